This design comes from an exercise in tuning for small area, a short achievable clock period and few clock cycles per item on the open sky130 flow, not from production work. At most, simulation tests tie the RTL to the original design; equivalence was not proved. Order is by start time. A run may have started before the one above it ended, and the first run may already hold edits. Not every run is shown, and edits may drop behaviour that the tests do not exercise. No functional check of the RTL was part of runs 2 and 6. Power figures rest on the tool's default switching activity, not on a simulated workload.

[design/flow/design.v]
package dpqc_pkg;
    localparam int DPQC_TABLE_DEPTH = 32;
    typedef enum logic [2:0] {
        ACT_FORMERR = 3'd0,
        ACT_NOTIMP  = 3'd1,
        ACT_REFUSED = 3'd2,
        ACT_FORWARD = 3'd3,
        ACT_DELIVER = 3'd4,
        ACT_DROP    = 3'd5
    } t_action;
    localparam logic [2:0] RC_NONE    = 3'd0;
    localparam logic [2:0] RC_FORMERR = 3'd1;
    localparam logic [2:0] RC_NOTIMP  = 3'd4;
    localparam logic [2:0] RC_REFUSED = 3'd5;
    localparam logic REQ_QUERY  = 1'b0;
    localparam logic REQ_ANSWER = 1'b1;
    typedef struct packed {
        logic        req_type;
        logic [15:0] txn_id;
        logic        flag_qr;
        logic        flag_z;
        logic        flag_cd;
        logic [15:0] question_count;
        logic [15:0] answer_count;
        logic [15:0] query_type;
        logic [15:0] query_class;
        logic        name_blocked;
        logic [15:0] client_port;
        logic [31:0] client_addr;
    } t_req;
    typedef struct packed {
        t_action     action;
        logic [2:0]  rcode;
        logic [15:0] dest_port;
        logic [31:0] dest_addr;
    } t_rsp;
    typedef struct packed {
        logic [15:0] id;
        logic [15:0] port;
        logic [31:0] addr;
    } t_slot;
    typedef struct packed {
        t_rsp rsp;
        logic forward;
    } t_cls;
endpackage
module dpqc_classify (
    input  dpqc_pkg::t_req i_req,
    output logic [2:0]     o_act
);
    logic w_formerr;
    logic w_notimp;
    assign w_formerr = i_req.flag_qr || i_req.flag_z || i_req.flag_cd
                    || (i_req.question_count == 16'd0)
                    || (i_req.answer_count != 16'd0)
                    || (i_req.query_type == 16'd0)
                    || (i_req.query_class == 16'd0);
    assign w_notimp  = (i_req.query_type != 16'd1) || (i_req.query_class != 16'd1);
    always_comb begin
        if (i_req.req_type == dpqc_pkg::REQ_ANSWER) begin
            o_act = dpqc_pkg::ACT_DELIVER;
        end else if (w_formerr) begin
            o_act = dpqc_pkg::ACT_FORMERR;
        end else if (w_notimp) begin
            o_act = dpqc_pkg::ACT_NOTIMP;
        end else if (i_req.name_blocked) begin
            o_act = dpqc_pkg::ACT_REFUSED;
        end else begin
            o_act = dpqc_pkg::ACT_FORWARD;
        end
    end
endmodule
module dpqc_slot_mem #(
    parameter int TABLE_DEPTH = dpqc_pkg::DPQC_TABLE_DEPTH,
    parameter int IDX_W       = $clog2(TABLE_DEPTH)
) (
    input  logic                   i_clk,
    input  logic                   i_wr_en,
    input  logic [IDX_W-1:0]       i_wr_addr,
    input  dpqc_pkg::t_slot        i_wr_data,
    input  logic                   i_full,
    input  logic [15:0]            i_q_id,
    output logic [TABLE_DEPTH-1:0] o_sel,
    output logic                   o_hit,
    input  logic [TABLE_DEPTH-1:0] i_rd_sel,
    output logic [47:0]            o_rd_pa
);
    logic [15:0] r_id   [TABLE_DEPTH];
    logic [47:0] r_pa   [TABLE_DEPTH];
    logic [TABLE_DEPTH-1:0] w_written;
    logic [TABLE_DEPTH-1:0] w_match;
    logic        w_qz;
    for (genvar i = 0; i < TABLE_DEPTH; i++) begin : g_slot
        always_ff @(posedge i_clk) begin
            if (i_wr_en && (i_wr_addr == IDX_W'(i))) begin
                r_id[i] <= i_wr_data.id;
                r_pa[i] <= {i_wr_data.port, i_wr_data.addr};
            end
        end
        assign w_written[i] = i_full || (i_wr_addr > IDX_W'(i));
        assign w_match[i]   = w_written[i] ? (r_id[i] == i_q_id) : w_qz;
    end
    assign w_qz = (i_q_id == 16'd0);
    always_comb begin
        logic w_found;
        w_found = 1'b0;
        for (int i = 0; i < TABLE_DEPTH; i++) begin
            o_sel[i] = w_match[i] && !w_found && w_written[i];
            w_found  = w_found || w_match[i];
        end
        o_hit = w_found;
    end
    always_comb begin
        o_rd_pa = '0;
        for (int i = 0; i < TABLE_DEPTH; i++) begin
            o_rd_pa = o_rd_pa | (r_pa[i] & {48{i_rd_sel[i]}});
        end
    end
endmodule
module dns_proxy_query_classifier_table #(
    parameter int TABLE_DEPTH = dpqc_pkg::DPQC_TABLE_DEPTH
) (
    input  logic        i_clk,
    input  logic        i_rst_n,
    input  logic        i_req_valid,
    output logic        o_req_ready,
    input  logic        i_req_type,
    input  logic [15:0] i_req_txn_id,
    input  logic        i_req_flag_qr,
    input  logic        i_req_flag_z,
    input  logic        i_req_flag_cd,
    input  logic [15:0] i_req_question_count,
    input  logic [15:0] i_req_answer_count,
    input  logic [15:0] i_req_query_type,
    input  logic [15:0] i_req_query_class,
    input  logic        i_req_name_blocked,
    input  logic [15:0] i_req_client_port,
    input  logic [31:0] i_req_client_addr,
    output logic        o_rsp_valid,
    input  logic        i_rsp_ready,
    output logic [2:0]  o_rsp_action,
    output logic [2:0]  o_rsp_rcode,
    output logic [15:0] o_rsp_dest_port,
    output logic [31:0] o_rsp_dest_addr
);
    dpqc_pkg::t_req w_req;
    assign w_req.req_type       = i_req_type;
    assign w_req.txn_id         = i_req_txn_id;
    assign w_req.flag_qr        = i_req_flag_qr;
    assign w_req.flag_z         = i_req_flag_z;
    assign w_req.flag_cd        = i_req_flag_cd;
    assign w_req.question_count = i_req_question_count;
    assign w_req.answer_count   = i_req_answer_count;
    assign w_req.query_type     = i_req_query_type;
    assign w_req.query_class    = i_req_query_class;
    assign w_req.name_blocked   = i_req_name_blocked;
    assign w_req.client_port    = i_req_client_port;
    assign w_req.client_addr    = i_req_client_addr;
    localparam int IDX_W = $clog2(TABLE_DEPTH);
    logic               r1_v, r2_v, r_out_v, r_skid_v;
    logic [IDX_W-1:0]   r_wr_slot;
    logic               r_full;
    logic [2:0]             r1_act;
    logic [15:0]            r1_id;
    logic [47:0]            r1_pa;
    logic [2:0]             r2_act;
    logic [TABLE_DEPTH-1:0] r2_sel;
    logic [47:0]            r2_pa;
    logic [2:0]             r_skid_act;
    logic [47:0]            r_skid_pa;
    logic [2:0]             r_out_act;
    logic [2:0]             r_out_rcode;
    logic [47:0]            r_out_pa;
    logic [2:0]             w_act;
    logic                   w_adv;
    logic                   w_out_free;
    logic                   w_wr_en;
    dpqc_pkg::t_slot        w_wr_data;
    logic [TABLE_DEPTH-1:0] w_sel;
    logic                   w_hit;
    logic [47:0]            w_rd_pa;
    logic [2:0]             w_res_act;
    logic [47:0]            w_res_pa;
    logic [2:0]             w_nxt_act;
    logic [47:0]            w_nxt_pa;
    logic [2:0]             w_nxt_rcode;
    dpqc_classify u_classify (
        .i_req (w_req),
        .o_act (w_act)
    );
    assign w_adv       = !r_skid_v;
    assign o_req_ready = w_adv;
    assign w_out_free  = !r_out_v || i_rsp_ready;
    assign w_wr_en        = r1_v && (r1_act == dpqc_pkg::ACT_FORWARD) && w_adv;
    assign w_wr_data.id   = r1_id;
    assign w_wr_data.port = r1_pa[47:32];
    assign w_wr_data.addr = r1_pa[31:0];
    dpqc_slot_mem #(
        .TABLE_DEPTH (TABLE_DEPTH),
        .IDX_W       (IDX_W)
    ) u_slot_mem (
        .i_clk     (i_clk),
        .i_wr_en   (w_wr_en),
        .i_wr_addr (r_wr_slot),
        .i_wr_data (w_wr_data),
        .i_full    (r_full),
        .i_q_id    (r1_id),
        .o_sel     (w_sel),
        .o_hit     (w_hit),
        .i_rd_sel  (r2_sel),
        .o_rd_pa   (w_rd_pa)
    );
    assign w_res_act = r2_act;
    assign w_res_pa  = r2_pa | w_rd_pa;
    assign w_nxt_act = r_skid_v ? r_skid_act : w_res_act;
    assign w_nxt_pa  = r_skid_v ? r_skid_pa  : w_res_pa;
    always_comb begin
        case (w_nxt_act)
            dpqc_pkg::ACT_FORMERR: w_nxt_rcode = dpqc_pkg::RC_FORMERR;
            dpqc_pkg::ACT_NOTIMP:  w_nxt_rcode = dpqc_pkg::RC_NOTIMP;
            dpqc_pkg::ACT_REFUSED: w_nxt_rcode = dpqc_pkg::RC_REFUSED;
            default:               w_nxt_rcode = dpqc_pkg::RC_NONE;
        endcase
    end
    always_ff @(posedge i_clk) begin
        if (!i_rst_n) begin
            r1_v      <= 1'b0;
            r2_v      <= 1'b0;
            r_out_v   <= 1'b0;
            r_skid_v  <= 1'b0;
            r_wr_slot <= '0;
            r_full    <= 1'b0;
        end else begin
            if (w_adv) begin
                r1_v <= i_req_valid;
                r2_v <= r1_v;
            end
            if (w_wr_en) begin
                r_wr_slot <= r_wr_slot + IDX_W'(1);
                if (r_wr_slot == IDX_W'(TABLE_DEPTH - 1)) begin
                    r_full <= 1'b1;
                end
            end
            if (w_out_free) begin
                r_out_v <= r_skid_v || r2_v;
            end
            r_skid_v <= r_skid_v ? !w_out_free : (r2_v && !w_out_free);
        end
    end
    always_ff @(posedge i_clk) begin
        if (w_adv) begin
            r1_act <= w_act;
            r1_id  <= w_req.txn_id;
            r1_pa  <= {w_req.client_port, w_req.client_addr};
            if (r1_act[2]) begin
                r2_act <= w_hit ? dpqc_pkg::ACT_DELIVER : dpqc_pkg::ACT_DROP;
                r2_sel <= w_sel;
                r2_pa  <= '0;
            end else begin
                r2_act <= r1_act;
                r2_sel <= '0;
                r2_pa  <= (r1_act == dpqc_pkg::ACT_FORWARD) ? 48'd0 : r1_pa;
            end
            r_skid_act <= w_res_act;
            r_skid_pa  <= w_res_pa;
        end
        if (w_out_free) begin
            r_out_act   <= w_nxt_act;
            r_out_rcode <= w_nxt_rcode;
            r_out_pa    <= w_nxt_pa;
        end
    end
    assign o_rsp_valid     = r_out_v;
    assign o_rsp_action    = r_out_act;
    assign o_rsp_rcode     = r_out_rcode;
    assign o_rsp_dest_port = r_out_pa[47:32];
    assign o_rsp_dest_addr = r_out_pa[31:0];
endmodule
[design/flow/run.sh]
#!/bin/bash
# synth_recipe.tcl (not shown) runs the flow's synth.tcl, then flattens the netlist and writes it again
# the make line also repeats each setting of config.mk as NAME=value (left out here)
make -C /OpenROAD-flow-scripts/flow DESIGN_CONFIG=/design/flow/config.mk WORK_HOME=/design/flow/orfs CLKGATE_MAP_FILE= SYNTH_SCRIPT=/design/flow/synth_recipe.tcl finish
[design/flow/config.mk]
export PLATFORM = sky130hd
export DESIGN_NAME = dns_proxy_query_classifier_table
export DESIGN_NICKNAME = dns_proxy_query_classifier_table
export VERILOG_FILES = /design/flow/design.v
export SDC_FILE = /design/flow/constraint.sdc
export NUM_CORES = 4
export LEC_CHECK = 0
export CAP_MARGIN = 20
export CORE_MARGIN = 2
export CORE_UTILIZATION = 40
export PLACE_DENSITY = 0.6
export SLEW_MARGIN = 20
[design/flow/constraint.sdc]
create_clock -name core_clock -period 6.0 [get_ports {i_clk}]
set_input_delay 1.2000 -clock core_clock [delete_from_list [all_inputs] [get_ports {i_clk}]]
set_output_delay 1.2000 -clock core_clock [all_outputs]
set_load 0.01 [all_outputs]
==> results of run 1 <==
## power by group
group	internal [mW]	switching [mW]	leakage [nW]
Sequential	17.8	0.193	21.2
Combinational	0.329	0.432	6.35
Clock	7.58	6.02	3.41
Total	25.7	6.65	31.0
## area by class of cell
| cell class | count | area [sq um] |
|---|---|---|
| Multi-Input combinational cell | 2063 | 15920 |
| Antenna cell | 3 | 7.507 |
| Timing Repair Buffer | 353 | 3616 |
| Clock inverter | 111 | 1101 |
| Fill cell | 18160 | 115000 |
| Inverter | 12 | 52.55 |
| Tap cell | 2838 | 3551 |
| Clock buffer | 293 | 5919 |
| Sequential cell | 2312 | 68820 |
## kinds of logic after synthesis
kind of cell               count (synthesis)  synth area share
DFF                                     2312            0.8011
xor gates and xnor gates                 515           0.05251
adders and majority gates                  6         0.0008739
muxes                                      9          0.001209
AOI/OAI and AO/OA                        884           0.08429
buffers and inverters                    275           0.01652
other                                      1        0.00004365
and+or+nand+nor                          648           0.04345
## worst max-delay path, stage by stage (launching register included)
cell and delay, ns:
dfxtp_4 0.55, nor2_1 0.21, nand4_1 0.53, buf_6 0.36
nor2_1 0.13, nand2_1 0.32, nor2_4 0.80, buf_4 0.62
## synth_stat cells (5+ instances only)
cell type | n | area (sq um)
nand4_1 | 168 | 1051
nor4_1 | 112 | 700.7
a22o_1 | 193 | 1690
edfxtp_1 | 2251 | 67590
inv_1 | 12 | 45.04
a21boi_0 | 5 | 37.54
nor3_1 | 91 | 455.4
o21ai_0 | 12 | 60.06
dfxtp_1 | 61 | 1221
nor2_1 | 46 | 172.7
nand3_1 | 62 | 310.3
buf_6 | 36 | 405.4
ha_1 | 6 | 75.07
a222oi_1 | 48 | 480.5
clkbuf_1 | 155 | 581.8
xor2_1 | 280 | 2452
buf_2 | 12 | 60.06
nand2_1 | 66 | 247.7
a21oi_1 | 16 | 80.08
a221oi_1 | 192 | 1682
a2bb2oi_1 | 48 | 420.4
nor4b_2 | 5 | 75.07
a211oi_1 | 49 | 367.9
a22oi_1 | 289 | 2170
xnor2_1 | 235 | 2058
and2_1 | 57 | 356.6
o31ai_1 | 7 | 52.55
and3_1 | 7 | 43.79
or3_1 | 5 | 31.28
buf_1 | 33 | 123.9
and4_1 | 5 | 43.79
buf_4 | 27 | 202.7
## stage by stage
stage	cell area [sq um]	cells	setup slack, ns
6_report	98990	7985	2.103
2_1_floorplan	85930	4650	-2.002
4_1_cts	98890	7976	1.956
5_1_grt	98980	7983	1.997
3_3_place_gp	91870	7572	1.858
3_5_place_dp	91870	7572	1.919
## cells in the final DEF (no fill, tap or decap), types with 36 or more instances in the layout
| master | n |
|---|---|
| dfxtp_1 | 60 |
| nand4_1 | 168 |
| a222oi_1 | 48 |
| and2_1 | 55 |
| clkdlybuf4s50_1 | 191 |
| buf_12 | 36 |
| nand3_1 | 62 |
| nor4_1 | 102 |
| a211oi_1 | 49 |
| clkbuf_1 | 59 |
| nand2_1 | 66 |
| nor3_1 | 81 |
| a22o_1 | 193 |
| xnor2_1 | 235 |
| a2bb2oi_1 | 48 |
| edfxtp_1 | 2251 |
| clkbuf_16 | 220 |
| a221oi_1 | 192 |
| clkinv_1 | 40 |
| xor2_1 | 280 |
| buf_4 | 120 |
| nor2_1 | 37 |
| a22oi_1 | 289 |
## routing by layer
metal / vias up / GRT usage / wire length [um]
met5: - / 0 / 0
met4: 0 / 0.06041 / 7213
met3: 422 / 0.03950 / 27390
met2: 3062 / 0.3756 / 122800
met1: 25560 / 0.3377 / 106000
li1: 19680 / - / -
## final timing paths
check | from | to | slack (ns) | cells past startpoint
setup / recovery | r_skid_v | u_slot_mem.r_pa[27][14] | 2.10 | 7
hold / removal | r_skid_pa[34] | r_skid_pa[34] | 0.48 | 1
setup reg to reg | r_skid_v | u_slot_mem.r_pa[27][14] | 2.10 | 7
hold reg to reg | r_skid_pa[34] | r_skid_pa[34] | 0.48 | 1
## flip-flops by register name, indices dropped and copies added, names as in the netlist, 16 cells and up
name             count
u_slot_mem.r_pa   1536
u_slot_mem.r_id    512
r1_pa               48
r2_pa               48
r_out_pa            48
r_skid_pa           48
r2_sel              32
r1_id               16
==> impl_metrics.json, run 1 <==
{
  "cp-start-kind": "flip-flop",
  "num_io_pins": 193,
  "yosysWarningCount": 5,
  "worstPathArrival_ns": 4.38,
  "gr-total-overflow": 0,
  "route.vias.total": 48730,
  "syn_avg_cell_area_sq_um": 18.47,
  "routed_via_density": 6.103,
  "drv_cap": 0,
  "drive_above_1_share": 0.1023,
  "tns_ns": 0,
  "hold_viol_final": 0,
  "clkTransAtPathRegs_ns": 0.06,
  "synthArstFlopShare": 0,
  "grt_first_pass_wirelength_um": 364100,
  "synth.distinct_cells": 62,
  "first_pass_iters": 6,
  "grt_max_degree": 66,
  "crit_fanout": 26,
  "timing_worst_slew_pin_value_ns": 1.262,
  "buffer_ports.inserted": 191,
  "drtAntennaViolNets": 0,
  "syn_to_final_growth_pct": 15.23,
  "status": "no timing/DRC/antenna violations",
  "antenna_found_initial": 5,
  "cts_tree": "built",
  "skew_ns": 0.06705,
  "rows": 170,
  "synth-seq-cells": 2312,
  "initial_utilization": 0.4014,
  "crit_path_end_kind": "flip-flop",
  "grtUsageTotal": 0.2361,
  "routed_wl_um": 263400,
  "dp_hpwl_um": 130700,
  "finalSetupViolCount": 0,
  "synth_ff_type": "edfxtp_1",
  "rsz0062_at_grt": "false",
  "place_congestion": 0.8334,
  "die-area_sq_um": 218500,
  "max_freq_ghz": 0.2566,
  "fin_util": 0.4626,
  "clk_latency_ns": 0.86,
  "synth_seq_area_share": 0.8011,
  "synth.net_count": 4793,
  "cp_data_required_time_ns": 6.48,
  "p_leak_nw": 30.96,
  "htree_levels": 4,
  "finalCritPeriodShare": 0.6495,
  "path_class": "reg -> reg",
  "syn_inst": 4650,
  "final_nets": 5102,
  "cts_buffer_depth": 3,
  "post_cts_buffers": 0,
  "die_w_um": 467.4,
  "drtIter0Drc": 8069,
  "hold_slack_ns": 0.4779,
  "cts.hold.buffers_added": 0,
  "slew_headroom": 0.1589,
  "avgRoutedWirePerCell_um": 32.99,
  "grt_pass1_vias": 46780,
  "post_cts_resized": 0,
  "numCtsBuffers": 217,
  "clock_sinks": 2312,
  "powerDensity_nw_per_um2": 327.1,
  "synthesis.area_sq_um": 85900,
  "period_needed_ns": 3.897,
  "drc": 0,
  "clockRootBuffer": "clkbuf_16",
  "dieHeight_um": 467.4,
  "p_total_mw": 32.38,
  "hp-class": "reg -> reg",
  "placeableCoreArea_sq_um": 214000,
  "drv_slew": 0,
  "peakVddDrop_uv": 298.2,
  "synth_edf_count": 2251
}
Testbench counts, summed over its fixed seeds: cycles 12,024, items 12,000.
==> inputs of run 2 (changes only) <==
--- a/design/flow/design.v
+++ b/design/flow/design.v
@@ -80,40 +80,44 @@
     input  dpqc_pkg::t_slot        i_wr_data,
     input  logic                   i_full,
     input  logic [15:0]            i_q_id,
-    output logic [TABLE_DEPTH-1:0] o_sel,
-    output logic                   o_hit,
-    input  logic [TABLE_DEPTH-1:0] i_rd_sel,
+    output logic [TABLE_DEPTH-1:0] o_match,
+    output logic                   o_unw_hit,
+    input  logic [TABLE_DEPTH-1:0] i_rd_match,
     output logic [47:0]            o_rd_pa
 );
     logic [15:0] r_id   [TABLE_DEPTH];
     logic [47:0] r_pa   [TABLE_DEPTH];
     logic [TABLE_DEPTH-1:0] w_written;
-    logic [TABLE_DEPTH-1:0] w_match;
-    logic        w_qz;
+    logic [TABLE_DEPTH-1:0] w_wr_slot;
+    logic [TABLE_DEPTH-1:0] w_sel;
+    logic        w_wr_hit;
+    assign w_wr_hit = (i_wr_data.id == i_q_id);
     for (genvar i = 0; i < TABLE_DEPTH; i++) begin : g_slot
+        assign w_wr_slot[i] = i_wr_en && (i_wr_addr == IDX_W'(i));
         always_ff @(posedge i_clk) begin
-            if (i_wr_en && (i_wr_addr == IDX_W'(i))) begin
+            if (w_wr_slot[i]) begin
                 r_id[i] <= i_wr_data.id;
                 r_pa[i] <= {i_wr_data.port, i_wr_data.addr};
             end
         end
         assign w_written[i] = i_full || (i_wr_addr > IDX_W'(i));
-        assign w_match[i]   = w_written[i] ? (r_id[i] == i_q_id) : w_qz;
-    end
-    assign w_qz = (i_q_id == 16'd0);
+        assign o_match[i]   = w_wr_slot[i] ? w_wr_hit
+                                           : (w_written[i] && (r_id[i] == i_q_id));
+    end
+    assign o_unw_hit = !i_full && !(i_wr_en && (i_wr_addr == IDX_W'(TABLE_DEPTH - 1)))
+                    && (i_q_id == 16'd0);
     always_comb begin
         logic w_found;
         w_found = 1'b0;
         for (int i = 0; i < TABLE_DEPTH; i++) begin
-            o_sel[i] = w_match[i] && !w_found && w_written[i];
-            w_found  = w_found || w_match[i];
-        end
-        o_hit = w_found;
+            w_sel[i] = i_rd_match[i] && !w_found;
+            w_found  = w_found || i_rd_match[i];
+        end
     end
     always_comb begin
         o_rd_pa = '0;
         for (int i = 0; i < TABLE_DEPTH; i++) begin
-            o_rd_pa = o_rd_pa | (r_pa[i] & {48{i_rd_sel[i]}});
+            o_rd_pa = o_rd_pa | (r_pa[i] & {48{w_sel[i]}});
         end
     end
 endmodule
@@ -157,26 +161,30 @@
     assign w_req.client_port    = i_req_client_port;
     assign w_req.client_addr    = i_req_client_addr;
     localparam int IDX_W = $clog2(TABLE_DEPTH);
-    logic               r1_v, r2_v, r_out_v, r_skid_v;
+    logic               r2_v, r2_wr, r_out_v, r_skid_v;
     logic [IDX_W-1:0]   r_wr_slot;
     logic               r_full;
-    logic [2:0]             r1_act;
-    logic [15:0]            r1_id;
-    logic [47:0]            r1_pa;
     logic [2:0]             r2_act;
-    logic [TABLE_DEPTH-1:0] r2_sel;
+    logic                   r2_own;
+    logic [TABLE_DEPTH-1:0] r2_match;
+    logic                   r2_unw_hit;
+    logic [15:0]            r2_id;
     logic [47:0]            r2_pa;
     logic [2:0]             r_skid_act;
     logic [47:0]            r_skid_pa;
+    logic [2:0]             r_head_act;
+    logic [47:0]            r_head_pa;
+    logic [2:0]             r_head_rcode;
     logic [2:0]             r_out_act;
     logic [2:0]             r_out_rcode;
     logic [47:0]            r_out_pa;
     logic [2:0]             w_act;
     logic                   w_adv;
+    logic                   w_accept;
     logic                   w_out_free;
-    logic                   w_wr_en;
     dpqc_pkg::t_slot        w_wr_data;
-    logic [TABLE_DEPTH-1:0] w_sel;
+    logic [TABLE_DEPTH-1:0] w_match;
+    logic                   w_unw_hit;
     logic                   w_hit;
     logic [47:0]            w_rd_pa;
     logic [2:0]             w_res_act;
@@ -190,52 +198,56 @@
     );
     assign w_adv       = !r_skid_v;
     assign o_req_ready = w_adv;
+    assign w_accept    = i_req_valid && w_adv;
     assign w_out_free  = !r_out_v || i_rsp_ready;
-    assign w_wr_en        = r1_v && (r1_act == dpqc_pkg::ACT_FORWARD) && w_adv;
-    assign w_wr_data.id   = r1_id;
-    assign w_wr_data.port = r1_pa[47:32];
-    assign w_wr_data.addr = r1_pa[31:0];
+    assign w_wr_data.id   = r2_id;
+    assign w_wr_data.port = r2_pa[47:32];
+    assign w_wr_data.addr = r2_pa[31:0];
     dpqc_slot_mem #(
         .TABLE_DEPTH (TABLE_DEPTH),
         .IDX_W       (IDX_W)
     ) u_slot_mem (
-        .i_clk     (i_clk),
-        .i_wr_en   (w_wr_en),
-        .i_wr_addr (r_wr_slot),
-        .i_wr_data (w_wr_data),
-        .i_full    (r_full),
-        .i_q_id    (r1_id),
-        .o_sel     (w_sel),
-        .o_hit     (w_hit),
-        .i_rd_sel  (r2_sel),
-        .o_rd_pa   (w_rd_pa)
+        .i_clk      (i_clk),
+        .i_wr_en    (r2_wr),
+        .i_wr_addr  (r_wr_slot),
+        .i_wr_data  (w_wr_data),
+        .i_full     (r_full),
+        .i_q_id     (w_req.txn_id),
+        .o_match    (w_match),
+        .o_unw_hit  (w_unw_hit),
+        .i_rd_match (r2_match),
+        .o_rd_pa    (w_rd_pa)
     );
-    assign w_res_act = r2_act;
-    assign w_res_pa  = r2_pa | w_rd_pa;
+    assign w_hit     = r2_unw_hit || (|r2_match);
+    assign w_res_act = r2_act[2] ? (w_hit ? dpqc_pkg::ACT_DELIVER : dpqc_pkg::ACT_DROP)
+                                 : r2_act;
+    assign w_res_pa  = (r2_pa & {48{r2_own}}) | w_rd_pa;
     assign w_nxt_act = r_skid_v ? r_skid_act : w_res_act;
     assign w_nxt_pa  = r_skid_v ? r_skid_pa  : w_res_pa;
-    always_comb begin
-        case (w_nxt_act)
-            dpqc_pkg::ACT_FORMERR: w_nxt_rcode = dpqc_pkg::RC_FORMERR;
-            dpqc_pkg::ACT_NOTIMP:  w_nxt_rcode = dpqc_pkg::RC_NOTIMP;
-            dpqc_pkg::ACT_REFUSED: w_nxt_rcode = dpqc_pkg::RC_REFUSED;
-            default:               w_nxt_rcode = dpqc_pkg::RC_NONE;
+    function automatic logic [2:0] f_rcode(input logic [2:0] act);
+        case (act)
+            dpqc_pkg::ACT_FORMERR: f_rcode = dpqc_pkg::RC_FORMERR;
+            dpqc_pkg::ACT_NOTIMP:  f_rcode = dpqc_pkg::RC_NOTIMP;
+            dpqc_pkg::ACT_REFUSED: f_rcode = dpqc_pkg::RC_REFUSED;
+            default:               f_rcode = dpqc_pkg::RC_NONE;
         endcase
-    end
+    endfunction
+    assign w_nxt_rcode  = f_rcode(w_nxt_act);
+    assign r_head_rcode = f_rcode(r_head_act);
     always_ff @(posedge i_clk) begin
         if (!i_rst_n) begin
-            r1_v      <= 1'b0;
             r2_v      <= 1'b0;
+            r2_wr     <= 1'b0;
             r_out_v   <= 1'b0;
             r_skid_v  <= 1'b0;
             r_wr_slot <= '0;
             r_full    <= 1'b0;
         end else begin
             if (w_adv) begin
-                r1_v <= i_req_valid;
-                r2_v <= r1_v;
-            end
-            if (w_wr_en) begin
+                r2_v <= i_req_valid;
+            end
+            r2_wr <= w_accept && (w_act == dpqc_pkg::ACT_FORWARD);
+            if (r2_wr) begin
                 r_wr_slot <= r_wr_slot + IDX_W'(1);
                 if (r_wr_slot == IDX_W'(TABLE_DEPTH - 1)) begin
                     r_full <= 1'b1;
@@ -249,26 +261,24 @@
     end
     always_ff @(posedge i_clk) begin
         if (w_adv) begin
-            r1_act <= w_act;
-            r1_id  <= w_req.txn_id;
-            r1_pa  <= {w_req.client_port, w_req.client_addr};
-            if (r1_act[2]) begin
-                r2_act <= w_hit ? dpqc_pkg::ACT_DELIVER : dpqc_pkg::ACT_DROP;
-                r2_sel <= w_sel;
-                r2_pa  <= '0;
-            end else begin
-                r2_act <= r1_act;
-                r2_sel <= '0;
-                r2_pa  <= (r1_act == dpqc_pkg::ACT_FORWARD) ? 48'd0 : r1_pa;
-            end
+            r2_act     <= w_act;
+            r2_own     <= !w_act[2] && (w_act != dpqc_pkg::ACT_FORWARD);
+            r2_match   <= w_act[2] ? w_match : '0;
+            r2_unw_hit <= w_unw_hit;
+            r2_id      <= w_req.txn_id;
+            r2_pa      <= {w_req.client_port, w_req.client_addr};
             r_skid_act <= w_res_act;
             r_skid_pa  <= w_res_pa;
         end
-        if (w_out_free) begin
-            r_out_act   <= w_nxt_act;
-            r_out_rcode <= w_nxt_rcode;
-            r_out_pa    <= w_nxt_pa;
-        end
+        if (w_out_free && (r_skid_v || r2_v)) begin
+            r_head_act <= w_nxt_act;
+            r_head_pa  <= w_nxt_pa;
+        end
+    end
+    always_ff @(posedge i_clk) begin
+        r_out_act   <= w_out_free ? w_nxt_act   : r_head_act;
+        r_out_rcode <= w_out_free ? w_nxt_rcode : r_head_rcode;
+        r_out_pa    <= w_out_free ? w_nxt_pa    : r_head_pa;
     end
     assign o_rsp_valid     = r_out_v;
     assign o_rsp_action    = r_out_act;
--- a/design/flow/config.mk
+++ b/design/flow/config.mk
@@ -5,8 +5,10 @@
 export SDC_FILE = /design/flow/constraint.sdc
 export NUM_CORES = 4
 export LEC_CHECK = 0
+export ABC_CLOCK_PERIOD_IN_PS = 2600
 export CAP_MARGIN = 20
 export CORE_MARGIN = 2
 export CORE_UTILIZATION = 40
 export PLACE_DENSITY = 0.6
+export SETUP_SLACK_MARGIN = 3.4
 export SLEW_MARGIN = 20
==> impl_metrics.json, run 2 <==
{
  "status": "no timing/DRC/antenna violations",
  "regArea_sq_um": 68470,
  "fillers": 17790,
  "syn_to_final_growth_pct": 23.75,
  "routed_via_density": 6.174,
  "multi_input_area_sq_um": 21630,
  "hold_viol_final": 0,
  "avgRoutedWirePerCell_um": 34.36,
  "cp-start-kind": "flip-flop",
  "grtUsageTotal": 0.2666,
  "htree_levels": 4,
  "final_common_cell": "edfxtp_1",
  "gr-total-overflow": 0,
  "syn_avg_cell_area_sq_um": 16.66,
  "synth_ff_type": "edfxtp_1",
  "grt_first_pass_wirelength_um": 418500,
  "reg.largest.list": "u_slot_mem.r_pa (1536), u_slot_mem.r_id (512)",
  "drv_cap": 0,
  "cts_buffer_depth": 3,
  "buffer_ports.inserted": 191,
  "synthAdderAreaFrac": 0.0008506,
  "skew_ns": 0.08640,
  "drtIter0Drc": 8942,
  "routed_wl_um": 308600,
  "grt_pass1_vias": 52740,
  "dieHeight_um": 473.7,
  "post-place-cells": 8246,
  "regMostFlops": "u_slot_mem.r_pa",
  "drtAntennaViolNets": 0,
  "synth-seq-cells": 2314,
  "synth-simple-area-share": 0.05651,
  "synthTopCellsByCount": "2200 x edfxtp_1, 325 x xor2_1, 320 x nand2_1, 277 x clkbuf_1, 248 x a22oi_1",
  "rows": 172,
  "synthMuxAreaShare": 0.006465,
  "finalCritPeriodShare": 0.5061,
  "powerDensity_nw_per_um2": 309.7,
  "clk_latency_ns": 0.89,
  "hp-class": "reg -> reg",
  "dp_hpwl_um": 150000,
  "grt_max_degree": 67,
  "clockRootBuffer": "clkbuf_16",
  "final_nets": 6047,
  "place_congestion": 0.8467,
  "synth_comb_area_leader": "compound AO/OA/AOI/OAI gates",
  "worstPathArrival_ns": 3.83,
  "first_pass_iters": 8,
  "cts_tree": "built",
  "synth_top_area_frac": 0.7485,
  "clkTransAtPathRegs_ns": 0.07,
  "num_io_pins": 193,
  "fin_cells": 8981,
  "die_w_um": 473.7,
  "numCtsBuffers": 222,
  "finalSetupViolCount": 0,
  "cp_data_required_time_ns": 6.80,
  "synth.largest_area_cell": "edfxtp_1",
  "drive_above_1_share": 0.2244,
  "path_class": "reg -> reg",
  "max_freq_ghz": 0.3293,
  "synthesis.area_sq_um": 88260,
  "timing_worst_slew_pin_value_ns": 1.196,
  "layout_common_cells": "2200 x edfxtp_1, 325 x xor2_1, 303 x nand2_1, 277 x buf_4, 236 x a22oi_1",
  "crit_fanout": 8,
  "clock_sinks": 2314,
  "p_leak_nw": 35.04,
  "p_total_mw": 33.83,
  "drc": 0,
  "tns_ns": 0,
  "die-area_sq_um": 224400,
  "synth.most_common_cell": "edfxtp_1",
  "synthArstFlopShare": 0,
  "drv_slew": 0,
  "ys_top_cells_by_area": "edfxtp_1 75%, xor2_1 3.2%, dfxtp_1 2.6%",
  "synth_xor_area_frac": 0.05279,
  "synth_seq_area_share": 0.7744,
  "placeableCoreArea_sq_um": 219500,
  "rsz0062_at_grt": "true",
  "yosysWarningCount": 5,
  "synth_edf_count": 2200,
  "initial_utilization": 0.4021,
  "synth.net_count": 5439,
  "largest_reg_flops": 1536,
  "cts.hold.buffers_added": 0,
  "slew_headroom": 0.2008,
  "crit_path_end_kind": "flip-flop",
  "route.vias.total": 55450,
  "peakVddDrop_uv": 305.6,
  "period_needed_ns": 3.036,
  "syn_inst": 5296,
  "synth.distinct_cells": 70,
  "antenna_found_initial": 26,
  "synth-compound-area-share": 0.09165
}
==> run 2: cell count changes after synthesis, moves of 92 or more <==
cell	previous run	this run
nand4_1	168	76
a221oi_1	192	54
clkbuf_1	155	277
o21ai_0	12	110
nand2_1	66	320
a22o_1	193	80
==> run 2: metal layers <==
layer / track usage / wire length (um) / vias up
li1: - / - / 22350
met3: 0.06293 / 36530 / 775
met4: 0.1203 / 15660 / 20
met2: 0.4079 / 138500 / 3752
met1: 0.3616 / 117800 / 28550
met5: 0 / 133 / -
==> run 2: cell families (layout without fill, tap and decap cells) <==
| family | Yosys count | count (layout) |
|---|---|---|
| adders and majority gates | 6 | 6 |
| other | 1 | 10 |
| xor gates and xnor gates | 532 | 532 |
| buffers and inverters | 388 | 1163 |
| muxes | 51 | 51 |
| and+or+nand+nor | 954 | 984 |
| DFF | 2314 | 2314 |
| AOI/OAI and AO/OA | 1050 | 1050 |
==> run 2: through the flow <==
step | util | hold WS (ns) | worst slack (ns) | area, sq um
4_1_cts | 0.4916 | 0.4603 | 3.059 | 107900
3_5_place_dp | 0.4318 | 0.4529 | 1.605 | 94780
6_report | 0.4975 | 0.4640 | 2.964 | 109200
2_1_floorplan | - | 0.4176 | 2.578 | 89120
3_3_place_gp | 0.4318 | 0.4316 | 1.633 | 94780
5_1_grt | 0.4975 | 0.4830 | 2.950 | 109200
==> run 2: timing repair <==
item / 4_1_cts / 5_1_grt
gates cloned: 68 / 5
setup buffers: 194 / 37
pin swaps: 165 / 113
setup endpoints to repair: 1861 / 495
resized for setup: 907 / 168
==> run 2: final timing paths <==
check,start,end,slack (ns),cells after the start
hold reg to reg,r_skid_pa[15],r_skid_pa[15],0.46,2
setup reg to reg,r2_match[7],r_out_pa[14],2.96,9
setup / recovery,r2_match[7],r_out_pa[14],2.96,9
hold / removal,r_skid_pa[15],r_skid_pa[15],0.46,2
==> run 2: report_power, final <==
group | internal [mW] | total, mW | switching [mW] | leakage, nW
Clock | 7.64 | 13.8 | 6.20 | 3.50
Sequential | 17.9 | 18.0 | 0.111 | 21.0
Combinational | 0.810 | 2.03 | 1.22 | 10.6
==> run 2: layout make-up <==
cell class,count,share of cell area
repair inverters,1,0.00008019
repair buffers,688,0.07382
clock inverters,102,0.008649
multi-input cells,2624,0.1981
clock buffers,319,0.05737
well taps,2871,0.03289
diodes,9,0.0002062
inverters,53,0.001970
flip-flops and latches,2314,0.6269
==> run 2: critical path, cell delays in order, from the launching register on <==
cell	delay, ns
edfxtp_1	0.50
or3_4	0.47
or4_4	0.50
buf_6	0.16
or3_4	0.42
buf_12	0.20
o221ai_4	0.18
a2111oi_4	0.06
a31oi_2	0.26
mux2_4	0.20
==> inputs of run 3 (changes only) <==
--- a/design/flow/design.v
+++ b/design/flow/design.v
@@ -172,9 +172,6 @@
     logic [47:0]            r2_pa;
     logic [2:0]             r_skid_act;
     logic [47:0]            r_skid_pa;
-    logic [2:0]             r_head_act;
-    logic [47:0]            r_head_pa;
-    logic [2:0]             r_head_rcode;
     logic [2:0]             r_out_act;
     logic [2:0]             r_out_rcode;
     logic [47:0]            r_out_pa;
@@ -224,16 +221,14 @@
     assign w_res_pa  = (r2_pa & {48{r2_own}}) | w_rd_pa;
     assign w_nxt_act = r_skid_v ? r_skid_act : w_res_act;
     assign w_nxt_pa  = r_skid_v ? r_skid_pa  : w_res_pa;
-    function automatic logic [2:0] f_rcode(input logic [2:0] act);
-        case (act)
-            dpqc_pkg::ACT_FORMERR: f_rcode = dpqc_pkg::RC_FORMERR;
-            dpqc_pkg::ACT_NOTIMP:  f_rcode = dpqc_pkg::RC_NOTIMP;
-            dpqc_pkg::ACT_REFUSED: f_rcode = dpqc_pkg::RC_REFUSED;
-            default:               f_rcode = dpqc_pkg::RC_NONE;
+    always_comb begin
+        case (w_nxt_act)
+            dpqc_pkg::ACT_FORMERR: w_nxt_rcode = dpqc_pkg::RC_FORMERR;
+            dpqc_pkg::ACT_NOTIMP:  w_nxt_rcode = dpqc_pkg::RC_NOTIMP;
+            dpqc_pkg::ACT_REFUSED: w_nxt_rcode = dpqc_pkg::RC_REFUSED;
+            default:               w_nxt_rcode = dpqc_pkg::RC_NONE;
         endcase
-    endfunction
-    assign w_nxt_rcode  = f_rcode(w_nxt_act);
-    assign r_head_rcode = f_rcode(r_head_act);
+    end
     always_ff @(posedge i_clk) begin
         if (!i_rst_n) begin
             r2_v      <= 1'b0;
@@ -270,15 +265,11 @@
             r_skid_act <= w_res_act;
             r_skid_pa  <= w_res_pa;
         end
-        if (w_out_free && (r_skid_v || r2_v)) begin
-            r_head_act <= w_nxt_act;
-            r_head_pa  <= w_nxt_pa;
-        end
-    end
-    always_ff @(posedge i_clk) begin
-        r_out_act   <= w_out_free ? w_nxt_act   : r_head_act;
-        r_out_rcode <= w_out_free ? w_nxt_rcode : r_head_rcode;
-        r_out_pa    <= w_out_free ? w_nxt_pa    : r_head_pa;
+        if (w_out_free) begin
+            r_out_act   <= w_nxt_act;
+            r_out_rcode <= w_nxt_rcode;
+            r_out_pa    <= w_nxt_pa;
+        end
     end
     assign o_rsp_valid     = r_out_v;
     assign o_rsp_action    = r_out_act;
==> impl_metrics.json, run 3 <==
{
  "status": "no timing/DRC/antenna violations",
  "path_class": "reg -> out",
  "p_leak_nw": 33.72,
  "p_total_mw": 33.31,
  "synth.net_count": 5445,
  "synthTopCellsByCount": "2202 x edfxtp_1, 288 x clkbuf_1, 288 x xor2_1, 247 x nand2_1, 243 x xnor2_1",
  "slew_headroom": 0.2653,
  "synth.largest_area_cell": "edfxtp_1",
  "hold_viol_final": 0,
  "worstRegToRegCells": 13,
  "synth.most_common_cell": "edfxtp_1",
  "synth_ff_type": "edfxtp_1",
  "critPathLaunch": "r_out_pa[46]",
  "regToRegSetupSlack_ns": 3.12,
  "die-area_sq_um": 222600,
  "synth_seq_area_share": 0.7694,
  "powerDensity_nw_per_um2": 312.8,
  "critPathMaxStageDelay_ns": 0.59,
  "ys_top_cells_by_area": "edfxtp_1 76%, xor2_1 2.9%, xnor2_1 2.4%",
  "drive_above_1_share": 0.1898,
  "synth-seq-cells": 2263,
  "worst-path-stages": 1,
  "grt_max_degree": 62,
  "htree_levels": 4,
  "timing_worst_slew_pin_value_ns": 1.102,
  "path_buf_inv": 1,
  "clk_latency_ns": 0.90,
  "synthesis.area_sq_um": 87530,
  "final_nets": 5970,
  "fin_cells": 8879,
  "clkTransAtPathRegs_ns": 0.06,
  "place_congestion": 0.8166,
  "syn_avg_cell_area_sq_um": 16.51,
  "worstPathArrival_ns": 1.71,
  "syn_to_final_growth_pct": 21.65,
  "yosysWarningCount": 5,
  "gr-total-overflow": 0,
  "skew_ns": 0.06737,
  "crit_path_end_kind": "output port",
  "grtUsageTotal": 0.2561,
  "initial_utilization": 0.4027,
  "drv_slew": 0,
  "drv_cap": 0,
  "r2r_end": "r_out_pa[46]",
  "cp_data_required_time_ns": 4.80,
  "layout_common_cells": "2202 x edfxtp_1, 288 x xor2_1, 248 x buf_4, 243 x xnor2_1, 232 x nand2_1",
  "finalSetupViolCount": 0,
  "numCtsBuffers": 223,
  "fin_ws_ns": 3.095,
  "first_pass_iters": 6,
  "routed_via_density": 6.115,
  "grt_first_pass_wirelength_um": 404500,
  "synthArstFlopShare": 0,
  "syn_inst": 5302,
  "worstSetupEndpoint": "o_rsp_dest_port[14]",
  "drtAntennaViolNets": 0,
  "max_freq_ghz": 0.3442,
  "rsz0062_at_grt": "true",
  "rows": 171,
  "synth_top_area_frac": 0.7554,
  "regToRegStartpoint": "r2_match[25]",
  "clock_sinks": 2263,
  "peakVddDrop_uv": 336.0,
  "regMostFlops": "u_slot_mem.r_pa",
  "die_w_um": 471.8,
  "hp-class": "reg -> reg",
  "largest_reg_flops": 1536,
  "finalCritPeriodShare": 0.4842,
  "crit_fanout": 1,
  "cpMaxStageDelayCell": "edfxtp_1",
  "antenna_found_initial": 13,
  "route.vias.total": 54290,
  "dp_hpwl_um": 148900,
  "cts_tree": "built",
  "cp-start-kind": "flip-flop",
  "drc": 0,
  "drtIter0Drc": 8082,
  "synth.distinct_cells": 78,
  "cts_buffer_depth": 3,
  "buffer_ports.inserted": 191,
  "post-place-cells": 8207,
  "avgRoutedWirePerCell_um": 33.20,
  "reg.largest.list": "u_slot_mem.r_pa (1536), u_slot_mem.r_id (512)",
  "period_needed_ns": 2.905,
  "synth_edf_count": 2202,
  "grt_pass1_vias": 52450,
  "num_io_pins": 193,
  "placeableCoreArea_sq_um": 217400,
  "dieHeight_um": 471.8,
  "clockRootBuffer": "clkbuf_16",
  "path_cells": "buf_2",
  "fillers": 17960,
  "place_ws_ns": 1.851,
  "cpLargestDelayFamily": "flip-flops",
  "hold_slack_ns": 0.4523,
  "tns_ns": 0,
  "final_common_cell": "edfxtp_1",
  "routed_wl_um": 294800
}
==> run 3: per-stage QoR <==
stage	util	instance area, sq um
2_1_floorplan	-	87810
3_3_place_gp	0.4311	93720
3_5_place_dp	0.4312	93730
4_1_cts	0.4841	105200
5_1_grt	0.4898	106500
6_report	0.4899	106500
==> run 3: per-layer routing <==
layer,up-vias,track usage,wire length [um]
met2,3399,0.4060,136000
met1,28030,0.3401,112500
met3,654,0.06037,32070
met4,10,0.1044,14130
li1,22200,-,-
met5,-,0,128
==> run 3: final cells by class <==
cell class / count / area, sq um / share of cell area
inverter: 46 / 219.0 / 0.002056
timing repair inverter: 1 / 8.758 / 0.00008225
clock buffer: 314 / 6276 / 0.05894
clock inverter: 106 / 1109 / 0.01041
antenna: 3 / 7.507 / 0.00007050
tap: 2854 / 3571 / 0.03353
timing repair buffer: 615 / 6780 / 0.06367
multi-input combinational: 2677 / 21150 / 0.1986
sequential: 2263 / 67370 / 0.6327
==> run 3: tightest hold or removal path: stages (launching register included) <==
cell and delay, ns:
dfxtp_1 0.30, inv_1 0.04, a32oi_1 0.06
==> run 3: power by group <==
part           switching, mW  internal, mW  total (mW)
registers              0.125          17.5        17.6
clock network           6.08          7.98        14.1
logic                   1.04         0.600        1.64
total                   7.25          26.1        33.3
==> run 3: worst min path at each step <==
stage / startpoint / endpoint / cells past startpoint
after detailed placement: r_skid_pa[5] / r_skid_pa[5] / 2
after global placement: r_skid_pa[46] / r_skid_pa[46] / 2
after CTS: r_skid_pa[38] / r_skid_pa[38] / 2
after global routing: r_skid_pa[17] / r_skid_pa[17] / 2
final: r_skid_pa[28] / r_skid_pa[28] / 2
after floorplan: r_skid_pa[12] / r_skid_pa[12] / 2
==> run 3: kinds of logic after synthesis <==
group                      share of synthesized area
xor gates and xnor gates                     0.05313
buffers and inverters                        0.01755
DFF                                           0.7694
muxes                                       0.001387
other                                     0.00004284
and+or+nand+nor                              0.06419
adders and majority gates                  0.0008576
AOI/OAI and AO/OA                            0.09347
==> run 3: repair_timing <==
item,in CTS,in global routing
setup endpoints to repair,2075,450
hold buffers,0,0
cloned,47,5
resized for setup,658,145
pin swaps,106,72
setup buffers,161,29
Testbench counts for the RTL of run 3, summed over its fixed seeds: cycles 12,016, items 12,000.
==> inputs of run 4 (changes only) <==
--- a/design/flow/design.v
+++ b/design/flow/design.v
@@ -82,7 +82,9 @@
     input  logic [15:0]            i_q_id,
     output logic [TABLE_DEPTH-1:0] o_match,
     output logic                   o_unw_hit,
+    output logic [TABLE_DEPTH/4-1:0] o_grp,
     input  logic [TABLE_DEPTH-1:0] i_rd_match,
+    input  logic [TABLE_DEPTH/4-1:0] i_rd_grp,
     output logic [47:0]            o_rd_pa
 );
     logic [15:0] r_id   [TABLE_DEPTH];
@@ -106,12 +108,20 @@
     end
     assign o_unw_hit = !i_full && !(i_wr_en && (i_wr_addr == IDX_W'(TABLE_DEPTH - 1)))
                     && (i_q_id == 16'd0);
+    for (genvar k = 0; k < TABLE_DEPTH / 4; k++) begin : g_grp
+        assign o_grp[k] = |o_match[4*k +: 4];
+    end
     always_comb begin
+        logic w_grp_found;
         logic w_found;
-        w_found = 1'b0;
-        for (int i = 0; i < TABLE_DEPTH; i++) begin
-            w_sel[i] = i_rd_match[i] && !w_found;
-            w_found  = w_found || i_rd_match[i];
+        w_grp_found = 1'b0;
+        for (int k = 0; k < TABLE_DEPTH / 4; k++) begin
+            w_found = 1'b0;
+            for (int j = 0; j < 4; j++) begin
+                w_sel[4*k+j] = i_rd_match[4*k+j] && !w_found && !w_grp_found;
+                w_found      = w_found || i_rd_match[4*k+j];
+            end
+            w_grp_found = w_grp_found || i_rd_grp[k];
         end
     end
     always_comb begin
@@ -167,11 +177,21 @@
     logic [2:0]             r2_act;
     logic                   r2_own;
     logic [TABLE_DEPTH-1:0] r2_match;
+    logic [TABLE_DEPTH-1:0] r2_match_hold;
+    logic [TABLE_DEPTH-1:0] w_nxt_match;
+    logic [TABLE_DEPTH/4-1:0] r2_grp;
+    logic [TABLE_DEPTH/4-1:0] r2_grp_hold;
+    logic [TABLE_DEPTH/4-1:0] w_grp;
+    logic [TABLE_DEPTH/4-1:0] w_nxt_grp;
+    logic                   r_ready;
     logic                   r2_unw_hit;
     logic [15:0]            r2_id;
     logic [47:0]            r2_pa;
     logic [2:0]             r_skid_act;
     logic [47:0]            r_skid_pa;
+    logic [2:0]             r_head_act;
+    logic [47:0]            r_head_pa;
+    logic [2:0]             r_head_rcode;
     logic [2:0]             r_out_act;
     logic [2:0]             r_out_rcode;
     logic [47:0]            r_out_pa;
@@ -194,7 +214,7 @@
         .o_act (w_act)
     );
     assign w_adv       = !r_skid_v;
-    assign o_req_ready = w_adv;
+    assign o_req_ready = r_ready;
     assign w_accept    = i_req_valid && w_adv;
     assign w_out_free  = !r_out_v || i_rsp_ready;
     assign w_wr_data.id   = r2_id;
@@ -212,29 +232,36 @@
         .i_q_id     (w_req.txn_id),
         .o_match    (w_match),
         .o_unw_hit  (w_unw_hit),
+        .o_grp      (w_grp),
         .i_rd_match (r2_match),
+        .i_rd_grp   (r2_grp),
         .o_rd_pa    (w_rd_pa)
     );
-    assign w_hit     = r2_unw_hit || (|r2_match);
+    assign w_nxt_match = w_act[2] ? w_match : '0;
+    assign w_nxt_grp   = w_act[2] ? w_grp   : '0;
+    assign w_hit     = r2_unw_hit || (|r2_grp);
     assign w_res_act = r2_act[2] ? (w_hit ? dpqc_pkg::ACT_DELIVER : dpqc_pkg::ACT_DROP)
                                  : r2_act;
     assign w_res_pa  = (r2_pa & {48{r2_own}}) | w_rd_pa;
     assign w_nxt_act = r_skid_v ? r_skid_act : w_res_act;
     assign w_nxt_pa  = r_skid_v ? r_skid_pa  : w_res_pa;
-    always_comb begin
-        case (w_nxt_act)
-            dpqc_pkg::ACT_FORMERR: w_nxt_rcode = dpqc_pkg::RC_FORMERR;
-            dpqc_pkg::ACT_NOTIMP:  w_nxt_rcode = dpqc_pkg::RC_NOTIMP;
-            dpqc_pkg::ACT_REFUSED: w_nxt_rcode = dpqc_pkg::RC_REFUSED;
-            default:               w_nxt_rcode = dpqc_pkg::RC_NONE;
+    function automatic logic [2:0] f_rcode(input logic [2:0] act);
+        case (act)
+            dpqc_pkg::ACT_FORMERR: f_rcode = dpqc_pkg::RC_FORMERR;
+            dpqc_pkg::ACT_NOTIMP:  f_rcode = dpqc_pkg::RC_NOTIMP;
+            dpqc_pkg::ACT_REFUSED: f_rcode = dpqc_pkg::RC_REFUSED;
+            default:               f_rcode = dpqc_pkg::RC_NONE;
         endcase
-    end
+    endfunction
+    assign w_nxt_rcode  = f_rcode(w_nxt_act);
+    assign r_head_rcode = f_rcode(r_head_act);
     always_ff @(posedge i_clk) begin
         if (!i_rst_n) begin
             r2_v      <= 1'b0;
             r2_wr     <= 1'b0;
             r_out_v   <= 1'b0;
             r_skid_v  <= 1'b0;
+            r_ready   <= 1'b1;
             r_wr_slot <= '0;
             r_full    <= 1'b0;
         end else begin
@@ -252,24 +279,34 @@
                 r_out_v <= r_skid_v || r2_v;
             end
             r_skid_v <= r_skid_v ? !w_out_free : (r2_v && !w_out_free);
+            r_ready  <= r_skid_v ? w_out_free : !(r2_v && !w_out_free);
         end
     end
     always_ff @(posedge i_clk) begin
         if (w_adv) begin
             r2_act     <= w_act;
             r2_own     <= !w_act[2] && (w_act != dpqc_pkg::ACT_FORWARD);
-            r2_match   <= w_act[2] ? w_match : '0;
+            if (i_req_valid) begin
+                r2_match_hold <= w_nxt_match;
+                r2_grp_hold   <= w_nxt_grp;
+            end
             r2_unw_hit <= w_unw_hit;
             r2_id      <= w_req.txn_id;
             r2_pa      <= {w_req.client_port, w_req.client_addr};
             r_skid_act <= w_res_act;
             r_skid_pa  <= w_res_pa;
         end
-        if (w_out_free) begin
-            r_out_act   <= w_nxt_act;
-            r_out_rcode <= w_nxt_rcode;
-            r_out_pa    <= w_nxt_pa;
-        end
+        if (w_out_free && (r_skid_v || r2_v)) begin
+            r_head_act <= w_nxt_act;
+            r_head_pa  <= w_nxt_pa;
+        end
+    end
+    always_ff @(posedge i_clk) begin
+        r2_match    <= w_adv ? w_nxt_match : r2_match_hold;
+        r2_grp      <= w_adv ? w_nxt_grp   : r2_grp_hold;
+        r_out_act   <= w_out_free ? w_nxt_act   : r_head_act;
+        r_out_rcode <= w_out_free ? w_nxt_rcode : r_head_rcode;
+        r_out_pa    <= w_out_free ? w_nxt_pa    : r_head_pa;
     end
     assign o_rsp_valid     = r_out_v;
     assign o_rsp_action    = r_out_act;
--- a/design/flow/config.mk
+++ b/design/flow/config.mk
@@ -5,10 +5,10 @@
 export SDC_FILE = /design/flow/constraint.sdc
 export NUM_CORES = 4
 export LEC_CHECK = 0
-export ABC_CLOCK_PERIOD_IN_PS = 2600
 export CAP_MARGIN = 20
 export CORE_MARGIN = 2
 export CORE_UTILIZATION = 40
 export PLACE_DENSITY = 0.6
 export SETUP_SLACK_MARGIN = 3.4
 export SLEW_MARGIN = 20
+export TNS_END_PERCENT = 5
==> impl_metrics.json, run 4 <==
{
  "synthArstFlopShare": 0,
  "regToRegStartpoint": "r2_grp[0]",
  "p_sw_mw": 7.377,
  "routed_wl_um": 303500,
  "period_needed_ns": 2.925,
  "worstPathArrival_ns": 3.73,
  "worstRegToRegCells": 8,
  "hold_viol_final": 0,
  "final_common_cell": "edfxtp_1",
  "powerDensity_nw_per_um2": 323.7,
  "routed_via_density": 6.086,
  "drtAntennaViolNets": 0,
  "grtUsageTotal": 0.2636,
  "p_leak_nw": 34.37,
  "cts.hold.buffers_added": 0,
  "synth_seq_area_share": 0.7833,
  "clock_sinks": 2363,
  "timing_worst_slew_pin_value_ns": 1.290,
  "hp-start": "r_head_pa[34]",
  "swShare": 0.2133,
  "synthTopCellsByCount": "2208 x edfxtp_1, 348 x a22oi_1, 326 x xnor2_1, 205 x xor2_1, 170 x nand2_1",
  "dieHeight_um": 474.7,
  "die_w_um": 474.7,
  "initial_utilization": 0.4029,
  "antenna_found_initial": 15,
  "synthesis.area_sq_um": 88610,
  "cp_data_required_time_ns": 6.81,
  "placeableCoreArea_sq_um": 219900,
  "clk_latency_ns": 0.93,
  "regArea_sq_um": 69510,
  "synth-seq-cells": 2363,
  "status": "no timing/DRC/antenna violations",
  "finalCritPeriodShare": 0.4875,
  "syn_to_final_growth_pct": 20.55,
  "htree_levels": 4,
  "slew_headroom": 0.1319,
  "hold_slack_ns": 0.4612,
  "rows": 172,
  "intPower_mw": 27.20,
  "fillers": 18350,
  "clockRootBuffer": "clkbuf_16",
  "syn_avg_cell_area_sq_um": 17.43,
  "power_frac_clock": 0.435,
  "cts_buffer_depth": 3,
  "numCtsBuffers": 233,
  "peakVddDrop_uv": 356.2,
  "fin_util": 0.4857,
  "cpMaxStageDelayCell": "nor4_1",
  "grt_max_degree": 67,
  "regMostFlops": "u_slot_mem.r_pa",
  "first_pass_iters": 6,
  "grt_first_pass_wirelength_um": 413200,
  "yosysWarningCount": 5,
  "drv_slew": 0,
  "multi_input_area_sq_um": 19610,
  "synth.most_common_cell": "edfxtp_1",
  "gr-total-overflow": 0,
  "rsz0062_at_grt": "true",
  "crit_path_end_kind": "flip-flop",
  "drtIter0Drc": 8315,
  "grt_pass1_vias": 51160,
  "die-area_sq_um": 225300,
  "drv_cap": 0,
  "seqPwrFrac": 0.528,
  "min_to": "r_out_pa[34]",
  "final_nets": 5762,
  "critPathMaxStageDelay_ns": 0.99,
  "synth.net_count": 5228,
  "drive_above_1_share": 0.1984,
  "critPathLaunch": "i_req_txn_id[4]",
  "r2r_end": "r_out_pa[36]",
  "synth_edf_count": 2208,
  "worstHoldPathCells": 1,
  "layout_common_cells": "2208 x edfxtp_1, 342 x a22oi_1, 320 x xnor2_1, 272 x buf_4, 239 x clkbuf_16",
  "hp-class": "reg -> reg",
  "synth.distinct_cells": 83,
  "skew_ns": 0.1004,
  "regToRegSetupSlack_ns": 3.10,
  "drc": 0,
  "max_freq_ghz": 0.3419,
  "ys_top_cells_by_area": "edfxtp_1 75%, dfxtp_1 3.5%, xnor2_1 3.2%",
  "cp-start-kind": "primary input",
  "place_congestion": 0.8462,
  "synth.largest_area_cell": "edfxtp_1",
  "crit_fanout": 17,
  "synth_top_area_frac": 0.7483,
  "path_cells": "buf_4, buf_4, xnor2_1, nand4_1, nor4_1, a32o_1, nor2_1, nand4_1, mux2_2",
  "path_class": "in -> reg",
  "route.vias.total": 53510,
  "tns_ns": 0,
  "largest_reg_flops": 1536,
  "synth_ff_type": "edfxtp_1",
  "p_comb_frac": 0.037,
  "cts_tree": "built",
  "reg.largest.list": "u_slot_mem.r_pa (1536), u_slot_mem.r_id (512)",
  "avgRoutedWirePerCell_um": 34.53,
  "dp_hpwl_um": 169700,
  "finalSetupViolCount": 0,
  "syn_inst": 5085,
  "clkTransAtPathRegs_ns": 0.06,
  "num_io_pins": 193,
  "buffer_ports.inserted": 191
}
## run 4: layer usage
layer	global-route usage	part of all wire	vias up
li1	-	-	21590
met1	0.3650	0.39	27700
met2	0.4112	0.46	3623
met3	0.06042	0.12	592
met4	0.08670	0.037	14
met5	0	0.00035	-
## run 4: cell type report
class,instances,area share
sequential,2363,0.6508
multi-input combinational,2412,0.1836
clock buffer,326,0.06118
timing repair buffer,589,0.05566
tap,2958,0.03465
clock inverter,118,0.01319
inverter,20,0.0008199
antenna,6,0.0001406
## run 4: how the worst max path moves through the flow
stage	cells after the start	slack (ns)	endpoint
3_5_place_dp	9	1.73	r2_grp[1]
6_report	9	3.07	r2_grp[4]
5_1_grt	8	3.02	r_out_pa[39]
2_1_floorplan	8	2.97	r2_grp[0]
3_3_place_gp	8	1.77	r2_grp[5]
4_1_cts	6	3.16	r_out_pa[36]
## run 4: metrics by stage
| stage | std cells | setup WS [ns] | area, sq um | power, mW |
|---|---|---|---|---|
| floorplan | 5085 | 2.973 | 89550 | 19.16 |
| global placement | 8164 | 1.772 | 95280 | 19.79 |
| detailed placement | 8168 | 1.729 | 95370 | 19.81 |
| CTS | 8735 | 3.160 | 105700 | 34.63 |
| global route | 8786 | 3.022 | 106800 | 35.38 |
| finish | 8792 | 3.075 | 106800 | 34.58 |
## run 4: kinds of logic after synthesis
group,after synthesis,share of synthesized area
simple gates,819,0.04959
other cells,1,0.00004232
fa+ha+maj,6,0.0008472
buf+inv,319,0.01566
mux,83,0.01052
flops,2363,0.7833
compound gates,963,0.08756
xor+xnor,531,0.05249
## run 4: power groups by stage
stage	Combinational, mW	Clock, mW	Sequential (mW)
6_report	1.27	15.0	18.3
5_1_grt	1.33	15.8	18.3
3_5_place_dp	1.15	0	18.7
4_1_cts	1.21	15.1	18.3
3_3_place_gp	1.14	0	18.6
2_1_floorplan	0.493	0	18.7
## run 4: repair_timing
action / in CTS / in global routing
cloned: 10 / 3
setup buffers: 113 / 42
setup endpoints to repair: 1971 / 1003
pin swaps: 79 / 36
gates resized for setup: 398 / 117
## run 4: critical path, delay by kind of cell
family                    cells  cell delay (ns)
AOI/OAI and AO/OA             1             0.32
xor gates and xnor gates      1             0.13
buffers and inverters         2             0.61
muxes                         1             0.16
and+or+nand+nor               4             1.27
Testbench counts for the RTL of run 4, summed over its fixed seeds: cycles 12,016, items 12,000.
==> inputs of run 5 (changes only) <==
--- a/design/flow/config.mk
+++ b/design/flow/config.mk
@@ -8,6 +8,8 @@
 export CAP_MARGIN = 20
 export CORE_MARGIN = 2
 export CORE_UTILIZATION = 40
+export CTS_CLUSTER_DIAMETER = 80
+export CTS_CLUSTER_SIZE = 30
 export PLACE_DENSITY = 0.6
 export SETUP_SLACK_MARGIN = 3.4
 export SLEW_MARGIN = 20
==> impl_metrics.json, run 5 <==
{
  "worstPathArrival_ns": 3.72,
  "antenna_found_initial": 14,
  "synth-seq-cells": 2363,
  "cts_tree": "built",
  "drv_cap": 0,
  "crit_path_end_kind": "flip-flop",
  "hp-class": "reg -> reg",
  "clockRootBuffer": "clkbuf_16",
  "fin_cells": 8615,
  "yosysWarningCount": 5,
  "status": "no timing/DRC/antenna violations",
  "drtAntennaViolNets": 0,
  "period_needed_ns": 3.011,
  "drc": 0,
  "finalCritPeriodShare": 0.5018,
  "post-place-cells": 8168,
  "reg.largest.list": "u_slot_mem.r_pa (1536), u_slot_mem.r_id (512)",
  "final_common_cell": "edfxtp_1",
  "max_freq_ghz": 0.3322,
  "slew_headroom": 0.2014,
  "num_io_pins": 193,
  "cts_buffer_depth": 3,
  "grt_max_degree": 67,
  "p_leak_nw": 32.69,
  "clk_latency_ns": 0.86,
  "ys_top_cells_by_area": "edfxtp_1 75%, dfxtp_1 3.5%, xnor2_1 3.2%",
  "route.vias.total": 53220,
  "synthesis.area_sq_um": 88610,
  "synthTopCellsByCount": "2208 x edfxtp_1, 348 x a22oi_1, 326 x xnor2_1, 205 x xor2_1, 170 x nand2_1",
  "crit_fanout": 15,
  "synth_top_area_frac": 0.7483,
  "synth.most_common_cell": "edfxtp_1",
  "synth.largest_area_cell": "edfxtp_1",
  "grt_first_pass_wirelength_um": 410600,
  "hold_slack_ns": 0.4648,
  "skew_ns": 0.06686,
  "routed_via_density": 6.177,
  "path_class": "reg -> reg",
  "synthArstFlopShare": 0,
  "place_congestion": 0.8462,
  "first_pass_iters": 6,
  "clkTransAtPathRegs_ns": 0.10,
  "grtUsageTotal": 0.2619,
  "syn_inst": 5085,
  "gr-total-overflow": 0,
  "synth.distinct_cells": 83,
  "syn_avg_cell_area_sq_um": 17.43,
  "dieHeight_um": 474.7,
  "tns_ns": 0,
  "synth_edf_count": 2208,
  "rows": 172,
  "synth_ff_type": "edfxtp_1",
  "die-area_sq_um": 225300,
  "timing_worst_slew_pin_value_ns": 1.187,
  "regArea_sq_um": 69540,
  "hold_viol_final": 0,
  "buffer_ports.inserted": 191,
  "htree_levels": 3,
  "drtIter0Drc": 9025,
  "numCtsBuffers": 108,
  "finalSetupViolCount": 0,
  "grt_pass1_vias": 50030,
  "placeableCoreArea_sq_um": 219900,
  "rsz0062_at_grt": "true",
  "synth.net_count": 5228,
  "dpl_cell_area_sq_um": 95370,
  "dp_hpwl_um": 169700,
  "cp_data_required_time_ns": 6.71,
  "routed_wl_um": 303300,
  "drive_above_1_share": 0.1867,
  "peakVddDrop_uv": 306.8,
  "cp-start-kind": "flip-flop",
  "largest_reg_flops": 1536,
  "fin_area_sq_um": 103500,
  "final_nets": 5702,
  "regMostFlops": "u_slot_mem.r_pa",
  "layout_common_cells": "2208 x edfxtp_1, 339 x a22oi_1, 320 x xnor2_1, 294 x buf_4, 205 x xor2_1",
  "initial_utilization": 0.4029,
  "die_w_um": 474.7,
  "avgRoutedWirePerCell_um": 35.21,
  "syn_to_final_growth_pct": 16.85,
  "multi_input_area_sq_um": 19560,
  "powerDensity_nw_per_um2": 279.7,
  "drv_slew": 0,
  "clock_sinks": 2363,
  "fillers": 18570,
  "synth_seq_area_share": 0.7833
}
[run 5: cell count changes in the layout (fill, tap and decap cells not counted), sizes merged]
| cell | before | now |
|---|---|---|
| clkdlybuf4s50 | 119 | 147 |
| and2 | 28 | 26 |
| inv | 30 | 47 |
| clkbuf | 333 | 142 |
| clkinv | 82 | 34 |
| buf | 405 | 469 |
| dlygate4sd2 | 45 | 27 |
| bufbuf | 3 | 5 |
| clkdlybuf4s15 | 10 | 0 |
| bufinv | 22 | 3 |
[run 5: kinds of logic (layout without fill, tap and decap cells)]
| kind of cell | count (synthesis) | in the layout | synth area share |
|---|---|---|---|
| AOI/OAI and AO/OA | 963 | 963 | 0.08756 |
| DFF | 2363 | 2363 | 0.7833 |
| buffers and inverters | 319 | 878 | 0.01566 |
| muxes | 83 | 83 | 0.01052 |
| xor gates and xnor gates | 531 | 531 | 0.05249 |
| and+or+nand+nor | 819 | 826 | 0.04959 |
| other | 1 | 7 | 0.00004232 |
| adders and majority gates | 6 | 6 | 0.0008472 |
[run 5: cell type report]
type | instances | area share
clock inverters | 68 | 0.008676
well taps | 2958 | 0.03574
repair buffers | 656 | 0.06626
multi-input cells | 2410 | 0.1889
clock buffers | 134 | 0.02785
inverters | 20 | 0.0008217
diodes | 6 | 0.0001450
flip-flops and latches | 2363 | 0.6716
[run 5: worst paths after layout]
path                      from       endpoint  slack, ns  depth (start not counted)
setup / recovery     r2_grp[0]  r_head_pa[13]       2.99                         11
setup reg to reg     r2_grp[0]  r_head_pa[13]       2.99                         11
hold / removal    r_head_pa[0]    r_out_pa[0]       0.46                          2
hold reg to reg   r_head_pa[0]    r_out_pa[0]       0.46                          2
[run 5: repair_timing]
item,4_1_cts,5_1_grt
gates cloned,14,4
hold buffers,0,0
gates resized for setup,380,160
endpoints found under the setup margin,1978,1086
setup buffers,150,65
pin swaps,81,42
endpoints found under the hold margin,0,0
[run 5: layer usage]
metal  wire length, um  vias to the layer above  track usage
li1                  -                    21360            -
met1            118100                    27630       0.3647
met2            137300                     3662       0.4045
met3             35450                      563      0.05805
met4             12370                        8      0.09293
met5                52                        -            0
[run 5: worst max-delay path, stage by stage (launching register included)]
cell and delay, ns:
dfxtp_4 0.39, buf_4 0.15, nor4_4 0.37, buf_4 0.19
buf_6 0.16, and2_4 0.28, buf_6 0.29, a22oi_1 0.14
and4_1 0.20, and4_1 0.19, nand2_1 0.32, and2_1 0.20
[run 5: where the power goes]
part           switching [mW]  internal, mW  leakage, nW
Sequential              0.119          18.1         21.3
Combinational           0.814         0.482         9.53
Clock                    5.61          3.82         1.82
Total                    6.54          22.4         32.7
[run 5: through the flow]
stage,setup WS (ns),total power [mW],util
3_3_place_gp,1.772,19.79,0.4332
6_report,2.989,28.96,0.4708
3_5_place_dp,1.729,19.81,0.4336
4_1_cts,3.018,28.95,0.4644
2_1_floorplan,2.973,19.16,-
5_1_grt,2.963,29.60,0.4707
==> inputs of run 6 (changes only) <==
--- a/design/flow/design.v
+++ b/design/flow/design.v
@@ -76,6 +76,8 @@
 ) (
     input  logic                   i_clk,
     input  logic                   i_wr_en,
+    input  logic [TABLE_DEPTH-1:0] i_wr_row,
+    input  logic [TABLE_DEPTH-1:0] i_keep_row,
     input  logic [IDX_W-1:0]       i_wr_addr,
     input  dpqc_pkg::t_slot        i_wr_data,
     input  logic                   i_full,
@@ -95,12 +97,11 @@
     logic        w_wr_hit;
     assign w_wr_hit = (i_wr_data.id == i_q_id);
     for (genvar i = 0; i < TABLE_DEPTH; i++) begin : g_slot
-        assign w_wr_slot[i] = i_wr_en && (i_wr_addr == IDX_W'(i));
+        assign w_wr_slot[i] = i_wr_row[i];
         always_ff @(posedge i_clk) begin
-            if (w_wr_slot[i]) begin
-                r_id[i] <= i_wr_data.id;
-                r_pa[i] <= {i_wr_data.port, i_wr_data.addr};
-            end
+            r_id[i] <= (i_wr_data.id & {16{i_wr_row[i]}}) | (r_id[i] & {16{i_keep_row[i]}});
+            r_pa[i] <= ({i_wr_data.port, i_wr_data.addr} & {48{i_wr_row[i]}})
+                     | (r_pa[i] & {48{i_keep_row[i]}});
         end
         assign w_written[i] = i_full || (i_wr_addr > IDX_W'(i));
         assign o_match[i]   = w_wr_slot[i] ? w_wr_hit
@@ -184,6 +185,10 @@
     logic [TABLE_DEPTH/4-1:0] w_grp;
     logic [TABLE_DEPTH/4-1:0] w_nxt_grp;
     logic                   r_ready;
+    logic [TABLE_DEPTH-1:0] r_wr_row;
+    logic [TABLE_DEPTH-1:0] r_keep_row;
+    logic [TABLE_DEPTH-1:0] w_wr_row;
+    logic [IDX_W-1:0]       w_nxt_slot;
     logic                   r2_unw_hit;
     logic [15:0]            r2_id;
     logic [47:0]            r2_pa;
@@ -226,6 +231,8 @@
     ) u_slot_mem (
         .i_clk      (i_clk),
         .i_wr_en    (r2_wr),
+        .i_wr_row   (r_wr_row),
+        .i_keep_row (r_keep_row),
         .i_wr_addr  (r_wr_slot),
         .i_wr_data  (w_wr_data),
         .i_full     (r_full),
@@ -239,6 +246,11 @@
     );
     assign w_nxt_match = w_act[2] ? w_match : '0;
     assign w_nxt_grp   = w_act[2] ? w_grp   : '0;
+    assign w_nxt_slot = r_wr_slot + IDX_W'(r2_wr);
+    for (genvar i = 0; i < TABLE_DEPTH; i++) begin : g_row
+        assign w_wr_row[i] = w_accept && (w_act == dpqc_pkg::ACT_FORWARD)
+                          && (w_nxt_slot == IDX_W'(i));
+    end
     assign w_hit     = r2_unw_hit || (|r2_grp);
     assign w_res_act = r2_act[2] ? (w_hit ? dpqc_pkg::ACT_DELIVER : dpqc_pkg::ACT_DROP)
                                  : r2_act;
@@ -259,6 +271,8 @@
         if (!i_rst_n) begin
             r2_v      <= 1'b0;
             r2_wr     <= 1'b0;
+            r_wr_row  <= '0;
+            r_keep_row <= '1;
             r_out_v   <= 1'b0;
             r_skid_v  <= 1'b0;
             r_ready   <= 1'b1;
@@ -269,6 +283,8 @@
                 r2_v <= i_req_valid;
             end
             r2_wr <= w_accept && (w_act == dpqc_pkg::ACT_FORWARD);
+            r_wr_row   <= w_wr_row;
+            r_keep_row <= ~w_wr_row;
             if (r2_wr) begin
                 r_wr_slot <= r_wr_slot + IDX_W'(1);
                 if (r_wr_slot == IDX_W'(TABLE_DEPTH - 1)) begin
--- a/design/flow/config.mk
+++ b/design/flow/config.mk
@@ -8,9 +8,6 @@
 export CAP_MARGIN = 20
 export CORE_MARGIN = 2
 export CORE_UTILIZATION = 40
-export CTS_CLUSTER_DIAMETER = 80
-export CTS_CLUSTER_SIZE = 30
 export PLACE_DENSITY = 0.6
 export SETUP_SLACK_MARGIN = 3.4
 export SLEW_MARGIN = 20
-export TNS_END_PERCENT = 5
==> impl_metrics.json, run 6 <==
{
  "final_nets": 8188,
  "cp_data_required_time_ns": 6.82,
  "path_class": "reg -> reg",
  "hp-class": "reg -> reg",
  "numCtsBuffers": 229,
  "worstRegToRegCells": 9,
  "antenna_found_initial": 11,
  "routed_via_density": 6.761,
  "timing_worst_slew_pin_value_ns": 1.285,
  "drc": 0,
  "die-area_sq_um": 230500,
  "synth.distinct_cells": 84,
  "drv_slew": 0,
  "finalCritPeriodShare": 0.5242,
  "status": "no timing/DRC/antenna violations",
  "syn_to_final_growth_pct": 20.85,
  "synthTopCellsByCount": "2267 x dfxtp_1, 2137 x a22o_1, 736 x clkbuf_1, 353 x a22oi_1, 301 x xnor2_1",
  "synth_ff_type": "dfxtp_1",
  "synth_top_area_frac": 0.5005,
  "drive_above_1_share": 0.1922,
  "synth.largest_area_cell": "dfxtp_1",
  "place_congestion": 0.8890,
  "reg.largest.list": "u_slot_mem.r_pa (1536), u_slot_mem.r_id (512)",
  "powerDensity_nw_per_um2": 300.1,
  "clock_sinks": 2427,
  "drtIter0Drc": 11730,
  "syn_inst": 8079,
  "ys_top_cells_by_area": "dfxtp_1 50%, a22o_1 21%, edfxtp_1 5.3%",
  "cts_buffer_depth": 3,
  "dp_hpwl_um": 209000,
  "grt_max_degree": 74,
  "yosysWarningCount": 5,
  "synth.net_count": 8224,
  "tns_ns": 0,
  "synth-seq-cells": 2427,
  "avgRoutedWirePerCell_um": 34.57,
  "synth.most_common_cell": "dfxtp_1",
  "layout_common_cells": "2153 x dfxtp_1, 2132 x a22o_1, 314 x buf_4, 303 x a22oi_1, 300 x xnor2_1",
  "crit_fanout": 5,
  "skew_ns": 0.03661,
  "grt_pass1_vias": 71950,
  "drv_cap": 0,
  "num_io_pins": 193,
  "max_freq_ghz": 0.3180,
  "peakVddDrop_uv": 261.4,
  "regMostFlops": "u_slot_mem.r_pa",
  "cts.hold.buffers_added": 0,
  "synthArstFlopShare": 0,
  "clockRootBuffer": "clkbuf_16",
  "final_common_cell": "dfxtp_1",
  "initial_utilization": 0.4028,
  "synth_edf_count": 160,
  "worstHoldPathCells": 2,
  "synth_seq_area_share": 0.5535,
  "finalSetupViolCount": 0,
  "dieHeight_um": 480.1,
  "clkTransAtPathRegs_ns": 0.07,
  "place_ws_ns": 1.727,
  "grt_first_pass_wirelength_um": 543300,
  "largest_reg_flops": 1536,
  "htree_levels": 4,
  "rsz0062_at_grt": "true",
  "drtAntennaViolNets": 0,
  "buffer_ports.inserted": 191,
  "placeableCoreArea_sq_um": 225100,
  "gr-total-overflow": 0,
  "route.vias.total": 75980,
  "die_w_um": 480.1,
  "first_pass_iters": 8,
  "routed_wl_um": 388500,
  "syn_avg_cell_area_sq_um": 11.22,
  "period_needed_ns": 3.145,
  "hold_viol_final": 0,
  "cts_tree": "built",
  "rows": 174,
  "worstPathArrival_ns": 3.96,
  "grtUsageTotal": 0.3208,
  "fin_ws_ns": 2.855,
  "cp-start-kind": "flip-flop",
  "regToRegSetupSlack_ns": 2.85,
  "synthesis.area_sq_um": 90670,
  "p_leak_nw": 41.75,
  "clk_latency_ns": 0.89,
  "crit_path_end_kind": "flip-flop",
  "slew_headroom": 0.1432
}
[run 6: metal layers]
| layer | wire length (um) | global-route usage | up-vias | part of all wire |
|---|---|---|---|---|
| li1 | - | - | 30870 | - |
| met3 | 45590 | 0.07763 | 1167 | 0.12 |
| met5 | 41 | 0 | - | 0.00011 |
| met1 | 150600 | 0.4286 | 38210 | 0.39 |
| met2 | 164500 | 0.4663 | 5728 | 0.42 |
| met4 | 27820 | 0.1960 | 6 | 0.072 |
[run 6: final cells by class]
type	count	area, sq um
Inverter	30	123.9
Clock buffer	344	6908
Fill cell	19740	115500
Timing Repair Buffer	721	7830
Sequential cell	2427	50540
Antenna cell	4	10.01
Clock inverter	85	812.0
Multi-Input combinational cell	4634	39610
Tap cell	2992	3744
[run 6: cell families after synthesis]
family,Yosys count,synth area share
xor gates and xnor gates,532,0.05139
other,1,0.00004136
and+or+nand+nor,945,0.05523
muxes,80,0.009894
DFF,2427,0.5535
adders and majority gates,8,0.001104
AOI/OAI and AO/OA,3062,0.2837
buffers and inverters,1024,0.04510
[run 6: what timing repair did]
action | CTS | global route
gates cloned | 36 | 4
gates resized for setup | 945 | 192
setup buffers | 192 | 81
endpoints found under the setup margin | 344 | 249
pin swaps | 198 | 150
[run 6: power breakdown]
part           internal (mW)  switching (mW)  leakage, nW
sequential              16.4          0.0562         20.0
clock                   8.45            6.60         3.80
combinational          0.474           0.951         18.0
[run 6: worst max-delay path, stage by stage, from the launching register on]
cell	delay [ns]
dfxtp_4	0.41
or4_4	0.61
buf_12	0.19
nor2_4	0.09
buf_6	0.13
nand2_8	0.05
o211ai_1	0.86
nor4_4	0.11
a32oi_2	0.40
mux2_4	0.22
[run 6: through the flow]
step                      utilization  area, sq um  total power, mW  cells  hold WS [ns]
after floorplan                     -        91240            17.42   8079        0.4155
after global placement         0.4201        94560            17.99  10490        0.4347
after detailed placement       0.4201        94570            18.00  10490        0.4378
after CTS                      0.4793       107900            32.79  11150        0.4526
after global routing           0.4868       109600            33.57  11240        0.4823
final                          0.4868       109600            32.89  11240        0.4532
[run 6: path summary, 6_finish.rpt]
check            endpoint         start
max          r_out_pa[43]     r2_grp[2]
min           r_out_pa[4]  r_head_pa[4]
max reg2reg  r_out_pa[43]     r2_grp[2]
min reg2reg   r_out_pa[4]  r_head_pa[4]
==> inputs of run 7 (changes only) <==
==> design/flow/design.v: back to that of run 4 <==
--- a/design/flow/config.mk
+++ b/design/flow/config.mk
@@ -8,6 +8,8 @@
 export CAP_MARGIN = 20
 export CORE_MARGIN = 2
 export CORE_UTILIZATION = 40
+export CTS_CLUSTER_DIAMETER = 70
+export CTS_CLUSTER_SIZE = 25
 export PLACE_DENSITY = 0.6
 export SETUP_SLACK_MARGIN = 3.4
 export SLEW_MARGIN = 20
==> impl_metrics.json, run 7 <==
{
  "synthArstFlopShare": 0,
  "synth.distinct_cells": 83,
  "synth.most_common_cell": "edfxtp_1",
  "synthAdderAreaFrac": 0.0008472,
  "layout_common_cells": "2208 x edfxtp_1, 332 x a22oi_1, 316 x xnor2_1, 280 x buf_4, 205 x xor2_1",
  "drv_slew": 0,
  "reg.largest.list": "u_slot_mem.r_pa (1536), u_slot_mem.r_id (512)",
  "cp_data_required_time_ns": 6.48,
  "r2r_end": "u_slot_mem.r_pa[2][0]",
  "synthMuxAreaShare": 0.01052,
  "fin_util": 0.4830,
  "drtIter0Drc": 9664,
  "route.vias.total": 54490,
  "syn_to_final_growth_pct": 19.90,
  "yosysWarningCount": 5,
  "drv_cap": 0,
  "regToRegSetupSlack_ns": 3.17,
  "buffer_ports.inserted": 191,
  "hold_slack_ns": 0.4678,
  "fin_cells": 8730,
  "wl_met3_um": 38980,
  "syn_avg_cell_area_sq_um": 17.43,
  "place_congestion": 0.8400,
  "htree_levels": 4,
  "hold_viol_final": 0,
  "grt_max_degree": 73,
  "numCtsBuffers": 132,
  "clkTransAtPathRegs_ns": 0.10,
  "routed-wl-met2_um": 143100,
  "path_class": "reg -> reg",
  "max_freq_ghz": 0.3534,
  "critPathLaunch": "r_wr_slot[2]",
  "critPathMaxStageDelay_ns": 0.63,
  "grt_first_pass_wirelength_um": 424700,
  "worst-path-stages": 4,
  "die_w_um": 474.7,
  "period_needed_ns": 2.830,
  "synth-seq-cells": 2363,
  "regMostFlops": "u_slot_mem.r_pa",
  "rsz0062_at_grt": "true",
  "synth_ff_type": "edfxtp_1",
  "dieHeight_um": 474.7,
  "hp-class": "reg -> reg",
  "status": "no timing/DRC/antenna violations",
  "cp-start-kind": "flip-flop",
  "num_io_pins": 193,
  "powerDensity_nw_per_um2": 281.9,
  "clockRootBuffer": "clkbuf_16",
  "regToRegStartpoint": "r_wr_slot[2]",
  "grt_pass1_vias": 51400,
  "synthesis.area_sq_um": 88610,
  "post-place-cells": 8153,
  "final_common_cell": "edfxtp_1",
  "cpMaxStageDelayCell": "nand4bb_2",
  "synth_top_area_frac": 0.7483,
  "finalCritPeriodShare": 0.4717,
  "worstSetupEndpoint": "u_slot_mem.r_pa[2][0]",
  "crit_fanout": 41,
  "synth.largest_area_cell": "edfxtp_1",
  "worstPathArrival_ns": 3.31,
  "worstRegToRegCells": 4,
  "p_leak_nw": 34.03,
  "die-area_sq_um": 225300,
  "crit_top_cell": "buf_6",
  "finalSetupViolCount": 0,
  "initial_utilization": 0.4029,
  "synth_seq_area_share": 0.7833,
  "skew_ns": 0.04819,
  "tns_ns": 0,
  "synth-compound-area-share": 0.08756,
  "routed_wl_um": 316300,
  "synth-simple-area-share": 0.04959,
  "synth_comb_area_leader": "compound AO/OA/AOI/OAI gates",
  "clock_sinks": 2363,
  "grtUsageTotal": 0.2731,
  "clk_latency_ns": 0.84,
  "path_cells": "nand4bb_2, nor2_4, buf_6, buf_6",
  "synthTopCellsByCount": "2208 x edfxtp_1, 348 x a22oi_1, 326 x xnor2_1, 205 x xor2_1, 170 x nand2_1",
  "gr-total-overflow": 0,
  "drtAntennaViolNets": 0,
  "synth_edf_count": 2208,
  "crit_path_end_kind": "flip-flop",
  "drc": 0,
  "dpl_cell_area_sq_um": 95320,
  "slew_headroom": 0.1231,
  "avgRoutedWirePerCell_um": 36.23,
  "fin_area_sq_um": 106200,
  "first_pass_iters": 8,
  "peakVddDrop_uv": 318.2,
  "ys_top_cells_by_area": "edfxtp_1 75%, dfxtp_1 3.5%, xnor2_1 3.2%",
  "path_buf_inv": 2,
  "top_layer": "met5",
  "antenna_found_initial": 18,
  "cts_buffer_depth": 3,
  "cpLargestDelayFamily": "buffers and inverters",
  "largest_reg_flops": 1536,
  "timing_worst_slew_pin_value_ns": 1.282,
  "met1_length_um": 118800,
  "synth.net_count": 5228,
  "cts_tree": "built",
  "placeableCoreArea_sq_um": 219900,
  "routed_via_density": 6.241,
  "final_nets": 5799,
  "syn_inst": 5085,
  "synth_xor_area_frac": 0.05249,
  "rows": 172,
  "drive_above_1_share": 0.2317,
  "dp_hpwl_um": 166500
}
## run 7: repair_timing
action	4_1_cts	5_1_grt
setup endpoints to repair	2038	271
resized for setup	819	235
gates cloned	25	8
pin swaps	134	136
hold buffers	0	0
setup buffers	216	78
## run 7: metrics by stage
step,power (mW),setup slack (ns)
after floorplan,19.17,2.974
after global placement,19.77,1.696
after detailed placement,19.79,1.750
after CTS,29.95,3.273
after global routing,30.63,3.163
final,29.95,3.170
## run 7: final cells by class
type | count | area [sq um]
Inverter | 20 | 95.09
Timing Repair Buffer | 724 | 7910
Antenna cell | 7 | 17.52
Clock inverter | 77 | 883.3
Tap cell | 2958 | 3701
Clock buffer | 166 | 3503
Fill cell | 18340 | 113700
Sequential cell | 2363 | 69550
Multi-Input combinational cell | 2415 | 20570
## run 7: metal layers
metal,vias to the layer above,GRT usage
met5,-,0
met4,16,0.1154
met3,708,0.06286
met2,3966,0.4212
met1,28190,0.3718
li1,21610,-
## run 7: how the worst min path moves through the flow
stage,startpoint,to,slack [ns],cells after the start
finish,r_head_pa[47],r_out_pa[47],0.47,1
global route,r_head_pa[2],r_out_pa[2],0.48,1
CTS,r_head_pa[38],r_out_pa[38],0.47,1
detailed placement,r_head_pa[38],r_out_pa[38],0.44,1
global placement,r_head_pa[20],r_out_pa[20],0.43,2
floorplan,r_head_pa[0],r_out_pa[0],0.42,2
## run 7: where the power goes
group          internal [mW]  switching [mW]
clock network           4.55            5.79
registers               18.1           0.110
logic                  0.527           0.860
## run 7: kinds of logic (layout without fill, tap and decap cells)
kind of cell | count (synthesis) | after routing
other cells | 1 | 8
compound gates | 963 | 963
mux | 83 | 83
flops | 2363 | 2363
fa+ha+maj | 6 | 6
simple gates | 819 | 831
buf+inv | 319 | 987
xor+xnor | 531 | 531
Testbench counts for the RTL of run 7, summed over its fixed seeds: cycles 12,016, items 12,000.
==> inputs of run 8 (changes only) <==
--- a/design/flow/config.mk
+++ b/design/flow/config.mk
@@ -8,8 +8,6 @@
 export CAP_MARGIN = 20
 export CORE_MARGIN = 2
 export CORE_UTILIZATION = 40
-export CTS_CLUSTER_DIAMETER = 70
-export CTS_CLUSTER_SIZE = 25
 export PLACE_DENSITY = 0.6
 export SETUP_SLACK_MARGIN = 3.4
 export SLEW_MARGIN = 20
==> impl_metrics.json, run 8 <==
{
  "status": "no timing/DRC/antenna violations",
  "first_pass_iters": 8,
  "synth-simple-area-share": 0.04959,
  "drv_cap": 0,
  "rows": 172,
  "hold_viol_final": 0,
  "rsz0062_at_grt": "true",
  "grtUsageTotal": 0.2748,
  "synth_xor_area_frac": 0.05249,
  "clockRootBuffer": "clkbuf_16",
  "drv_slew": 0,
  "crit_fanout": 8,
  "r2r_end": "r_out_pa[22]",
  "synth.distinct_cells": 83,
  "peakVddDrop_uv": 437.4,
  "drive_above_1_share": 0.2348,
  "synth_seq_area_share": 0.7833,
  "cp-start-kind": "flip-flop",
  "synthTopCellsByCount": "2208 x edfxtp_1, 348 x a22oi_1, 326 x xnor2_1, 205 x xor2_1, 170 x nand2_1",
  "cp_data_required_time_ns": 6.85,
  "synth_edf_count": 2208,
  "dieHeight_um": 474.7,
  "crit_path_end_kind": "flip-flop",
  "skew_ns": 0.09900,
  "synth.net_count": 5228,
  "path_class": "reg -> reg",
  "worstPathArrival_ns": 3.60,
  "routed_via_density": 6.185,
  "synth-seq-cells": 2363,
  "hp-class": "reg -> reg",
  "synthArstFlopShare": 0,
  "htree_levels": 4,
  "placeableCoreArea_sq_um": 219900,
  "route.vias.total": 54960,
  "p_leak_nw": 35.26,
  "numCtsBuffers": 231,
  "tns_ns": 0,
  "num_io_pins": 193,
  "synthMuxAreaShare": 0.01052,
  "hp-start": "r_head_pa[13]",
  "cts_tree": "built",
  "cts_buffer_depth": 3,
  "syn_inst": 5085,
  "yosysWarningCount": 5,
  "gr-total-overflow": 0,
  "clock_sinks": 2363,
  "period_needed_ns": 2.758,
  "regToRegSetupSlack_ns": 3.24,
  "grt_first_pass_wirelength_um": 428000,
  "grt_max_degree": 73,
  "drc": 0,
  "syn_to_final_growth_pct": 22.83,
  "powerDensity_nw_per_um2": 317.0,
  "drtAntennaViolNets": 0,
  "synth_top_area_frac": 0.7483,
  "avgRoutedWirePerCell_um": 35.79,
  "final_nets": 5858,
  "largest_reg_flops": 1536,
  "drtIter0Drc": 9568,
  "buffer_ports.inserted": 191,
  "regToRegStartpoint": "r2_grp[0]",
  "ys_top_cells_by_area": "edfxtp_1 75%, dfxtp_1 3.5%, xnor2_1 3.2%",
  "synthAdderAreaFrac": 0.0008472,
  "synth_ff_type": "edfxtp_1",
  "clk_latency_ns": 0.90,
  "slew_headroom": 0.1975,
  "synth-compound-area-share": 0.08756,
  "synth.largest_area_cell": "edfxtp_1",
  "synth.most_common_cell": "edfxtp_1",
  "place_congestion": 0.8400,
  "min_to": "r_out_pa[13]",
  "max_freq_ghz": 0.3626,
  "routed_wl_um": 318000,
  "synth_comb_area_leader": "compound AO/OA/AOI/OAI gates",
  "dp_hpwl_um": 166500,
  "die_w_um": 474.7,
  "grt_pass1_vias": 52260,
  "regMostFlops": "u_slot_mem.r_pa",
  "post-place-cells": 8153,
  "reg.largest.list": "u_slot_mem.r_pa (1536), u_slot_mem.r_id (512)",
  "worstRegToRegCells": 13,
  "fin_cells": 8886,
  "clkTransAtPathRegs_ns": 0.07,
  "syn_avg_cell_area_sq_um": 17.43,
  "synthesis.area_sq_um": 88610,
  "finalCritPeriodShare": 0.4596,
  "finalSetupViolCount": 0,
  "final_common_cell": "edfxtp_1",
  "die-area_sq_um": 225300,
  "timing_worst_slew_pin_value_ns": 1.198,
  "initial_utilization": 0.4029,
  "worstHoldPathCells": 1,
  "layout_common_cells": "2208 x edfxtp_1, 338 x a22oi_1, 316 x xnor2_1, 272 x buf_4, 237 x clkbuf_16",
  "antenna_found_initial": 12
}
run 8: cell types whose count changed in the layout (fill, tap and decap cells not counted), moves of 18 or more:
cell / previous run / this run
bufinv_16: 3 / 23
clkbuf_8: 8 / 31
clkbuf_1: 27 / 52
clkinv_1: 5 / 38
a221oi_1: 73 / 91
clkbuf_16: 138 / 237
clkinv_2: 8 / 45
run 8: cell families (layout without fill, tap and decap cells):
kind of cell,Yosys count,count (layout)
flip-flops,2363,2363
AO/OA/AOI/OAI,963,963
AND/OR/NAND/NOR,819,832
XOR/XNOR,531,531
buffers and inverters,319,1142
multiplexers,83,83
adder cells (fa/ha/maj),6,6
other,1,8
run 8: power breakdown:
group          switching (mW)  total (mW)  internal, mW
sequential              0.109        18.3          18.1
clock                    6.42        14.9          8.46
combinational           0.852        1.37         0.517
run 8: worst max-delay path by stage:
stage                    start           end  slack (ns)
6_report             r2_grp[0]  r_out_pa[22]        3.24
3_3_place_gp   i_req_txn_id[9]     r2_grp[5]        1.70
3_5_place_dp   i_req_txn_id[9]     r2_grp[5]        1.75
2_1_floorplan     r_wr_slot[1]     r2_grp[0]        2.97
4_1_cts                 r2_own  r_out_pa[30]        3.27
5_1_grt                 r2_own  r_out_pa[31]        3.17
run 8: metrics by stage:
stage,util,instance area (sq um),setup slack [ns],hold WS [ns],power (mW)
2_1_floorplan,-,89690,2.974,0.4176,19.17
3_3_place_gp,0.4334,95310,1.696,0.4320,19.77
3_5_place_dp,0.4334,95320,1.750,0.4441,19.79
4_1_cts,0.4879,107300,3.271,0.4428,34.52
5_1_grt,0.4948,108800,3.172,0.4722,35.27
6_report,0.4948,108800,3.242,0.4389,34.50
run 8: layout make-up:
class	instances	area, sq um
clock inverter	128	1435
multi-input combinational	2416	20300
sequential	2363	69550
timing repair buffer	683	7367
tap	2958	3701
inverter	20	95.09
antenna	7	17.52
clock buffer	311	6372
fill	18140	111100
run 8: metal layers:
layer	track usage	share of wire	vias to the layer above
met5	0	0.00022	-
met1	0.3716	0.38	28280
li1	-	-	21810
met4	0.1317	0.052	10
met3	0.06735	0.13	767
met2	0.4167	0.45	4093
run 8: what timing repair did:
action | CTS | global route
hold buffers | 0 | 0
pin swaps | 121 | 85
gates cloned | 24 | 6
setup buffers | 182 | 75
gates resized for setup | 751 | 182
setup endpoints to repair | 2006 | 293
run 8: critical path, cell delays in order, from the launching register on:
cell,delay (ns)
dfxtp_4,0.39
or4_4,0.57
buf_6,0.16
buf_6,0.11
nor4b_4,0.29
buf_4,0.22
buf_4,0.14
buf_12,0.12
a22oi_1,0.09
nand4_1,0.11
nor4_2,0.06
a2bb2oi_2,0.14
buf_4,0.17
mux2_2,0.15
==> inputs of run 9 (changes only) <==
--- a/design/flow/design.v
+++ b/design/flow/design.v
@@ -85,6 +85,8 @@
     output logic [TABLE_DEPTH/4-1:0] o_grp,
     input  logic [TABLE_DEPTH-1:0] i_rd_match,
     input  logic [TABLE_DEPTH/4-1:0] i_rd_grp,
+    output logic                   o_lo,
+    input  logic                   i_rd_lo,
     output logic [47:0]            o_rd_pa
 );
     logic [15:0] r_id   [TABLE_DEPTH];
@@ -111,11 +113,15 @@
     for (genvar k = 0; k < TABLE_DEPTH / 4; k++) begin : g_grp
         assign o_grp[k] = |o_match[4*k +: 4];
     end
+    assign o_lo = |o_match[TABLE_DEPTH/2-1:0];
     always_comb begin
         logic w_grp_found;
         logic w_found;
         w_grp_found = 1'b0;
         for (int k = 0; k < TABLE_DEPTH / 4; k++) begin
+            if (k == TABLE_DEPTH / 8) begin
+                w_grp_found = i_rd_lo;
+            end
             w_found = 1'b0;
             for (int j = 0; j < 4; j++) begin
                 w_sel[4*k+j] = i_rd_match[4*k+j] && !w_found && !w_grp_found;
@@ -184,6 +190,10 @@
     logic [TABLE_DEPTH/4-1:0] w_grp;
     logic [TABLE_DEPTH/4-1:0] w_nxt_grp;
     logic                   r_ready;
+    logic                   r2_lo;
+    logic                   r2_lo_hold;
+    logic                   w_lo;
+    logic                   w_nxt_lo;
     logic                   r2_unw_hit;
     logic [15:0]            r2_id;
     logic [47:0]            r2_pa;
@@ -235,10 +245,13 @@
         .o_grp      (w_grp),
         .i_rd_match (r2_match),
         .i_rd_grp   (r2_grp),
+        .o_lo       (w_lo),
+        .i_rd_lo    (r2_lo),
         .o_rd_pa    (w_rd_pa)
     );
     assign w_nxt_match = w_act[2] ? w_match : '0;
     assign w_nxt_grp   = w_act[2] ? w_grp   : '0;
+    assign w_nxt_lo    = w_act[2] && w_lo;
     assign w_hit     = r2_unw_hit || (|r2_grp);
     assign w_res_act = r2_act[2] ? (w_hit ? dpqc_pkg::ACT_DELIVER : dpqc_pkg::ACT_DROP)
                                  : r2_act;
@@ -289,6 +302,7 @@
             if (i_req_valid) begin
                 r2_match_hold <= w_nxt_match;
                 r2_grp_hold   <= w_nxt_grp;
+                r2_lo_hold    <= w_nxt_lo;
             end
             r2_unw_hit <= w_unw_hit;
             r2_id      <= w_req.txn_id;
@@ -304,6 +318,7 @@
     always_ff @(posedge i_clk) begin
         r2_match    <= w_adv ? w_nxt_match : r2_match_hold;
         r2_grp      <= w_adv ? w_nxt_grp   : r2_grp_hold;
+        r2_lo       <= w_adv ? w_nxt_lo    : r2_lo_hold;
         r_out_act   <= w_out_free ? w_nxt_act   : r_head_act;
         r_out_rcode <= w_out_free ? w_nxt_rcode : r_head_rcode;
         r_out_pa    <= w_out_free ? w_nxt_pa    : r_head_pa;
==> impl_metrics.json, run 9 <==
{
  "status": "no timing/DRC/antenna violations",
  "layout_common_cells": "2209 x edfxtp_1, 356 x xor2_1, 275 x nand2_1, 253 x a22oi_1, 242 x clkbuf_16",
  "route.vias.total": 51520,
  "drive_above_1_share": 0.1945,
  "synthMuxAreaShare": 0.01009,
  "synth-seq-cells": 2365,
  "clkTransAtPathRegs_ns": 0.06,
  "synth_comb_area_leader": "compound AO/OA/AOI/OAI gates",
  "place_congestion": 0.8110,
  "cts_buffer_depth": 3,
  "synth.net_count": 5104,
  "reg.largest.list": "u_slot_mem.r_pa (1536), u_slot_mem.r_id (512)",
  "htree_levels": 4,
  "cpMaxStageDelayCell": "or3_4",
  "synthArstFlopShare": 0,
  "dieHeight_um": 472.1,
  "crit_path_end_kind": "flip-flop",
  "path_cells": "or3_4, buf_4, nor3b_4, buf_4, buf_12, a21oi_1, nand4_1, nor2_2, a32oi_4, mux2_2",
  "gr-total-overflow": 0,
  "cts.hold.buffers_added": 0,
  "first_pass_iters": 9,
  "met1_length_um": 111600,
  "syn_inst": 4961,
  "dp_hpwl_um": 142400,
  "timing_worst_slew_pin_value_ns": 1.157,
  "syn_avg_cell_area_sq_um": 17.67,
  "synth.distinct_cells": 67,
  "largest_reg_flops": 1536,
  "hp-class": "reg -> reg",
  "clock_sinks": 2365,
  "ys_top_cells_by_area": "edfxtp_1 76%, xor2_1 3.6%, dfxtp_1 3.6%",
  "numCtsBuffers": 227,
  "synth_edf_count": 2209,
  "synth-compound-area-share": 0.07661,
  "synth_top_area_frac": 0.7568,
  "slew_headroom": 0.2237,
  "die-area_sq_um": 222900,
  "synthAdderAreaFrac": 0.0008565,
  "tns_ns": 0,
  "grt_max_degree": 59,
  "drc": 0,
  "grtUsageTotal": 0.2414,
  "hold_viol_final": 0,
  "drtIter0Drc": 8234,
  "powerDensity_nw_per_um2": 318.9,
  "synth_seq_area_share": 0.7924,
  "rows": 171,
  "period_needed_ns": 2.648,
  "crit_top_cell": "buf_4",
  "clk_latency_ns": 0.90,
  "yosysWarningCount": 5,
  "cp_data_required_time_ns": 6.85,
  "synth.largest_area_cell": "edfxtp_1",
  "peakVddDrop_uv": 317.8,
  "avgRoutedWirePerCell_um": 33.19,
  "synthTopCellsByCount": "2209 x edfxtp_1, 359 x xor2_1, 280 x nand2_1, 255 x a22oi_1, 174 x xnor2_1",
  "grt_pass1_vias": 49110,
  "cts_tree": "built",
  "critPathMaxStageDelay_ns": 0.46,
  "syn_to_final_growth_pct": 19.97,
  "hold_slack_ns": 0.4496,
  "top_layer": "met5",
  "max_freq_ghz": 0.3777,
  "path_class": "reg -> reg",
  "routed_wl_um": 283500,
  "drtAntennaViolNets": 0,
  "regMostFlops": "u_slot_mem.r_pa",
  "drv_cap": 0,
  "crit_fanout": 6,
  "final_nets": 5625,
  "clockRootBuffer": "clkbuf_16",
  "fin_cells": 8544,
  "synth.most_common_cell": "edfxtp_1",
  "final_common_cell": "edfxtp_1",
  "worstPathArrival_ns": 3.50,
  "wl_met3_um": 32350,
  "synth_xor_area_frac": 0.05326,
  "post-place-cells": 7913,
  "fillers": 17890,
  "skew_ns": 0.1156,
  "initial_utilization": 0.4032,
  "die_w_um": 472.1,
  "routed-wl-met2_um": 129200,
  "num_io_pins": 193,
  "rsz0062_at_grt": "true",
  "grt_first_pass_wirelength_um": 380300,
  "routed_via_density": 6.029,
  "synthesis.area_sq_um": 87650,
  "cp-start-kind": "flip-flop",
  "finalSetupViolCount": 0,
  "p_leak_nw": 34.36,
  "antenna_found_initial": 13,
  "synth-simple-area-share": 0.04895,
  "drv_slew": 0,
  "synth_ff_type": "edfxtp_1",
  "finalCritPeriodShare": 0.4413,
  "buffer_ports.inserted": 191,
  "placeableCoreArea_sq_um": 217400
}
==> run 9: logic make-up after synthesis <==
kind of cell,Yosys count
adders and majority gates,6
and+or+nand+nor,828
xor gates and xnor gates,533
buffers and inverters,338
muxes,79
AOI/OAI and AO/OA,811
DFF,2365
other,1
==> run 9: cell type report <==
class | instances | area [sq um] | area share
multi-input cells | 2269 | 18280 | 0.1739
flip-flops and latches | 2365 | 69520 | 0.6611
repair buffers | 558 | 6015 | 0.05720
clock inverters | 159 | 1469 | 0.01397
diodes | 3 | 7.507 | 0.00007139
inverters | 61 | 382.9 | 0.003641
clock buffers | 275 | 5911 | 0.05621
well taps | 2854 | 3571 | 0.03396
==> run 9: final timing paths <==
kind | from | slack [ns] | end | cells after the start
hold / removal | r2_match_hold[26] | 0.45 | r2_match[26] | 2
setup reg to reg | r2_lo | 3.35 | r_out_pa[16] | 10
hold reg to reg | r2_match_hold[26] | 0.45 | r2_match[26] | 2
setup / recovery | r2_lo | 3.35 | r_out_pa[16] | 10
==> run 9: layer usage <==
| metal | up-vias | GRT usage |
|---|---|---|
| met5 | - | 0 |
| met1 | 26660 | 0.3333 |
| li1 | 21040 | - |
| met4 | 20 | 0.07683 |
| met2 | 3249 | 0.3786 |
| met3 | 549 | 0.05648 |
==> run 9: metrics by stage <==
step / worst slack (ns) / area (sq um) / util / total power [mW]
after floorplan: 2.773 / 87980 / - / 19.10
after global placement: 1.737 / 93650 / 0.4308 / 19.65
after detailed placement: 1.757 / 93680 / 0.4310 / 19.67
after CTS: 3.313 / 103200 / 0.4747 / 33.56
after global routing: 3.278 / 105200 / 0.4837 / 34.38
final: 3.352 / 105200 / 0.4838 / 33.54
==> run 9: worst max-delay path, delay by kind of cell, from the launching register on <==
| kind | cells | cell delay (ns) |
|---|---|---|
| buf+inv | 3 | 0.61 |
| compound gates | 2 | 0.48 |
| mux | 1 | 0.23 |
| flops | 1 | 0.37 |
| simple gates | 4 | 0.96 |
==> run 9: report_power, final <==
| group | switching, mW | internal, mW |
|---|---|---|
| Clock | 6.38 | 7.72 |
| Sequential | 0.0932 | 18.2 |
| Combinational | 0.746 | 0.441 |
==> run 9: what timing repair did <==
action,in CTS,in global routing
setup buffers,90,72
gates cloned,15,17
resized for setup,541,201
endpoints found under the setup margin,1756,386
pin swaps,51,81
Testbench counts for the RTL of run 9, summed over its fixed seeds: cycles 12,016, items 12,000.
==> inputs of run 10 (changes only) <==
--- a/design/flow/config.mk
+++ b/design/flow/config.mk
@@ -8,6 +8,8 @@
 export CAP_MARGIN = 20
 export CORE_MARGIN = 2
 export CORE_UTILIZATION = 40
+export CTS_CLUSTER_DIAMETER = 70
+export CTS_CLUSTER_SIZE = 25
 export PLACE_DENSITY = 0.6
 export SETUP_SLACK_MARGIN = 3.4
 export SLEW_MARGIN = 20
==> impl_metrics.json, run 10 <==
{
  "tns_ns": 0,
  "hold_viol_final": 0,
  "avgRoutedWirePerCell_um": 33.67,
  "yosysWarningCount": 5,
  "cp_data_required_time_ns": 6.46,
  "cts_tree": "built",
  "die-area_sq_um": 222900,
  "reg.largest.list": "u_slot_mem.r_pa (1536), u_slot_mem.r_id (512)",
  "synth_edf_count": 2209,
  "dp_hpwl_um": 142400,
  "synth.most_common_cell": "edfxtp_1",
  "slew_headroom": 0.2310,
  "cts_buffer_depth": 3,
  "p_leak_nw": 32.62,
  "layout_common_cells": "2209 x edfxtp_1, 355 x xor2_1, 276 x nand2_1, 255 x a22oi_1, 194 x buf_4",
  "worstPathArrival_ns": 3.08,
  "dieHeight_um": 472.1,
  "htree_levels": 3,
  "largest_reg_flops": 1536,
  "post-place-cells": 7913,
  "cts.hold.buffers_added": 0,
  "grtUsageTotal": 0.2389,
  "placeableCoreArea_sq_um": 217400,
  "regToRegStartpoint": "r_wr_slot[1]",
  "fin_ws_ns": 3.382,
  "fin_area_sq_um": 101600,
  "drv_cap": 0,
  "num_io_pins": 193,
  "crit_fanout": 47,
  "timing_worst_slew_pin_value_ns": 1.152,
  "min_to": "r2_match[31]",
  "final_common_cell": "edfxtp_1",
  "cp-start-kind": "flip-flop",
  "synth.largest_area_cell": "edfxtp_1",
  "clk_latency_ns": 0.87,
  "grt_first_pass_wirelength_um": 376000,
  "gr-total-overflow": 0,
  "worstHoldPathCells": 2,
  "grt_max_degree": 59,
  "rsz0062_at_grt": "true",
  "ys_top_cells_by_area": "edfxtp_1 76%, xor2_1 3.6%, dfxtp_1 3.6%",
  "finalSetupViolCount": 0,
  "synth.distinct_cells": 67,
  "regMostFlops": "u_slot_mem.r_pa",
  "antenna_found_initial": 9,
  "path_class": "reg -> reg",
  "fin_util": 0.4674,
  "drv_slew": 0,
  "finalCritPeriodShare": 0.4364,
  "peakVddDrop_uv": 304.1,
  "path_cells": "buf_2, nor4bb_2, nand3_2, inv_8, buf_4",
  "place_ws_ns": 1.757,
  "critPathLaunch": "r_wr_slot[1]",
  "syn_avg_cell_area_sq_um": 17.67,
  "period_needed_ns": 2.618,
  "skew_ns": 0.09363,
  "powerDensity_nw_per_um2": 286.4,
  "synthTopCellsByCount": "2209 x edfxtp_1, 359 x xor2_1, 280 x nand2_1, 255 x a22oi_1, 174 x xnor2_1",
  "hold_slack_ns": 0.4567,
  "max_freq_ghz": 0.3819,
  "syn_to_final_growth_pct": 15.90,
  "clockRootBuffer": "clkbuf_16",
  "routed_via_density": 6.081,
  "synth_seq_area_share": 0.7924,
  "synth_ff_type": "edfxtp_1",
  "fin_cells": 8319,
  "die_w_um": 472.1,
  "hp-class": "reg -> reg",
  "drc": 0,
  "synthArstFlopShare": 0,
  "buffer_ports.inserted": 191,
  "synth.net_count": 5104,
  "critPathMaxStageDelay_ns": 0.50,
  "routed_wl_um": 280100,
  "route.vias.total": 50590,
  "drtIter0Drc": 8457,
  "drtAntennaViolNets": 0,
  "syn_inst": 4961,
  "place_congestion": 0.8110,
  "clock_sinks": 2365,
  "final_nets": 5501,
  "p_total_mw": 29.10,
  "numCtsBuffers": 120,
  "drive_above_1_share": 0.1749,
  "status": "no timing/DRC/antenna violations",
  "r2r_end": "u_slot_mem.r_pa[6][13]",
  "cpMaxStageDelayCell": "buf_4",
  "crit_path_end_kind": "flip-flop",
  "rows": 171,
  "clkTransAtPathRegs_ns": 0.10,
  "worstRegToRegCells": 5,
  "dpl_cell_area_sq_um": 93680,
  "grt_pass1_vias": 47940,
  "regToRegSetupSlack_ns": 3.38,
  "hp-start": "r2_match_hold[31]",
  "first_pass_iters": 8,
  "synth_top_area_frac": 0.7568,
  "initial_utilization": 0.4032,
  "synth-seq-cells": 2365,
  "synthesis.area_sq_um": 87650
}
## run 10: layout make-up
cell class              instances  area (sq um)
fillers                     18250        115800
repair buffers                541          5766
clock inverters                55         678.2
flip-flops and latches       2365         69520
well taps                    2854          3571
multi-input cells            2269         18300
inverters                      61         397.9
diodes                          6         15.01
clock buffers                 168          3348
## run 10: worst max-delay path by stage
stage	slack (ns)	cells after the start	to
2_1_floorplan	2.77	6	u_slot_mem.r_id[5][0]
3_3_place_gp	1.74	10	r2_lo_hold
3_5_place_dp	1.76	10	r2_grp[3]
4_1_cts	3.36	7	r_out_pa[26]
5_1_grt	3.29	7	r_out_pa[16]
6_report	3.38	5	u_slot_mem.r_pa[6][13]
## run 10: critical path, delay by kind of cell, from the launching register on
family                 cells  cell delay, ns
and+or+nand+nor            2            0.58
DFF                        1            0.45
buffers and inverters      3            1.19
## run 10: what timing repair did
| action | 4_1_cts | 5_1_grt |
|---|---|---|
| setup buffers | 86 | 64 |
| pin swaps | 47 | 77 |
| cloned | 15 | 12 |
| gates resized for setup | 539 | 213 |
| setup endpoints to repair | 1703 | 305 |
## run 10: kinds of logic (layout without fill, tap and decap cells)
logic type | count (synthesis) | in the layout | share of synthesized area
DFF | 2365 | 2365 | 0.7924
other | 1 | 7 | 0.00004278
AOI/OAI and AO/OA | 811 | 812 | 0.07661
adders and majority gates | 6 | 6 | 0.0008565
muxes | 79 | 79 | 0.01009
xor gates and xnor gates | 533 | 533 | 0.05326
and+or+nand+nor | 828 | 838 | 0.04895
buffers and inverters | 338 | 825 | 0.01777
## run 10: per-layer routing
metal / track usage / vias to the layer above / wire (um)
li1: - / 20670 / -
met1: 0.3313 / 26270 / 110300
met2: 0.3749 / 3160 / 127300
met3: 0.05191 / 477 / 31150
met4: 0.07817 / 8 / 11200
met5: 0 / - / 47
## run 10: power breakdown
part	switching (mW)	internal (mW)	leakage, nW
combinational	0.746	0.437	9.32
sequential	0.0951	18.1	21.3
clock	5.51	4.17	1.95
==> inputs of run 11 (changes only) <==
--- a/design/flow/config.mk
+++ b/design/flow/config.mk
@@ -11,5 +11,5 @@
 export CTS_CLUSTER_DIAMETER = 70
 export CTS_CLUSTER_SIZE = 25
 export PLACE_DENSITY = 0.6
-export SETUP_SLACK_MARGIN = 3.4
+export SETUP_SLACK_MARGIN = 3.6
 export SLEW_MARGIN = 20
==> impl_metrics.json, run 11 <==
{
  "die_w_um": 472.1,
  "grt_first_pass_wirelength_um": 397700,
  "cp-start-kind": "flip-flop",
  "routed-wl-met2_um": 136500,
  "largest_reg_flops": 1536,
  "syn_inst": 4961,
  "post-place-cells": 7897,
  "synth_seq_area_share": 0.7924,
  "fin_cells": 8558,
  "hold_viol_final": 0,
  "cpLargestDelayFamily": "buffers and inverters",
  "p_sw_mw": 6.666,
  "skew_ns": 0.05760,
  "gr-total-overflow": 0,
  "finalCritPeriodShare": 0.4425,
  "cts_buffer_depth": 3,
  "die-area_sq_um": 222900,
  "num_io_pins": 193,
  "synth_xor_area_frac": 0.05326,
  "cts_tree": "built",
  "crit_fanout": 7,
  "initial_utilization": 0.4032,
  "routed_wl_um": 299000,
  "dp_hpwl_um": 141400,
  "rows": 171,
  "path_cells": "or3_4, buf_4, nor3b_4, buf_12, buf_12, clkbuf_16, buf_4, a2111oi_4, nand4_1, o22a_2, mux2_4",
  "antenna_found_initial": 14,
  "p_comb_frac": 0.046,
  "yosysWarningCount": 5,
  "synth.largest_area_cell": "edfxtp_1",
  "final_common_cell": "edfxtp_1",
  "first_pass_iters": 10,
  "buffer_ports.inserted": 191,
  "met1_length_um": 114200,
  "slew_headroom": 0.2044,
  "fillers": 17650,
  "clkTransAtPathRegs_ns": 0.10,
  "p_leak_nw": 35.12,
  "synth_comb_area_leader": "compound AO/OA/AOI/OAI gates",
  "intPower_mw": 23.65,
  "drtIter0Drc": 8555,
  "routed_via_density": 6.151,
  "drtAntennaViolNets": 0,
  "cp_data_required_time_ns": 6.71,
  "regToRegStartpoint": "r2_grp[5]",
  "drive_above_1_share": 0.2432,
  "crit_path_end_kind": "flip-flop",
  "tns_ns": 0,
  "ys_top_cells_by_area": "edfxtp_1 76%, xor2_1 3.6%, dfxtp_1 3.6%",
  "top_layer": "met5",
  "synth.distinct_cells": 67,
  "clock_sinks": 2365,
  "clockRootBuffer": "clkbuf_16",
  "period_needed_ns": 2.655,
  "path_class": "reg -> reg",
  "path_buf_inv": 5,
  "powerDensity_nw_per_um2": 282.9,
  "fin_area_sq_um": 107200,
  "grt_pass1_vias": 49710,
  "max_freq_ghz": 0.3766,
  "htree_levels": 4,
  "synthesis.area_sq_um": 87650,
  "drv_cap": 0,
  "layout_common_cells": "2209 x edfxtp_1, 348 x xor2_1, 284 x buf_4, 268 x nand2_1, 219 x a22oi_1",
  "place_congestion": 0.8334,
  "worstPathArrival_ns": 3.37,
  "drc": 0,
  "dieHeight_um": 472.1,
  "swShare": 0.2199,
  "peakVddDrop_uv": 309.7,
  "rsz0062_at_grt": "true",
  "synth.net_count": 5104,
  "synth_ff_type": "edfxtp_1",
  "synth_edf_count": 2209,
  "grtUsageTotal": 0.2546,
  "finalSetupViolCount": 0,
  "regMostFlops": "u_slot_mem.r_pa",
  "reg.largest.list": "u_slot_mem.r_pa (1536), u_slot_mem.r_id (512)",
  "route.vias.total": 52640,
  "dpl_cell_area_sq_um": 93650,
  "seqPwrFrac": 0.601,
  "synthAdderAreaFrac": 0.0008565,
  "synth_top_area_frac": 0.7568,
  "cpMaxStageDelayCell": "dfxtp_1",
  "critPathMaxStageDelay_ns": 0.39,
  "synthMuxAreaShare": 0.01009,
  "placeableCoreArea_sq_um": 217400,
  "clk_latency_ns": 0.84,
  "avgRoutedWirePerCell_um": 34.94,
  "status": "no timing/DRC/antenna violations",
  "syn_to_final_growth_pct": 22.28,
  "synthArstFlopShare": 0,
  "fin_util": 0.4931,
  "hp-class": "reg -> reg",
  "synth-seq-cells": 2365,
  "synthTopCellsByCount": "2209 x edfxtp_1, 359 x xor2_1, 280 x nand2_1, 255 x a22oi_1, 174 x xnor2_1",
  "synth-compound-area-share": 0.07661,
  "grt_max_degree": 90,
  "numCtsBuffers": 133,
  "timing_worst_slew_pin_value_ns": 1.192,
  "synth.most_common_cell": "edfxtp_1",
  "syn_avg_cell_area_sq_um": 17.67,
  "wl_met3_um": 35180,
  "power_frac_clock": 0.353,
  "critPathLaunch": "r2_grp[5]",
  "synth-simple-area-share": 0.04895,
  "hp-start": "r2_match_hold[21]",
  "drv_slew": 0,
  "final_nets": 5736
}
## run 11: cell counts after synthesis
No cell type changed its count.
## run 11: power groups by stage
stage / sequential [mW] / combinational [mW] / clock, mW
CTS: 18.2 / 1.26 / 10.8
detailed placement: 18.6 / 1.02 / 0
global placement: 18.6 / 1.01 / 0
global route: 18.3 / 1.44 / 11.4
finish: 18.2 / 1.38 / 10.7
floorplan: 18.7 / 0.435 / 0
## run 11: cells by family after synthesis
| logic type | Yosys count |
|---|---|
| compound gates | 811 |
| other cells | 1 |
| fa+ha+maj | 6 |
| buf+inv | 338 |
| flops | 2365 |
| simple gates | 828 |
| mux | 79 |
| xor+xnor | 533 |
## run 11: layout make-up
type	instances	area (sq um)	area share
clock inverters	81	1139	0.01062
flip-flops and latches	2365	69560	0.6490
inverters	61	486.7	0.004541
repair buffers	753	9263	0.08642
diodes	8	20.02	0.0001868
repair inverters	6	52.55	0.0004903
well taps	2854	3571	0.03332
multi-input cells	2273	19600	0.1828
clock buffers	157	3492	0.03258
## run 11: repair_timing
action / in CTS / in global routing
hold buffers: 0 / 0
gates resized for setup: 936 / 254
setup buffers: 228 / 126
pin swaps: 202 / 175
gates cloned: 42 / 19
endpoints found under the setup margin: 2117 / 539
## run 11: worst paths after layout
check / end / depth (start not counted) / slack (ns)
worst min-delay path: r2_match[21] / 2 / 0.46
worst min register to register: r2_match[21] / 2 / 0.46
worst max register to register: r_out_pa[14] / 11 / 3.34
worst max-delay path: r_out_pa[14] / 11 / 3.34
## run 11: worst min-delay path: stages, from the launching register on
cell      delay, ns
edfxtp_1       0.33
nand2_1        0.04
o21ai_0        0.06
## run 11: stage by stage
| step | setup WS [ns] | hold WS [ns] | power, mW |
|---|---|---|---|
| 2_1_floorplan | 2.795 | 0.4215 | 19.11 |
| 3_3_place_gp | 1.593 | 0.4304 | 19.64 |
| 3_5_place_dp | 1.545 | 0.4361 | 19.66 |
| 4_1_cts | 3.343 | 0.4596 | 30.28 |
| 5_1_grt | 3.297 | 0.4601 | 31.05 |
| 6_report | 3.345 | 0.4610 | 30.32 |
## run 11: metal layers
metal	GRT usage	up-vias
met1	0.3518	27250
met5	0	-
met3	0.05035	587
met4	0.09725	8
li1	-	21200
met2	0.3984	3595
==> inputs of run 12 (changes only) <==
--- a/design/flow/config.mk
+++ b/design/flow/config.mk
@@ -10,6 +10,6 @@
 export CORE_UTILIZATION = 40
 export CTS_CLUSTER_DIAMETER = 70
 export CTS_CLUSTER_SIZE = 25
-export PLACE_DENSITY = 0.6
-export SETUP_SLACK_MARGIN = 3.6
+export PLACE_DENSITY = 0.65
+export SETUP_SLACK_MARGIN = 3.5
 export SLEW_MARGIN = 20
==> impl_metrics.json, run 12 <==
{
  "final_nets": 5640,
  "clk_latency_ns": 0.85,
  "hold_slack_ns": 0.4477,
  "synth-seq-cells": 2365,
  "tns_ns": 0,
  "crit_path_end_kind": "flip-flop",
  "synth_ff_type": "edfxtp_1",
  "cts_buffer_depth": 3,
  "synthTopCellsByCount": "2209 x edfxtp_1, 359 x xor2_1, 280 x nand2_1, 255 x a22oi_1, 174 x xnor2_1",
  "p_comb_frac": 0.043,
  "fin_cells": 8453,
  "timing_worst_slew_pin_value_ns": 1.268,
  "grt_max_degree": 72,
  "post-place-cells": 7892,
  "place_ws_ns": 1.647,
  "clkTransAtPathRegs_ns": 0.10,
  "dieHeight_um": 472.1,
  "clock_sinks": 2365,
  "path_class": "reg -> reg",
  "regToRegStartpoint": "r2_lo",
  "grt_pass1_vias": 49100,
  "hold_viol_final": 0,
  "regToRegSetupSlack_ns": 3.19,
  "grtUsageTotal": 0.2440,
  "max_freq_ghz": 0.3564,
  "p_leak_nw": 33.89,
  "crit_top_cell": "buf_12",
  "cpMaxStageDelayCell": "dfxtp_4",
  "buffer_ports.inserted": 191,
  "drtAntennaViolNets": 0,
  "place_congestion": 0.8134,
  "drv_slew": 0,
  "synth.net_count": 5104,
  "die_w_um": 472.1,
  "synthesis.area_sq_um": 87650,
  "route.vias.total": 52120,
  "gr-total-overflow": 0,
  "cp_data_required_time_ns": 6.72,
  "period_needed_ns": 2.806,
  "fin_util": 0.4808,
  "path_buf_inv": 5,
  "crit_fanout": 6,
  "intPower_mw": 22.62,
  "layout_common_cells": "2209 x edfxtp_1, 359 x xor2_1, 260 x nand2_1, 228 x buf_4, 222 x a22oi_1",
  "peakVddDrop_uv": 258.2,
  "grt_first_pass_wirelength_um": 383900,
  "critPathLaunch": "r2_lo",
  "syn_inst": 4961,
  "worstPathArrival_ns": 3.53,
  "largest_reg_flops": 1536,
  "drv_cap": 0,
  "finalCritPeriodShare": 0.4677,
  "synthArstFlopShare": 0,
  "hp-class": "reg -> reg",
  "rsz0062_at_grt": "true",
  "routed_wl_um": 286700,
  "synth.largest_area_cell": "edfxtp_1",
  "numCtsBuffers": 118,
  "drtIter0Drc": 9734,
  "rows": 171,
  "num_io_pins": 193,
  "synth_seq_area_share": 0.7924,
  "antenna_found_initial": 27,
  "drc": 0,
  "placeableCoreArea_sq_um": 217400,
  "drive_above_1_share": 0.2113,
  "swShare": 0.2172,
  "initial_utilization": 0.4032,
  "fillers": 17720,
  "syn_to_final_growth_pct": 19.25,
  "power_frac_clock": 0.326,
  "ys_top_cells_by_area": "edfxtp_1 76%, xor2_1 3.6%, dfxtp_1 3.6%",
  "finalSetupViolCount": 0,
  "routed_via_density": 6.166,
  "cpLargestDelayFamily": "compound AO/OA/AOI/OAI gates",
  "syn_avg_cell_area_sq_um": 17.67,
  "regArea_sq_um": 69550,
  "powerDensity_nw_per_um2": 276.5,
  "seqPwrFrac": 0.632,
  "p_sw_mw": 6.276,
  "cp-start-kind": "flip-flop",
  "path_cells": "or3_4, buf_12, nor3_4, buf_12, and3b_4, buf_12, buf_12, a222oi_1, nand3_1, a221oi_2, a32oi_4, buf_12, mux2_4",
  "avgRoutedWirePerCell_um": 33.92,
  "first_pass_iters": 8,
  "multi_input_area_sq_um": 19010,
  "critPathMaxStageDelay_ns": 0.39,
  "cts_tree": "built",
  "hp-start": "r2_match_hold[26]",
  "htree_levels": 3,
  "final_common_cell": "edfxtp_1",
  "fin_ws_ns": 3.194,
  "synth_edf_count": 2209,
  "reg.largest.list": "u_slot_mem.r_pa (1536), u_slot_mem.r_id (512)",
  "fin_area_sq_um": 104500,
  "dp_hpwl_um": 140000,
  "synth.most_common_cell": "edfxtp_1",
  "status": "no timing/DRC/antenna violations",
  "synth_top_area_frac": 0.7568,
  "p_total_mw": 28.90,
  "die-area_sq_um": 222900,
  "synth.distinct_cells": 67,
  "regMostFlops": "u_slot_mem.r_pa",
  "skew_ns": 0.06930,
  "slew_headroom": 0.1547,
  "dpl_cell_area_sq_um": 93580,
  "yosysWarningCount": 5,
  "clockRootBuffer": "clkbuf_16"
}
## run 12: cell types whose count changed in the layout (fill, tap and decap cells not counted), sizes merged, moves of 6 or more
cell	previous run	this run
clkinvlp	7	1
buf	611	535
inv	91	68
clkinv	33	24
bufinv	17	8
clkbuf	172	193
## run 12: logic make-up (layout without fill, tap and decap cells)
family | count (synthesis) | count (layout) | share of synthesized area
mux | 79 | 79 | 0.01009
buf+inv | 338 | 954 | 0.01777
fa+ha+maj | 6 | 6 | 0.0008565
simple gates | 828 | 844 | 0.04895
other cells | 1 | 7 | 0.00004278
compound gates | 811 | 811 | 0.07661
xor+xnor | 533 | 533 | 0.05326
flops | 2365 | 2365 | 0.7924
## run 12: layer usage
layer | track usage | share of wire
met5 | 0 | 0.00041
met4 | 0.08525 | 0.047
met3 | 0.05536 | 0.13
met2 | 0.3824 | 0.45
met1 | 0.3352 | 0.37
## run 12: cell type report
| type | instances | area share |
|---|---|---|
| sequential | 2365 | 0.6654 |
| multi-input combinational | 2274 | 0.1819 |
| timing repair buffer | 674 | 0.07665 |
| tap | 2854 | 0.03416 |
| clock buffer | 179 | 0.03115 |
| clock inverter | 37 | 0.005686 |
| inverter | 61 | 0.004657 |
| timing repair inverter | 3 | 0.0002514 |
| antenna | 6 | 0.0001436 |
## run 12: worst paths after layout
check                                     to  cells after the start
worst min-delay path            r2_match[26]                      2
worst min register to register  r2_match[26]                      2
worst max-delay path            r_out_pa[46]                     13
worst max register to register  r_out_pa[46]                     13
## run 12: timing repair
item | CTS | global route
setup endpoints to repair | 2112 | 601
hold buffers | 0 | 0
resized for setup | 772 | 292
gates cloned | 32 | 16
pin swaps | 118 | 151
setup buffers | 174 | 116
## run 12: power by group through the flow
| stage | sequential (mW) | combinational, mW | clock [mW] |
|---|---|---|---|
| global placement | 18.6 | 0.991 | 0 |
| detailed placement | 18.7 | 0.999 | 0 |
| finish | 18.3 | 1.24 | 9.41 |
| CTS | 18.3 | 1.13 | 9.47 |
| global route | 18.3 | 1.30 | 10.0 |
| floorplan | 18.7 | 0.435 | 0 |
## run 12: worst reg2reg max path: stages (launching register included)
cell      delay, ns
dfxtp_4        0.39
or3_4          0.16
buf_12         0.11
nor3_4         0.04
buf_12         0.14
and3b_4        0.19
buf_12         0.15
buf_12         0.15
a222oi_1       0.33
nand3_1        0.17
a221oi_2       0.29
a32oi_4        0.17
buf_12         0.17
mux2_4         0.25

static timing again, ports no longer ideal:
In the flow no input, the clock included, has a driving cell. The finished layouts below were timed again as built, in two steps.
Step 1 assumes that a clkbuf_16 drives the clock port and a buf_2 every other input.
Step 2 times the ports against the registers' clock, not the clock port: input delays grow and output delays shrink by t, the midpoint of the rising clock arrivals with the driver on.
a / b / c = no drivers / after step 1 / after step 2; a / b = the first two.
run | t (ns) | setup slack, ns | latest minus earliest clock arrival (ns) | worst data-port slew with drivers (ns)
run 1 | 0.916 | 2.103 / 2.103 / 2.103 | 0.069 / 0.070 | 0.07
run 2 | 0.948 | 2.964 / 2.964 / 2.307 | 0.111 / 0.111 | 0.12
run 3 | 0.955 | 3.095 / 3.002 / 2.547 | 0.085 / 0.085 | 0.16
run 4 | 0.970 | 3.075 / 3.082 / 2.172 | 0.112 / 0.112 | 0.15
run 5 | 0.925 | 2.989 / 2.989 / 2.337 | 0.082 / 0.081 | 0.11
run 6 | 0.960 | 2.855 / 2.855 / 2.501 | 0.049 / 0.049 | 0.08
run 7 | 0.922 | 3.170 / 3.170 / 2.511 | 0.068 / 0.069 | 0.13
run 8 | 0.943 | 3.242 / 3.242 / 2.499 | 0.118 / 0.118 | 0.13
run 9 | 0.935 | 3.352 / 3.339 / 2.516 | 0.146 / 0.146 | 0.12
run 10 | 0.904 | 3.382 / 3.326 / 2.519 | 0.098 / 0.098 | 0.12
run 11 | 0.901 | 3.345 / 3.345 / 2.495 | 0.058 / 0.058 | 0.19
run 12 | 0.901 | 3.194 / 3.194 / 2.539 | 0.082 / 0.081 | 0.12
After both steps setup and hold are still met in every run listed. The setup slack of run 4, which loses most, moves by +0.007 ns with the drivers and by -0.903 ns with both steps.
